This is an optimization exercise on Yosys and OpenROAD, whose aim is a short achievable clock period and few clock cycles, not a production implementation. RTL that was checked went through simulation tests only; none was proved equivalent to the original. The runs stand in the order in which they began. Some may have run side by side, so a run need not build on the results above it, and the first need not be the original design. Not every run is shown, and edits may drop behaviour that the tests do not exercise. Function not checked in runs 2 to 4: the RTL went through the layout flow alone. The clock port is modelled as an ideal driver; clocking choices that lean on that would not hold on a real chip. Power figures rest on the tool's default switching activity, not on a simulated workload.

[flow/run.sh]
#!/bin/bash
# synth_recipe.tcl (not shown) runs the flow's synth.tcl, then flattens the netlist and writes it again
# the make line also repeats each setting of config.mk as NAME=value (left out here)
make -C /OpenROAD-flow-scripts/flow DESIGN_CONFIG=/design/flow/config.mk WORK_HOME=/design/flow/orfs CLKGATE_MAP_FILE= SYNTH_SCRIPT=/design/flow/synth_recipe.tcl finish
[flow/config.mk]
export PLATFORM = sky130hd
export DESIGN_NAME = simt_core
export DESIGN_NICKNAME = simt_core
export VERILOG_FILES = /design/flow/design.v
export SDC_FILE = /design/flow/constraint.sdc
export NUM_CORES = 8
export LEC_CHECK = 0
export CAP_MARGIN = 20
export CORE_MARGIN = 2
export CORE_UTILIZATION = 40
export SLEW_MARGIN = 20
[flow/constraint.sdc]
create_clock -name core_clock -period 10.0 [get_ports {clk}]
set_input_delay 2.0000 -clock core_clock [delete_from_list [all_inputs] [get_ports {clk}]]
set_output_delay 2.0000 -clock core_clock [all_outputs]
set_load 0.01 [all_outputs]
[flow/design.v]
package isa_pkg;
    typedef enum logic [3:0] {
        OP_ADD    = 4'h0,
        OP_SUB    = 4'h1,
        OP_AND    = 4'h2,
        OP_OR     = 4'h3,
        OP_XOR    = 4'h4,
        OP_ADDI   = 4'h5,
        OP_TID    = 4'h6,
        OP_SETLT  = 4'h7,
        OP_STORE  = 4'h8,
        OP_FINISH = 4'h9
    } opcode_t;
    typedef logic [2:0] reg_addr_t;
    typedef logic [2:0] warp_id_t;
    typedef struct packed {
        opcode_t    opcode;
        reg_addr_t  rd;
        reg_addr_t  rs1;
        reg_addr_t  rs2;
        logic [3:0] rsvd;
        logic [14:0] imm;
    } instr_t;
    typedef struct packed {
        logic        issue;
        warp_id_t    warp;
        opcode_t     alu;
        reg_addr_t   rd;
        reg_addr_t   rs1;
        reg_addr_t   rs2;
        logic [31:0] imm;
        logic        reg_we;
        logic        store_en;
        logic        mask_set;
    } lane_op_t;
endpackage
package core_pkg;
    typedef logic [31:0] data_t;
    typedef logic [9:0]  imem_addr_t;
    typedef logic [11:0] dmem_addr_t;
    typedef struct packed {
        logic [2:0] num_warps;
        imem_addr_t base_addr;
    } kernel_cfg_t;
    typedef enum logic [1:0] {
        SCHED_IDLE,
        SCHED_PICK,
        SCHED_FETCH,
        SCHED_EXEC
    } sched_state_t;
    typedef struct packed {
        logic       valid;
        dmem_addr_t addr;
        data_t      data;
    } store_req_t;
endpackage
module warp_scheduler #(
    parameter int WARPS = 4
) (
    input  logic                                           clk,
    input  logic                                           reset,
    input  logic                                           start,
    input  core_pkg::kernel_cfg_t                          cfg,
    input  logic                                           finish,
    output logic                                           done,
    output logic                                           imem_valid,
    output core_pkg::imem_addr_t                           imem_addr,
    input  logic                                           imem_ready,
    input  isa_pkg::instr_t                                imem_data,
    output isa_pkg::instr_t                                instr,
    output logic                                           exec,
    output logic [((WARPS > 1) ? $clog2(WARPS) : 1)-1:0]   warp
);
    localparam int WW = (WARPS > 1) ? $clog2(WARPS) : 1;
    core_pkg::sched_state_t   state;
    core_pkg::imem_addr_t     pc [WARPS];
    logic [WARPS-1:0] warp_done;
    logic [WARPS-1:0] done_next;
    logic [WW-1:0]  next_warp;
    assign imem_valid = (state == core_pkg::SCHED_FETCH);
    assign imem_addr  = pc[warp];
    assign exec       = (state == core_pkg::SCHED_EXEC);
    assign done_next = warp_done | (finish ? (WARPS'(1) << warp) : '0);
    always_comb begin
        next_warp = warp;
        for (int i = WARPS; i >= 1; i--) begin
            if (!warp_done[(int'(warp) + i) % WARPS]) begin
                next_warp = WW'((int'(warp) + i) % WARPS);
            end
        end
    end
    always_ff @(posedge clk or negedge reset) begin
        if (!reset) begin
            state     <= core_pkg::SCHED_IDLE;
            done      <= 1'b0;
            warp      <= '0;
            warp_done <= '1;
            for (int w = 0; w < WARPS; w++) begin
                pc[w] <= '0;
            end
        end else begin
            case (state)
                core_pkg::SCHED_IDLE: begin
                    if (start) begin
                        done <= (cfg.num_warps == 3'd0);
                        warp <= WW'(WARPS - 1);
                        for (int w = 0; w < WARPS; w++) begin
                            warp_done[w] <= (w >= int'(cfg.num_warps));
                            pc[w]        <= cfg.base_addr;
                        end
                        if (cfg.num_warps != 3'd0) begin
                            state <= core_pkg::SCHED_PICK;
                        end
                    end
                end
                core_pkg::SCHED_PICK: begin
                    warp  <= next_warp;
                    state <= core_pkg::SCHED_FETCH;
                end
                core_pkg::SCHED_FETCH: begin
                    if (imem_ready) begin
                        state <= core_pkg::SCHED_EXEC;
                    end
                end
                core_pkg::SCHED_EXEC: begin
                    pc[warp]  <= pc[warp] + 1'b1;
                    warp_done <= done_next;
                    if (&done_next) begin
                        done  <= 1'b1;
                        state <= core_pkg::SCHED_IDLE;
                    end else begin
                        state <= core_pkg::SCHED_PICK;
                    end
                end
                default: state <= core_pkg::SCHED_IDLE;
            endcase
        end
    end
    always_ff @(posedge clk) begin
        if (state == core_pkg::SCHED_FETCH && imem_ready) begin
            instr <= imem_data;
        end
    end
endmodule
module instr_decoder #(
    parameter int WARPS = 4
) (
    input  isa_pkg::instr_t                                instr,
    input  logic                                           exec,
    input  logic [((WARPS > 1) ? $clog2(WARPS) : 1)-1:0]   warp,
    output isa_pkg::lane_op_t                              op,
    output logic                                           finish
);
    assign finish = (instr.opcode == isa_pkg::OP_FINISH);
    always_comb begin
        op        = '0;
        op.issue  = exec;
        op.warp   = isa_pkg::warp_id_t'(warp);
        op.rd     = instr.rd;
        op.rs1    = instr.rs1;
        op.rs2    = instr.rs2;
        op.imm    = {{17{instr.imm[14]}}, instr.imm};
        op.alu    = isa_pkg::OP_ADD;
        case (instr.opcode)
            isa_pkg::OP_ADD, isa_pkg::OP_SUB, isa_pkg::OP_AND, isa_pkg::OP_OR, isa_pkg::OP_XOR, isa_pkg::OP_ADDI, isa_pkg::OP_TID: begin
                op.alu    = instr.opcode;
                op.reg_we = 1'b1;
            end
            isa_pkg::OP_SETLT: begin
                op.alu      = isa_pkg::OP_SETLT;
                op.mask_set = 1'b1;
            end
            isa_pkg::OP_STORE: begin
                op.alu      = isa_pkg::OP_ADDI;
                op.store_en = 1'b1;
            end
            default: begin
                op.alu = isa_pkg::OP_ADD;
            end
        endcase
    end
endmodule
module thread_lane #(
    parameter int WARPS   = 4,
    parameter int THREADS = 4,
    parameter int LANE_ID = 0
) (
    input  logic                 clk,
    input  logic                 reset,
    input  isa_pkg::lane_op_t    op,
    input  logic                 mask_bit,
    output logic                 cmp_bit,
    output logic                 store_valid,
    output core_pkg::dmem_addr_t store_addr,
    output core_pkg::data_t      store_data
);
    localparam int WW = (WARPS > 1) ? $clog2(WARPS) : 1;
    core_pkg::data_t         regs [WARPS][8];
    logic [WW-1:0] w;
    core_pkg::data_t         a;
    core_pkg::data_t         b;
    core_pkg::data_t         result;
    logic          active;
    assign w      = op.warp[WW-1:0];
    assign active = op.issue && mask_bit;
    assign a = (op.rs1 == '0) ? '0 : regs[w][op.rs1];
    assign b = (op.rs2 == '0) ? '0 : regs[w][op.rs2];
    assign cmp_bit = ($signed(a) < $signed(b));
    always_comb begin
        case (op.alu)
            isa_pkg::OP_ADD:   result = a + b;
            isa_pkg::OP_SUB:   result = a - b;
            isa_pkg::OP_AND:   result = a & b;
            isa_pkg::OP_OR:    result = a | b;
            isa_pkg::OP_XOR:   result = a ^ b;
            isa_pkg::OP_ADDI:  result = a + op.imm;
            isa_pkg::OP_TID:   result = core_pkg::data_t'(op.warp) * THREADS + LANE_ID;
            default:  result = a + b;
        endcase
    end
    always_ff @(posedge clk) begin
        if (active && op.reg_we && op.rd != '0) begin
            regs[w][op.rd] <= result;
        end
    end
    always_ff @(posedge clk or negedge reset) begin
        if (!reset) begin
            store_valid <= 1'b0;
            store_addr  <= '0;
            store_data  <= '0;
        end else begin
            store_valid <= active && op.store_en;
            store_addr  <= result[11:0];
            store_data  <= b;
        end
    end
endmodule
module lane_collector #(
    parameter int WARPS   = 4,
    parameter int THREADS = 4
) (
    input  logic               clk,
    input  logic               reset,
    input  logic               start,
    input  isa_pkg::lane_op_t  op,
    input  logic [THREADS-1:0] cmp_bits,
    output logic [THREADS-1:0] mask_bits
);
    localparam int WW = (WARPS > 1) ? $clog2(WARPS) : 1;
    logic [WARPS-1:0][THREADS-1:0] masks;
    logic [WW-1:0]                 w;
    assign w         = op.warp[WW-1:0];
    assign mask_bits = masks[w];
    always_ff @(posedge clk or negedge reset) begin
        if (!reset) begin
            masks <= '1;
        end else if (start) begin
            masks <= '1;
        end else if (op.issue && op.mask_set) begin
            masks[w] <= cmp_bits;
        end
    end
endmodule
module simt_core #(
    parameter int WARPS   = 4,
    parameter int THREADS = 4
) (
    input  logic                                 clk,
    input  logic                                 reset,
    input  logic                                 start,
    input  logic [2:0]                           cfg_num_warps,
    input  logic [9:0]                           cfg_base_addr,
    output logic                                 done,
    output logic                                 imem_valid,
    output logic [9:0]                           imem_addr,
    input  logic                                 imem_ready,
    input  logic [31:0]                          imem_data,
    output logic [THREADS-1:0]                   store_valid,
    output logic [THREADS*12-1:0]                store_addr,
    output logic [THREADS*32-1:0]                store_data
);
    localparam int WW = (WARPS > 1) ? $clog2(WARPS) : 1;
    core_pkg::kernel_cfg_t       cfg;
    isa_pkg::instr_t             imem_word;
    isa_pkg::instr_t             instr;
    logic               exec;
    logic [WW-1:0]      warp;
    logic               finish;
    isa_pkg::lane_op_t           op;
    logic [THREADS-1:0] cmp_bits;
    logic [THREADS-1:0] mask_bits;
    assign cfg.num_warps = cfg_num_warps;
    assign cfg.base_addr = cfg_base_addr;
    assign imem_word     = imem_data;
    warp_scheduler #(.WARPS(WARPS)) u_sched (
        .clk        (clk),
        .reset      (reset),
        .start      (start),
        .cfg        (cfg),
        .finish     (finish),
        .done       (done),
        .imem_valid (imem_valid),
        .imem_addr  (imem_addr),
        .imem_ready (imem_ready),
        .imem_data  (imem_word),
        .instr      (instr),
        .exec       (exec),
        .warp       (warp)
    );
    instr_decoder #(.WARPS(WARPS)) u_dec (
        .instr  (instr),
        .exec   (exec),
        .warp   (warp),
        .op     (op),
        .finish (finish)
    );
    for (genvar t = 0; t < THREADS; t++) begin : g_lane
        thread_lane #(.WARPS(WARPS), .THREADS(THREADS), .LANE_ID(t)) u_lane (
            .clk      (clk),
            .reset    (reset),
            .op       (op),
            .mask_bit (mask_bits[t]),
            .cmp_bit  (cmp_bits[t]),
            .store_valid (store_valid[t]),
            .store_addr  (store_addr[t*12 +: 12]),
            .store_data  (store_data[t*32 +: 32])
        );
    end
    lane_collector #(.WARPS(WARPS), .THREADS(THREADS)) u_coll (
        .clk       (clk),
        .reset     (reset),
        .start     (start),
        .op        (op),
        .cmp_bits  (cmp_bits),
        .mask_bits (mask_bits)
    );
endmodule
==> results of run 1 <==
-- logic make-up (layout without fill, tap and decap cells) --
| kind of cell | after synthesis | in the layout | synth area share [%] |
|---|---|---|---|
| XOR/XNOR | 166 | 166 | 0.668 |
| multiplexers | 2630 | 2630 | 26.8 |
| other | 1 | 544 | 0.00172 |
| AO/OA/AOI/OAI | 1516 | 1516 | 4.58 |
| adder cells (fa/ha/maj) | 527 | 527 | 3.06 |
| buffers and inverters | 1196 | 1931 | 2.23 |
| flip-flops | 4369 | 4369 | 59.7 |
| AND/OR/NAND/NOR | 1479 | 1479 | 2.88 |
-- routing by layer --
| metal | vias up | wire length (µm) |
|---|---|---|
| met1 | 67987 | 265000 |
| li1 | 51033 | - |
| met5 | - | 232 |
| met2 | 5793 | 323000 |
| met3 | 1090 | 59300 |
| met4 | 38 | 26400 |
-- report_power, final --
group / switching [µW] / internal [µW] / total, µW
Clock: 7480 / 9960 / 17400
Combinational: 20000 / 11100 / 31100
Sequential: 1380 / 30100 / 31400
Total: 28900 / 51100 / 79900
-- worst paths after layout --
kind                                         startpoint                                        end  slack [ps]  cells after the start
max in group asynchronous                         reset  g_lane[0].u_lane.store_data[17]$_DFF_PN0_        7580                      3
max reg2reg                 u_sched.instr[19]$_DFFE_PP_    g_lane[0].u_lane.regs[16][31]$_DFFE_PP_        2150                     19
min                        u_sched.pc[0][2]$_DFFE_PN0P_               u_sched.pc[0][2]$_DFFE_PN0P_         510                      1
min reg2reg                u_sched.pc[0][2]$_DFFE_PN0P_               u_sched.pc[0][2]$_DFFE_PN0P_         510                      1
min in group asynchronous                         reset   g_lane[2].u_lane.store_data[7]$_DFF_PN0_         860                      1
max                         u_sched.instr[19]$_DFFE_PP_    g_lane[0].u_lane.regs[16][31]$_DFFE_PP_        2150                     19
-- per-stage QoR --
stage / hold WS, ps / setup slack [ps]
global placement: 490 / 1900
finish: 509 / 2150
floorplan: 480 / 2630
CTS: 510 / 1820
detailed placement: 497 / 1880
global route: 517 / 1650
-- synth_stat cells, drive strengths merged, types with 36 or more instances --
library cell and count:
ha 519, xor2 58, dfrtp 225, buf 327
mux2 43, o211ai 39, xnor2 108, nand2b 43
o221ai 41, o21ai 349, a221oi 58, a21oi 379
edfxtp 4124, a21o 258, o21bai 44, nand3 49
clkbuf 480, nor2 462, inv 388, mux4 2559
nor3 58, nor2b 36, nand2 703
-- area by class of cell --
cell class	instances	area, µm²	area share, %
multi-input combinational	6830	86200	34.7
inverter	389	1480	0.593
antenna	32	80.1	0.0322
sequential	4369	130000	52.3
tap	7208	9020	3.63
timing repair buffer	687	6450	2.59
clock buffer	577	12300	4.95
clock inverter	278	3020	1.22
==> results.yml, run 1 <==
flow_run:
  drv_cap: 0
worst_setup_path:
  slowest_stage: "edfxtp_1"
  path_cells: "buf_12 > buf_4 > mux4_2 > mux4_2 > nand2_1 > a21oi_1 > inv_1 > o21ai_0 > ha_1 > a211oi_1 > o21ai_0 > a21o_1 > a221o_1 > o31ai_1 > a21boi_0 > nor2_1 > o32ai_1 > o211a_1 > or3_1"
  critPathBufInv: 3
  cp-start-kind: "flop"
  worst-setup-path-type: "reg -> reg"
  cp.required_ps: 10630
  critPathMaxStageDelay_ps: 980
  path_delay_family: "compound AO/OA/AOI/OAI gates"
  cp_max_fo: 32
  end_kind: "flop"
  crit_arrival_ps: 8470
die:
  fp.dieW_um: 742
  dieHeight_um: 742
  core_region_area_mm2: 0.541
  num_rows: 270
  die-area_mm2: 0.550
  start_util_pct: 40.2
  io_pins: 241
power_and_ir_drop:
  ir_worst_vdd_v: 0.000260
  finalPower_uw: 79900
  leakage_uw: 0.0834
  p_per_area_mw_per_mm2: 322
clocking:
  clockBufferDepth: 4
  clock_tree.root_cell: "clkbuf_16"
  cts_hold_buf: 0
  clk_latency_ps: 1090
  clk_pin_slew_ps: 60
  cts_resized: 0
  cts_buffers: 454
  cts_tree: "done"
  cts.sinks: 4369
  htree_levels: 5
  post_cts_buffers: 0
logic_synthesis:
  ys_seq_area_share_pct: 59.7
  synth_cells: 11884
  synth_top_area_share_pct: 56.9
  synth-edff-count: 4124
  synth_top_area_cell: "edfxtp_1"
  synth_ff_type: "edfxtp_1"
  yosysWarnings: 8
  ys_ff_latch: 4369
  synthTopCellsByArea: "edfxtp_1 (57%), mux4_2 (26%), ha_1 (3.0%), dfrtp_1 (2.6%), nand2_1 (1.2%)"
  syn_area_mm2: 0.218
  avgSynthCellArea_um2: 18.3
  synthDistinctLibCells: 90
  async_flop_share_pct: 5.61
global_route:
  gr-max-usage-layer: "met2"
  grt_max_degree: 122
  use_met2_pct: 39.3
  use_met1_pct: 33.0
  grt_pass1_wl_um: 952000
  first_global_vias: 127319
  grt_overflow: 0
  antenna_found_initial: 51
  use_met3_pct: 4.37
  grt_use_total_pct: 24.2
cells_and_area:
  fin_area_mm2: 0.249
  final_common_cell: "edfxtp_1"
  reg_top3: "g_lane.u_lane.regs: 4096 flops, g_lane.u_lane.store_data: 128 flops, g_lane.u_lane.store_addr: 48 flops"
  fill_cells: 45991
  drive_gt1_share_pct: 30.7
  stdcell_count: 20370
  nets: 13307
  largest_reg_flops: 4096
  syn_to_final_growth_pct: 14.2
  top_register: "g_lane.u_lane.regs"
  layout_common_cells: "edfxtp_1 (4,124), mux4_2 (2,559), nand2_1 (701)"
  utilization_pct: 45.9
detailed_routing:
  drcViolationCount: 0
  via_per_inst: 6.18
  ant_nets: 0
  dr.pass1.iters: 12
  vias: 125941
  wire_per_inst_um: 33.1
  wl_um: 674000
  drt_iter0_drc: 15296
timing:
  max_freq_mhz: 127
  finalCritPeriodShare_pct: 78.5
  setup_tns_ps: 0
  hold_viol: 0
  rsz0062_at_grt: "false"
  fin_worst_skew_ps: 69.6
  drv_slew: 0
  tightest_slew_ps: 1250
  layout_min_cycle_time_ps: 7850
  setup_viol: 0
  relSlewSlack_pct: 16.8
place:
  hpwl_um: 387000
  dp_cells: 19480
  place.gp.congestion: 0.892
  io_buffer_count: 236
  placed_area_mm2: 0.233
outcome:
  status: "timing/DRC/antenna clean"
hold_path:
  hold_path.class: "reg -> reg"
Testbench counts, summed over its fixed seeds: cycles 59,012.
==> run 2, diff against run 1 <==
==> flow/design.v (replaced) <==
package isa_pkg;
    typedef enum logic [3:0] {
        OP_ADD    = 4'h0,
        OP_SUB    = 4'h1,
        OP_AND    = 4'h2,
        OP_OR     = 4'h3,
        OP_XOR    = 4'h4,
        OP_ADDI   = 4'h5,
        OP_TID    = 4'h6,
        OP_SETLT  = 4'h7,
        OP_STORE  = 4'h8,
        OP_FINISH = 4'h9
    } opcode_t;
    typedef logic [2:0] reg_addr_t;
    typedef logic [2:0] warp_id_t;
    typedef struct packed {
        opcode_t    opcode;
        reg_addr_t  rd;
        reg_addr_t  rs1;
        reg_addr_t  rs2;
        logic [3:0] rsvd;
        logic [14:0] imm;
    } instr_t;
    typedef struct packed {
        logic        issue;
        warp_id_t    warp;
        opcode_t     alu;
        reg_addr_t   rd;
        reg_addr_t   rs1;
        reg_addr_t   rs2;
        logic [31:0] imm;
        logic        reg_we;
        logic        store_en;
        logic        mask_set;
    } lane_op_t;
endpackage
package core_pkg;
    typedef logic [31:0] data_t;
    typedef logic [9:0]  imem_addr_t;
    typedef logic [11:0] dmem_addr_t;
    typedef struct packed {
        logic [2:0] num_warps;
        imem_addr_t base_addr;
    } kernel_cfg_t;
    typedef enum logic [1:0] {
        SCHED_IDLE,
        SCHED_PICK,
        SCHED_FETCH,
        SCHED_EXEC
    } sched_state_t;
    typedef struct packed {
        logic       valid;
        dmem_addr_t addr;
        data_t      data;
    } store_req_t;
endpackage
module warp_scheduler (
    input  logic        clk,
    input  logic        reset,
    input  logic        start,
    input  logic [2:0]  cfg_num_warps,
    input  logic [9:0]  cfg_base_addr,
    output logic        done,
    output logic        imem_valid,
    output logic [9:0]  imem_addr,
    input  logic        imem_ready,
    input  logic [3:0]  imem_opcode,
    output logic        launch,       
    output logic        capture,      
    output logic [3:0]  warp_live,
    input  logic        room,         
    input  logic        drained,      
    input  logic        r_busy        
);
    logic running;
    logic fin_seen;
    logic cap_fin;
    assign launch  = start && !running;
    assign capture = imem_valid && imem_ready;
    assign cap_fin = capture && (imem_opcode == isa_pkg::OP_FINISH);
    always_ff @(posedge clk or negedge reset) begin
        if (!reset) begin
            running    <= 1'b0;
            fin_seen   <= 1'b0;
            done       <= 1'b0;
            imem_valid <= 1'b0;
            imem_addr  <= '0;
            warp_live  <= '0;
        end else if (!running) begin
            if (start) begin
                done <= (cfg_num_warps == 3'd0);
                if (cfg_num_warps != 3'd0) begin
                    running    <= 1'b1;
                    fin_seen   <= 1'b0;
                    imem_valid <= 1'b1;
                    imem_addr  <= cfg_base_addr;
                    warp_live  <= {cfg_num_warps >= 3'd4, cfg_num_warps >= 3'd3,
                                   cfg_num_warps >= 3'd2, 1'b1};
                end
            end
        end else begin
            if (capture) begin
                imem_addr  <= imem_addr + 10'd1;
                imem_valid <= !cap_fin && room;
                if (cap_fin) fin_seen <= 1'b1;
            end else if (!imem_valid && !fin_seen && room) begin
                imem_valid <= 1'b1;
            end
            if ((cap_fin || fin_seen) && !r_busy && drained) begin
                done    <= 1'b1;
                running <= 1'b0;
            end
        end
    end
endmodule
module instr_decoder (
    input  logic [31:0] instr,
    output logic [2:0]  rs1,
    output logic [2:0]  rs2,
    output logic [2:0]  rd,
    output logic [31:0] imm,
    output logic        reg_we,    
    output logic        use_logic, 
    output logic [1:0]  logic_sel, 
    output logic        b_inv,     
    output logic        b_imm,     
    output logic        setlt,
    output logic        store
);
    logic [3:0] opc;
    assign opc = instr[31:28];
    assign rd  = instr[27:25];
    assign rs1 = instr[24:22];
    assign rs2 = instr[21:19];
    assign imm = {{17{instr[14]}}, instr[14:0]};
    always_comb begin
        reg_we    = 1'b0;
        use_logic = 1'b0;
        logic_sel = 2'd0;
        b_inv     = 1'b0;
        b_imm     = 1'b0;
        setlt     = 1'b0;
        store     = 1'b0;
        case (opc)
            isa_pkg::OP_ADD:    reg_we = 1'b1;
            isa_pkg::OP_SUB:    begin reg_we = 1'b1; b_inv = 1'b1; end
            isa_pkg::OP_AND:    begin reg_we = 1'b1; use_logic = 1'b1; logic_sel = 2'd0; end
            isa_pkg::OP_OR:     begin reg_we = 1'b1; use_logic = 1'b1; logic_sel = 2'd1; end
            isa_pkg::OP_XOR:    begin reg_we = 1'b1; use_logic = 1'b1; logic_sel = 2'd2; end
            isa_pkg::OP_ADDI:   begin reg_we = 1'b1; b_imm = 1'b1; end
            isa_pkg::OP_TID:    begin reg_we = 1'b1; use_logic = 1'b1; logic_sel = 2'd3; end
            isa_pkg::OP_SETLT:  begin setlt = 1'b1; b_inv = 1'b1; end
            isa_pkg::OP_STORE:  begin store = 1'b1; b_imm = 1'b1; end
            default: ;
        endcase
        if (rd == 3'd0) reg_we = 1'b0;
    end
endmodule
module thread_lane #(
    parameter int TID = 0
) (
    input  logic        clk,
    input  logic        reset,
    input  logic        launch,       
    input  logic        warp_live,    
    input  logic        r_valid,
    input  logic [2:0]  r_rs1,
    input  logic [2:0]  r_rs2,
    input  logic [31:0] r_imm,
    input  logic        r_reg_we,
    input  logic        r_use_logic,
    input  logic [1:0]  r_logic_sel,
    input  logic        r_b_inv,
    input  logic        r_b_imm,
    input  logic        r_store,
    input  logic        x_cin,
    input  logic        x_setlt,
    input  logic [7:1]  x_rd_hot,
    input  logic [2:0]  x_rs2,
    output logic        x_store,
    output logic [11:0] x_addr,
    output logic [31:0] x_data
);
    logic [7:1][31:0] regs;
    logic             mask;
    logic [31:0] a;
    logic [31:0] b;
    logic [31:0] lres;
    logic [31:0] xa;
    logic [31:0] xb;
    logic        xwe;
    logic [31:0] sum;
    logic        lt;
    function automatic logic [31:0] rd_reg(input logic [7:1][31:0] r, input logic [2:0] sel);
        rd_reg = (sel == 3'd0) ? 32'd0 : r[sel];
    endfunction
    assign a = rd_reg(regs, r_rs1);
    assign b = rd_reg(regs, r_rs2);
    always_comb begin
        case (r_logic_sel)
            2'd0:    lres = a & b;
            2'd1:    lres = a | b;
            2'd2:    lres = a ^ b;
            default: lres = 32'(TID);
        endcase
    end
    always_ff @(posedge clk) begin
        xa <= r_use_logic ? 32'd0 : a;
        if (r_use_logic)  xb <= lres;
        else if (r_b_inv) xb <= ~b;
        else if (r_b_imm) xb <= r_imm;
        else              xb <= b;
    end
    always_ff @(posedge clk or negedge reset) begin
        if (!reset) begin
            xwe     <= 1'b0;
            x_store <= 1'b0;
        end else begin
            xwe     <= r_valid && r_reg_we && mask && warp_live;
            x_store <= r_valid && r_store && mask && warp_live;
        end
    end
    assign sum = xa + xb + 32'(x_cin);
    assign lt = (xa[31] == xb[31]) ? xa[31] : sum[31];
    always_ff @(posedge clk) begin
        for (int i = 1; i < 8; i++) begin
            if (xwe && x_rd_hot[i]) regs[i] <= sum;
        end
        if (launch)       mask <= 1'b1;
        else if (x_setlt) mask <= lt;
    end
    assign x_addr = sum[11:0];
    assign x_data = rd_reg(regs, x_rs2);
endmodule
module lane_collector #(
    parameter int QD = 4
) (
    input  logic              clk,
    input  logic              reset,
    input  logic [3:0]        g_valid,
    input  logic [3:0][11:0]  g_addr,
    input  logic [3:0][31:0]  g_data,
    output logic [$clog2(QD+1)-1:0] count_next,
    output logic              store_valid,
    output logic [11:0]       store_addr,
    output logic [31:0]       store_data
);
    localparam int CW = $clog2(QD+1);
    logic [QD-1:0][3:0]        qm;
    logic [QD-1:0][3:0][11:0]  qa;
    logic [QD-1:0][3:0][31:0]  qd;
    logic [CW-1:0]             qc;
    logic [1:0] hw;
    logic [3:0] hrest;
    logic       pop;
    logic [1:0] gw;
    logic [3:0] grest;
    logic       qempty;
    logic       enq;
    logic [3:0] enq_m;
    logic [CW-1:0] enq_pos;
    function automatic logic [1:0] lowest(input logic [3:0] m);
        if (m[0])      lowest = 2'd0;
        else if (m[1]) lowest = 2'd1;
        else if (m[2]) lowest = 2'd2;
        else           lowest = 2'd3;
    endfunction
    assign qempty = (qc == '0);
    assign hw     = lowest(qm[0]);
    assign hrest  = qm[0] & (qm[0] - 4'd1);
    assign pop    = !qempty && (hrest == 4'd0);
    assign gw     = lowest(g_valid);
    assign grest  = g_valid & (g_valid - 4'd1);
    always_comb begin
        if (qempty) begin
            enq   = (grest != 4'd0);
            enq_m = grest;
        end else begin
            enq   = (g_valid != 4'd0);
            enq_m = g_valid;
        end
        enq_pos    = qc - CW'(pop);
        count_next = qc - CW'(pop) + CW'(enq);
    end
    always_ff @(posedge clk or negedge reset) begin
        if (!reset) begin
            qc          <= '0;
            store_valid <= 1'b0;
        end else begin
            qc          <= count_next;
            store_valid <= !qempty || (g_valid != 4'd0);
        end
    end
    always_ff @(posedge clk) begin
        if (qempty) begin
            store_addr <= g_addr[gw];
            store_data <= g_data[gw];
        end else begin
            store_addr <= qa[0][hw];
            store_data <= qd[0][hw];
        end
        for (int i = 0; i < QD; i++) begin
            if (enq && CW'(i) == enq_pos) begin
                qm[i] <= enq_m;
                qa[i] <= g_addr;
                qd[i] <= g_data;
            end else if (pop) begin
                qm[i] <= qm[(i < QD - 1) ? i + 1 : i];
                qa[i] <= qa[(i < QD - 1) ? i + 1 : i];
                qd[i] <= qd[(i < QD - 1) ? i + 1 : i];
            end else if (i == 0 && !qempty) begin
                qm[0] <= hrest;
            end
        end
    end
endmodule
module simt_core #(
    parameter int WARPS   = 4,
    parameter int THREADS = 4
) (
    input  logic                                 clk,
    input  logic                                 reset,
    input  logic                                 start,
    input  logic [2:0]                           cfg_num_warps,
    input  logic [9:0]                           cfg_base_addr,
    output logic                                 done,
    output logic                                 imem_valid,
    output logic [9:0]                           imem_addr,
    input  logic                                 imem_ready,
    input  logic [31:0]                          imem_data,
    output logic [THREADS-1:0]                   store_valid,
    output logic [THREADS*12-1:0]                store_addr,
    output logic [THREADS*32-1:0]                store_data
);
    localparam int QD = 4;
    localparam int CW = $clog2(QD+1);
    logic        launch;
    logic        capture;
    logic [3:0]  warp_live;
    logic        room;
    logic        drained;
    logic [31:0] ir;
    logic        r_valid;
    always_ff @(posedge clk) begin
        ir <= imem_data;
    end
    always_ff @(posedge clk or negedge reset) begin
        if (!reset) r_valid <= 1'b0;
        else        r_valid <= capture && (imem_data[31:28] != isa_pkg::OP_FINISH);
    end
    warp_scheduler u_sched (
        .clk           (clk),
        .reset         (reset),
        .start         (start),
        .cfg_num_warps (cfg_num_warps),
        .cfg_base_addr (cfg_base_addr),
        .done          (done),
        .imem_valid    (imem_valid),
        .imem_addr     (imem_addr),
        .imem_ready    (imem_ready),
        .imem_opcode   (imem_data[31:28]),
        .launch        (launch),
        .capture       (capture),
        .warp_live     (warp_live),
        .room          (room),
        .drained       (drained),
        .r_busy        (r_valid)
    );
    logic [2:0]  r_rs1, r_rs2, r_rd;
    logic [31:0] r_imm;
    logic        r_reg_we, r_use_logic, r_b_inv, r_b_imm, r_setlt, r_store;
    logic [1:0]  r_logic_sel;
    instr_decoder u_dec (
        .instr     (ir),
        .rs1       (r_rs1),
        .rs2       (r_rs2),
        .rd        (r_rd),
        .imm       (r_imm),
        .reg_we    (r_reg_we),
        .use_logic (r_use_logic),
        .logic_sel (r_logic_sel),
        .b_inv     (r_b_inv),
        .b_imm     (r_b_imm),
        .setlt     (r_setlt),
        .store     (r_store)
    );
    logic        x_cin;
    logic        x_setlt;
    logic [7:1]  x_rd_hot;
    logic [2:0]  x_rs2;
    always_ff @(posedge clk) begin
        x_cin <= r_b_inv;
        x_rs2 <= r_rs2;
        for (int i = 1; i < 8; i++) x_rd_hot[i] <= (r_rd == 3'(i));
    end
    always_ff @(posedge clk or negedge reset) begin
        if (!reset) x_setlt <= 1'b0;
        else        x_setlt <= r_valid && r_setlt;
    end
    logic [15:0]       x_store;
    logic [15:0][11:0] x_addr;
    logic [15:0][31:0] x_data;
    for (genvar t = 0; t < 16; t++) begin : g_thr
        thread_lane #(.TID(t)) u_thr (
            .clk         (clk),
            .reset       (reset),
            .launch      (launch),
            .warp_live   (warp_live[t / 4]),
            .r_valid     (r_valid),
            .r_rs1       (r_rs1),
            .r_rs2       (r_rs2),
            .r_imm       (r_imm),
            .r_reg_we    (r_reg_we),
            .r_use_logic (r_use_logic),
            .r_logic_sel (r_logic_sel),
            .r_b_inv     (r_b_inv),
            .r_b_imm     (r_b_imm),
            .r_store     (r_store),
            .x_cin       (x_cin),
            .x_setlt     (x_setlt),
            .x_rd_hot    (x_rd_hot),
            .x_rs2       (x_rs2),
            .x_store     (x_store[t]),
            .x_addr      (x_addr[t]),
            .x_data      (x_data[t])
        );
    end
    logic [3:0][CW-1:0] q_next;
    logic [3:0]         l_room;
    logic [3:0]         l_empty;
    for (genvar l = 0; l < 4; l++) begin : g_lane
        lane_collector #(.QD(QD)) u_q (
            .clk         (clk),
            .reset       (reset),
            .g_valid     ({x_store[12 + l], x_store[8 + l], x_store[4 + l], x_store[l]}),
            .g_addr      ({x_addr[12 + l], x_addr[8 + l], x_addr[4 + l], x_addr[l]}),
            .g_data      ({x_data[12 + l], x_data[8 + l], x_data[4 + l], x_data[l]}),
            .count_next  (q_next[l]),
            .store_valid (store_valid[l]),
            .store_addr  (store_addr[l*12 +: 12]),
            .store_data  (store_data[l*32 +: 32])
        );
        assign l_room[l]  = (q_next[l] <= CW'(QD - 2));
        assign l_empty[l] = (q_next[l] == '0);
    end
    assign room    = &l_room;
    assign drained = &l_empty;
endmodule
==> results.yml, run 2 <==
worst_setup_path:
  cp.required_ps: 11020
  worst-setup-path-type: "reg -> reg"
  end_kind: "flop"
  crit_arrival_ps: 7560
  cp-start-kind: "flop"
  cp_max_fo: 83
global_route:
  grt_max_degree: 193
  antenna_found_initial: 139
  first_global_vias: 305830
  grt_pass1_wl_um: 2040000
  grt_overflow: 0
  grt_use_total_pct: 26.2
place:
  hpwl_um: 827000
  dp_slack_ps: 3570
  io_buffer_count: 236
  place.gp.congestion: 0.853
die:
  die-area_mm2: 1.04
  dieHeight_um: 1020
  core_region_area_mm2: 1.03
  io_pins: 241
  fp.dieW_um: 1020
  num_rows: 373
  start_util_pct: 40.1
outcome:
  status: "timing/DRC/antenna clean"
power_and_ir_drop:
  p_switching_uw: 37300
  p_per_area_mw_per_mm2: 243
  leakage_uw: 0.167
  finalPower_uw: 112000
  combPwrFrac_pct: 27.4
  ir_worst_vdd_v: 0.000467
  switching_share_pct: 33.4
  p_int_uw: 74600
  seq_power_share_pct: 43.3
  pwr-share-clk_pct: 29.3
clocking:
  cts_tree: "done"
  cts_resized: 0
  cts_buffers: 858
  post_cts_buffers: 0
  cts_hold_buf: 0
  clk_latency_ps: 1230
  clockBufferDepth: 5
  htree_levels: 6
  clock_tree.root_cell: "clkbuf_16"
  cts.sinks: 7791
  clk_pin_slew_ps: 60
cells_and_area:
  nets: 37658
  final_common_cell: "edfxtp_1"
  syn_to_final_growth_pct: 11.1
  drive_gt1_share_pct: 15.3
  largest_reg_flops: 3584
  reg_top3: "g_thr.u_thr.regs: 3584 flops, g_lane.u_q.qd: 2048 flops, g_lane.u_q.qa: 768 flops"
  top_register: "g_thr.u_thr.regs"
  layout_common_cells: "edfxtp_1 (6,464), nor2_1 (4,771), a21oi_1 (4,326)"
  utilization_pct: 44.6
detailed_routing:
  via_per_inst: 6.14
  drt_iter0_drc: 36728
  dr.pass1.iters: 12
  drcViolationCount: 0
  ant_nets: 0
  wire_per_inst_um: 28.0
  vias: 311882
  wl_um: 1420000
flow_run:
  drv_cap: 0
logic_synthesis:
  synth-edff-count: 6464
  ys_seq_area_share_pct: 53.4
  syn_area_mm2: 0.414
  yosysWarnings: 20
  synth_top_area_share_pct: 46.9
  synth_cells: 37044
  avgSynthCellArea_um2: 11.2
  async_flop_share_pct: 0.873
  synth_ff_type: "edfxtp_1"
  synthTopCellsByArea: "edfxtp_1 (47%), mux4_2 (8.4%), dfxtp_1 (6.1%), a21oi_1 (5.2%), mux2_2 (5.0%)"
  ys_ff_latch: 7791
  yosys-top-cells-count: "edfxtp_1 (6,464), nor2_1 (4,775), a21oi_1 (4,339)"
  synth_top_area_cell: "edfxtp_1"
  yosysMostFrequentCell: "edfxtp_1"
  synthDistinctLibCells: 90
timing:
  setup_viol: 0
  drv_slew: 0
  setup_tns_ps: 0
  max_freq_mhz: 153
  fin_ws_ps: 3460
  hold_viol: 0
  tightest_slew_ps: 1350
  layout_min_cycle_time_ps: 6540
  fin_worst_skew_ps: 88.5
  relSlewSlack_pct: 10.1
  rsz0062_at_grt: "false"
  finalCritPeriodShare_pct: 65.4
hold_path:
  hold_path.class: "reg -> reg"
run 2: power groups by stage:
stage                     Combinational (µW)  Clock [µW]  Sequential, µW
after global routing                   33000       34300           49000
after CTS                              30400       33100           48500
final                                  30700       32800           48500
after global placement                 29600           0           48900
after detailed placement               30300           0           49100
after floorplan                        18100           0           49800
run 2: worst paths after layout:
kind	slack, ps	cells after the start	to	startpoint
min in group asynchronous	830	1	g_lane[1].u_q.store_valid$_DFF_PN0_	reset
hold reg to reg	420	0	x_rs2[1]$_DFF_P_	ir[20]$_DFF_P_
max in group asynchronous	7500	2	g_thr[8].u_thr.x_store$_DFF_PN0_	reset
hold / removal	420	0	x_rs2[1]$_DFF_P_	ir[20]$_DFF_P_
setup / recovery	3460	15	g_lane[0].u_q.store_data[16]$_DFF_P_	x_rs2[0]$_DFF_P_
setup reg to reg	3460	15	g_lane[0].u_q.store_data[16]$_DFF_P_	x_rs2[0]$_DFF_P_
run 2: kinds of logic after synthesis:
kind of cell,share of synthesized area [%]
AOI/OAI and AO/OA,12.1
xor gates and xnor gates,0.995
adders and majority gates,4.80
buffers and inverters,3.81
DFF,53.4
muxes,15.6
and+or+nand+nor,9.22
run 2: critical path: stages (launching register included):
cell and delay (ps):
dfxtp_4 850, inv_8 400, ha_1 440, xor2_4 890, buf_4 760, buf_12 520
nand2_1 110, a21oi_1 160, a31oi_1 60, nor2_1 160, a21oi_1 120, nor2_1 550
mux2i_1 140, o21ai_0 540, mux2i_1 180, a21oi_1 390
run 2: routing by layer:
| layer | GRT usage (%) | part of all wire [%] | up-vias |
|---|---|---|---|
| met3 | 5.50 | 11 | 3729 |
| li1 | - | - | 134256 |
| met1 | 33.7 | 38 | 155523 |
| met2 | 41.4 | 45 | 18316 |
| met5 | 0 | 0.028 | - |
| met4 | 14.3 | 5.6 | 58 |
run 2: metrics by stage:
step | instance area [µm²] | hold WS, ps | std cells
floorplan | 414000 | 326 | 37044
global placement | 430000 | 427 | 48871
detailed placement | 430000 | 419 | 48874
CTS | 459000 | 425 | 50490
global route | 459000 | 428 | 50648
finish | 460000 | 418 | 50758
run 2: cell type report:
| class | count | area, µm² |
|---|---|---|
| repair buffers | 938 | 9150 |
| clock buffers | 1153 | 23600 |
| flip-flops and latches | 7791 | 221000 |
| fillers | 93087 | 572000 |
| diodes | 265 | 663 |
| inverters | 1322 | 4990 |
| clock inverters | 463 | 5260 |
| multi-input cells | 25139 | 178000 |
| well taps | 13687 | 17100 |
==> run 3, diff against run 2 <==
==> flow/design.v (replaced) <==
package isa_pkg;
    typedef enum logic [3:0] {
        OP_ADD    = 4'h0,
        OP_SUB    = 4'h1,
        OP_AND    = 4'h2,
        OP_OR     = 4'h3,
        OP_XOR    = 4'h4,
        OP_ADDI   = 4'h5,
        OP_TID    = 4'h6,
        OP_SETLT  = 4'h7,
        OP_STORE  = 4'h8,
        OP_FINISH = 4'h9
    } opcode_t;
    typedef logic [2:0] reg_addr_t;
    typedef logic [2:0] warp_id_t;
    typedef struct packed {
        opcode_t    opcode;
        reg_addr_t  rd;
        reg_addr_t  rs1;
        reg_addr_t  rs2;
        logic [3:0] rsvd;
        logic [14:0] imm;
    } instr_t;
    typedef struct packed {
        logic        issue;
        warp_id_t    warp;
        opcode_t     alu;
        reg_addr_t   rd;
        reg_addr_t   rs1;
        reg_addr_t   rs2;
        logic [31:0] imm;
        logic        reg_we;
        logic        store_en;
        logic        mask_set;
    } lane_op_t;
endpackage
package core_pkg;
    typedef logic [31:0] data_t;
    typedef logic [9:0]  imem_addr_t;
    typedef logic [11:0] dmem_addr_t;
    typedef struct packed {
        logic [2:0] num_warps;
        imem_addr_t base_addr;
    } kernel_cfg_t;
    typedef enum logic [1:0] {
        SCHED_IDLE,
        SCHED_PICK,
        SCHED_FETCH,
        SCHED_EXEC
    } sched_state_t;
    typedef struct packed {
        logic       valid;
        dmem_addr_t addr;
        data_t      data;
    } store_req_t;
endpackage
module warp_scheduler (
    input  logic        clk,
    input  logic        reset,
    input  logic        start,
    input  logic [2:0]  cfg_num_warps,
    input  logic [9:0]  cfg_base_addr,
    output logic        done,
    output logic        imem_valid,
    output logic [9:0]  imem_addr,
    input  logic        imem_ready,
    input  logic        imem_finish,  
    output logic        launch,       
    output logic        capture,      
    output logic [3:0]  warp_live,
    input  logic        room,         
    input  logic        drained,      
    input  logic        r_busy        
);
    logic running;
    logic fin_seen;
    logic cap_fin;
    assign launch  = start && !running;
    assign capture = imem_valid && imem_ready;
    assign cap_fin = capture && imem_finish;
    always_ff @(posedge clk or negedge reset) begin
        if (!reset) begin
            running    <= 1'b0;
            fin_seen   <= 1'b0;
            done       <= 1'b0;
            imem_valid <= 1'b0;
            imem_addr  <= '0;
            warp_live  <= '0;
        end else if (!running) begin
            if (start) begin
                done <= (cfg_num_warps == 3'd0);
                if (cfg_num_warps != 3'd0) begin
                    running    <= 1'b1;
                    fin_seen   <= 1'b0;
                    imem_valid <= 1'b1;
                    imem_addr  <= cfg_base_addr;
                    warp_live  <= {cfg_num_warps >= 3'd4, cfg_num_warps >= 3'd3,
                                   cfg_num_warps >= 3'd2, 1'b1};
                end
            end
        end else begin
            if (capture) begin
                imem_addr  <= imem_addr + 10'd1;
                imem_valid <= !imem_finish && room;
                if (imem_finish) fin_seen <= 1'b1;
            end else if (!imem_valid && !fin_seen && room) begin
                imem_valid <= 1'b1;
            end
            if ((cap_fin || fin_seen) && !r_busy && drained) begin
                done    <= 1'b1;
                running <= 1'b0;
            end
        end
    end
endmodule
module instr_decoder (
    input  logic [31:0] instr,
    output logic [7:1]  rs1_oh,     
    output logic [7:1]  rs2_oh,
    output logic [7:1]  rd_oh,      
    output logic        use_logic,  
    output logic [3:0]  logic_oh,   
    output logic        b_inv,      
    output logic        b_imm,      
    output logic        b_reg,      
    output logic        setlt,
    output logic        store,
    output logic        finish
);
    logic [3:0] opc;
    logic       reg_we;
    assign opc = instr[31:28];
    always_comb begin
        for (int i = 1; i < 8; i++) begin
            rs1_oh[i] = (instr[24:22] == 3'(i));
            rs2_oh[i] = (instr[21:19] == 3'(i));
        end
        reg_we    = 1'b0;
        use_logic = 1'b0;
        logic_oh  = 4'b0000;
        b_inv     = 1'b0;
        b_imm     = 1'b0;
        b_reg     = 1'b0;
        setlt     = 1'b0;
        store     = 1'b0;
        finish    = 1'b0;
        case (opc)
            isa_pkg::OP_ADD:    begin reg_we = 1'b1; b_reg = 1'b1; end
            isa_pkg::OP_SUB:    begin reg_we = 1'b1; b_inv = 1'b1; end
            isa_pkg::OP_AND:    begin reg_we = 1'b1; use_logic = 1'b1; logic_oh = 4'b0001; end
            isa_pkg::OP_OR:     begin reg_we = 1'b1; use_logic = 1'b1; logic_oh = 4'b0010; end
            isa_pkg::OP_XOR:    begin reg_we = 1'b1; use_logic = 1'b1; logic_oh = 4'b0100; end
            isa_pkg::OP_ADDI:   begin reg_we = 1'b1; b_imm = 1'b1; end
            isa_pkg::OP_TID:    begin reg_we = 1'b1; use_logic = 1'b1; logic_oh = 4'b1000; end
            isa_pkg::OP_SETLT:  begin setlt = 1'b1; b_inv = 1'b1; end
            isa_pkg::OP_STORE:  begin store = 1'b1; b_imm = 1'b1; end
            isa_pkg::OP_FINISH: finish = 1'b1;
            default: ;
        endcase
        for (int i = 1; i < 8; i++) begin
            rd_oh[i] = reg_we && (instr[27:25] == 3'(i));
        end
    end
endmodule
module thread_lane #(
    parameter int TID = 0
) (
    input  logic        clk,
    input  logic        reset,
    input  logic        launch,       
    input  logic        warp_live,    
    input  logic        r_valid,
    input  logic [7:1]  r_rs1_oh,
    input  logic [7:1]  r_rs2_oh,
    input  logic [31:0] r_imm,
    input  logic        r_reg_we,
    input  logic        r_use_logic,
    input  logic [3:0]  r_logic_oh,
    input  logic        r_b_inv,
    input  logic        r_b_imm,
    input  logic        r_b_reg,
    input  logic        x_cin,
    input  logic        x_setlt,
    input  logic [7:1]  x_rd_oh,
    output logic        mask,
    output logic [11:0] r_addr,
    output logic [31:0] r_data
);
    logic [7:1][31:0] regs;
    logic [31:0] a;
    logic [31:0] b;
    logic [31:0] lres;
    logic [31:0] opa;
    logic [31:0] opb;
    logic [31:0] xp;           
    logic [31:0] xg;           
    logic        xa31;
    logic        xb31;
    logic        xwe;
    logic [31:0] sum;
    logic        lt;
    always_comb begin
        a = '0;
        b = '0;
        for (int i = 1; i < 8; i++) begin
            a = a | (regs[i] & {32{r_rs1_oh[i]}});
            b = b | (regs[i] & {32{r_rs2_oh[i]}});
        end
    end
    assign lres = ((a & b)    & {32{r_logic_oh[0]}})
                | ((a | b)    & {32{r_logic_oh[1]}})
                | ((a ^ b)    & {32{r_logic_oh[2]}})
                | (32'(TID)   & {32{r_logic_oh[3]}});
    assign opa = a & {32{!r_use_logic}};
    assign opb = lres | (~b & {32{r_b_inv}}) | (r_imm & {32{r_b_imm}}) | (b & {32{r_b_reg}});
    assign r_addr = a[11:0] + r_imm[11:0];
    assign r_data = b;
    always_ff @(posedge clk) begin
        xp   <= opa ^ opb;
        xg   <= opa & opb;
        xa31 <= opa[31];
        xb31 <= opb[31];
    end
    always_ff @(posedge clk or negedge reset) begin
        if (!reset) begin
            xwe <= 1'b0;
        end else begin
            xwe <= r_valid && r_reg_we && mask && warp_live;
        end
    end
    always_comb begin
        logic [32:0] g, p, gn, pn;
        g = {xg, x_cin};
        p = {xp, 1'b0};
        for (int l = 0; l < 6; l++) begin
            for (int i = 0; i < 33; i++) begin
                if (i >= (1 << l)) begin
                    gn[i] = g[i] | (p[i] & g[i - (1 << l)]);
                    pn[i] = p[i] & p[i - (1 << l)];
                end else begin
                    gn[i] = g[i];
                    pn[i] = p[i];
                end
            end
            g = gn;
            p = pn;
        end
        sum = xp ^ g[31:0];
    end
    assign lt = (xa31 == xb31) ? xa31 : sum[31];
    always_ff @(posedge clk) begin
        for (int i = 1; i < 8; i++) begin
            if (xwe && x_rd_oh[i]) regs[i] <= sum;
        end
        if (launch)       mask <= 1'b1;
        else if (x_setlt) mask <= lt;
    end
endmodule
module lane_collector #(
    parameter int N = 8              
) (
    input  logic              clk,
    input  logic              reset,
    input  logic [3:0]        g_valid,
    input  logic [3:0][11:0]  g_addr,
    input  logic [3:0][31:0]  g_data,
    input  logic [4:0]        k1_oh,
    output logic              room_st,
    output logic              room_nost,
    output logic              drains,
    output logic              store_valid,
    output logic [11:0]       store_addr,
    output logic [31:0]       store_data
);
    logic [N-1:0][43:0] ent;
    logic [N-1:0]       hp;        
    logic [N-1:0]       tp;        
    logic [N:1]         th;        
    logic               qempty;
    logic [4:0]         pc_oh;     
    logic [3:0][3:0]    sel;       
    logic [3:0][43:0]   slot;
    logic [3:0]         sv;        
    logic [3:0][43:0]   qs;        
    logic [3:0]         qv;
    logic [43:0]        head;
    logic [N:1]         th_next;
    logic [8:0]         s_oh;      
    assign qempty = !th[1];
    always_comb begin
        logic [1:0] k;
        logic [2:0] n;
        sel = '0;
        k   = 2'd0;
        for (int w = 0; w < 4; w++) begin
            if (g_valid[w]) begin
                sel[k][w] = 1'b1;
                k = k + 2'd1;
            end
        end
        n = 3'(g_valid[0]) + 3'(g_valid[1]) + 3'(g_valid[2]) + 3'(g_valid[3]);
        for (int c = 0; c < 5; c++) pc_oh[c] = (n == 3'(c));
        for (int s = 0; s < 4; s++) sv[s] = (n > 3'(s));
    end
    always_comb begin
        for (int s = 0; s < 4; s++) begin
            slot[s] = '0;
            for (int w = 0; w < 4; w++) slot[s] = slot[s] | ({g_addr[w], g_data[w]} & {44{sel[s][w]}});
        end
        for (int j = 0; j < 4; j++) begin
            if (qempty) begin
                qs[j] = (j < 3) ? slot[(j + 1) % 4] : '0;
                qv[j] = (j < 3) ? sv[(j + 1) % 4] : 1'b0;
            end else begin
                qs[j] = slot[j];
                qv[j] = sv[j];
            end
        end
        head = '0;
        for (int e = 0; e < N; e++) head = head | (ent[e] & {44{hp[e]}});
    end
    function automatic logic thv(input logic [N:1] t, input int i);
        if (i <= 0)     thv = 1'b1;
        else if (i > N) thv = 1'b0;
        else            thv = t[i];
    endfunction
    always_comb begin
        for (int i = 1; i <= N; i++) begin
            th_next[i] = 1'b0;
            for (int c = 0; c < 5; c++) th_next[i] = th_next[i] | (pc_oh[c] && thv(th, i + 1 - c));
        end
        s_oh = '0;
        for (int c = 0; c < 5; c++)
            for (int k = 0; k < 5; k++)
                s_oh[c + k] = s_oh[c + k] | (pc_oh[c] && k1_oh[k]);
        room_st = 1'b0;
        for (int s = 0; s < 9; s++) room_st = room_st | (s_oh[s] && !thv(th, N + 1 - s));
        room_nost = 1'b0;
        for (int c = 0; c < 5; c++) room_nost = room_nost | (pc_oh[c] && !thv(th, N + 1 - c));
    end
    assign drains = !th_next[1];
    always_ff @(posedge clk or negedge reset) begin
        if (!reset) begin
            th          <= '0;
            hp          <= N'(1);
            tp          <= N'(1);
            store_valid <= 1'b0;
        end else begin
            th          <= th_next;
            if (!qempty) hp <= {hp[N-2:0], hp[N-1]};
            case (qv)
                4'b0001: tp <= {tp[N-2:0], tp[N-1]};
                4'b0011: tp <= {tp[N-3:0], tp[N-1:N-2]};
                4'b0111: tp <= {tp[N-4:0], tp[N-1:N-3]};
                4'b1111: tp <= {tp[N-5:0], tp[N-1:N-4]};
                default: ;
            endcase
            store_valid <= !qempty || sv[0];
        end
    end
    always_ff @(posedge clk) begin
        {store_addr, store_data} <= qempty ? slot[0] : head;
        for (int e = 0; e < N; e++) begin
            for (int j = 0; j < 4; j++) begin
                if (qv[j] && tp[(e - j + N) % N]) ent[e] <= qs[j];
            end
        end
    end
endmodule
module simt_core #(
    parameter int WARPS   = 4,
    parameter int THREADS = 4
) (
    input  logic                                 clk,
    input  logic                                 reset,
    input  logic                                 start,
    input  logic [2:0]                           cfg_num_warps,
    input  logic [9:0]                           cfg_base_addr,
    output logic                                 done,
    output logic                                 imem_valid,
    output logic [9:0]                           imem_addr,
    input  logic                                 imem_ready,
    input  logic [31:0]                          imem_data,
    output logic [THREADS-1:0]                   store_valid,
    output logic [THREADS*12-1:0]                store_addr,
    output logic [THREADS*32-1:0]                store_data
);
    localparam int QN = 8;                  
    logic        launch;
    logic        capture;
    logic [3:0]  warp_live;
    logic        room;
    logic        drained;
    logic [7:1]  d_rs1_oh, d_rs2_oh, d_rd_oh;
    logic        d_use_logic, d_b_inv, d_b_imm, d_b_reg, d_setlt, d_store, d_finish;
    logic [3:0]  d_logic_oh;
    instr_decoder u_dec (
        .instr     (imem_data),
        .rs1_oh    (d_rs1_oh),
        .rs2_oh    (d_rs2_oh),
        .rd_oh     (d_rd_oh),
        .use_logic (d_use_logic),
        .logic_oh  (d_logic_oh),
        .b_inv     (d_b_inv),
        .b_imm     (d_b_imm),
        .b_reg     (d_b_reg),
        .setlt     (d_setlt),
        .store     (d_store),
        .finish    (d_finish)
    );
    logic        r_valid;
    logic [7:1]  r_rs1_oh, r_rs2_oh, r_rd_oh;
    logic        r_use_logic, r_b_inv, r_b_imm, r_b_reg, r_setlt, r_store;
    logic [3:0]  r_logic_oh;
    logic [31:0] r_imm;
    always_ff @(posedge clk) begin
        r_rs1_oh    <= d_rs1_oh;
        r_rs2_oh    <= d_rs2_oh;
        r_rd_oh     <= d_rd_oh;
        r_use_logic <= d_use_logic;
        r_logic_oh  <= d_logic_oh;
        r_b_inv     <= d_b_inv;
        r_b_imm     <= d_b_imm;
        r_b_reg     <= d_b_reg;
        r_setlt     <= d_setlt;
        r_store     <= d_store;
        r_imm       <= {{17{imem_data[14]}}, imem_data[14:0]};
    end
    always_ff @(posedge clk or negedge reset) begin
        if (!reset) r_valid <= 1'b0;
        else        r_valid <= capture && !d_finish;
    end
    warp_scheduler u_sched (
        .clk           (clk),
        .reset         (reset),
        .start         (start),
        .cfg_num_warps (cfg_num_warps),
        .cfg_base_addr (cfg_base_addr),
        .done          (done),
        .imem_valid    (imem_valid),
        .imem_addr     (imem_addr),
        .imem_ready    (imem_ready),
        .imem_finish   (d_finish),
        .launch        (launch),
        .capture       (capture),
        .warp_live     (warp_live),
        .room          (room),
        .drained       (drained),
        .r_busy        (r_valid)
    );
    logic        x_cin;
    logic        x_setlt;
    logic [7:1]  x_rd_oh;
    always_ff @(posedge clk) begin
        x_cin   <= r_b_inv;
        x_rd_oh <= r_rd_oh;
    end
    always_ff @(posedge clk or negedge reset) begin
        if (!reset) x_setlt <= 1'b0;
        else        x_setlt <= r_valid && r_setlt;
    end
    logic [15:0]       mask;
    logic [15:0][11:0] r_addr;
    logic [15:0][31:0] r_data;
    for (genvar t = 0; t < 16; t++) begin : g_thr
        thread_lane #(.TID(t)) u_thr (
            .clk         (clk),
            .reset       (reset),
            .launch      (launch),
            .warp_live   (warp_live[t / 4]),
            .r_valid     (r_valid),
            .r_rs1_oh    (r_rs1_oh),
            .r_rs2_oh    (r_rs2_oh),
            .r_imm       (r_imm),
            .r_reg_we    (r_rd_oh != 7'd0),
            .r_use_logic (r_use_logic),
            .r_logic_oh  (r_logic_oh),
            .r_b_inv     (r_b_inv),
            .r_b_imm     (r_b_imm),
            .r_b_reg     (r_b_reg),
            .x_cin       (x_cin),
            .x_setlt     (x_setlt),
            .x_rd_oh     (x_rd_oh),
            .mask        (mask[t]),
            .r_addr      (r_addr[t]),
            .r_data      (r_data[t])
        );
    end
    logic [3:0] room_st;
    logic [3:0] room_nost;
    logic [3:0] l_drains;
    logic       st_inflight;
    assign st_inflight = capture && d_store;
    for (genvar l = 0; l < 4; l++) begin : g_lane
        logic [3:0] mask_col;
        logic [3:0] live_col;
        logic [4:0] k1_oh;
        logic [2:0] k1;
        assign mask_col = {mask[12 + l], mask[8 + l], mask[4 + l], mask[l]};
        assign live_col = warp_live & (mask_col | {4{x_setlt}});
        assign k1 = 3'(live_col[0]) + 3'(live_col[1]) + 3'(live_col[2]) + 3'(live_col[3]);
        for (genvar c = 0; c < 5; c++) begin : g_k1
            assign k1_oh[c] = (k1 == 3'(c));
        end
        lane_collector #(.N(QN)) u_q (
            .clk         (clk),
            .reset       (reset),
            .g_valid     ({4{r_valid && r_store}} & mask_col & warp_live),
            .g_addr      ({r_addr[12 + l], r_addr[8 + l], r_addr[4 + l], r_addr[l]}),
            .g_data      ({r_data[12 + l], r_data[8 + l], r_data[4 + l], r_data[l]}),
            .k1_oh       (k1_oh),
            .room_st     (room_st[l]),
            .room_nost   (room_nost[l]),
            .drains      (l_drains[l]),
            .store_valid (store_valid[l]),
            .store_addr  (store_addr[l*12 +: 12]),
            .store_data  (store_data[l*32 +: 32])
        );
    end
    assign room    = st_inflight ? &room_st : &room_nost;
    assign drained = &l_drains;
endmodule
--- a/flow/config.mk
+++ b/flow/config.mk
@@ -9,3 +9,4 @@
 export CORE_MARGIN = 2
 export CORE_UTILIZATION = 40
+export SETUP_SLACK_MARGIN = 5
 export SLEW_MARGIN = 20
==> results.yml, run 3 <==
power_and_ir_drop:
  leakage_uw: 0.145
  p_per_area_mw_per_mm2: 201
  ir_worst_vdd_v: 0.000286
logic_synthesis:
  synth_top_area_share_pct: 42.4
  yosysMostFrequentCell: "edfxtp_1"
  synth_cells: 33673
  synth-edff-count: 4992
  avgSynthCellArea_um2: 10.5
  yosysWarnings: 20
  async_flop_share_pct: 2.12
  synthTopCellsByArea: "edfxtp_1 (42%), dfxtp_1 (7.3%), a22oi_1 (6.9%), ha_1 (6.2%), a222oi_1 (3.2%)"
  synth_top_area_cell: "edfxtp_1"
  ys_seq_area_share_pct: 50.6
  synth_ff_type: "edfxtp_1"
  ys_ff_latch: 6414
  yosys-top-cells-count: "edfxtp_1 (4,992), a22oi_1 (3,242), nor2_1 (2,975)"
  syn_area_mm2: 0.354
  synthDistinctLibCells: 116
clocking:
  cts_tree: "done"
  cts_buffers: 706
  clock_tree.root_cell: "clkbuf_16"
  clockBufferDepth: 4
  cts.sinks: 6414
  cts_hold_buf: 0
  htree_levels: 6
  clk_latency_ps: 1260
  clk_pin_slew_ps: 60
cells_and_area:
  drive_gt1_share_pct: 10.1
  layout_common_cells: "edfxtp_1 (4,992), a22oi_1 (3,166), nor2_1 (2,947)"
  reg_top3: "g_thr.u_thr.regs: 3584 flops, g_lane.u_q.ent: 1408 flops, g_thr.u_thr.xp: 512 flops"
  utilization_pct: 45.4
  final_common_cell: "edfxtp_1"
  nets: 34695
  top_register: "g_thr.u_thr.regs"
  fill_cells: 80083
  largest_reg_flops: 3584
  syn_to_final_growth_pct: 13.1
  fin_area_mm2: 0.400
timing:
  rsz0062_at_grt: "true"
  setup_tns_ps: 0
  hold_viol: 0
  drv_slew: 0
  relSlewSlack_pct: 11.1
  finalCritPeriodShare_pct: 53.2
  setup_viol: 0
  fin_worst_skew_ps: 84.3
  tightest_slew_ps: 1330
  max_freq_mhz: 188
  layout_min_cycle_time_ps: 5320
die:
  start_util_pct: 40.1
  io_pins: 241
  die-area_mm2: 0.892
  dieHeight_um: 944
  num_rows: 345
  fp.dieW_um: 944
  core_region_area_mm2: 0.882
worst_setup_path:
  cp.required_ps: 11060
  cp-start-kind: "flop"
  worst-setup-path-type: "reg -> reg"
  end_kind: "flop"
  cp_max_fo: 37
  crit_arrival_ps: 6380
place:
  placed_area_mm2: 0.367
  hpwl_um: 916000
  place.gp.congestion: 0.980
  io_buffer_count: 236
detailed_routing:
  drt_iter0_drc: 58104
  drcViolationCount: 0
  vias: 319211
  dr.pass1.iters: 14
  via_per_inst: 7.03
  ant_nets: 0
  wire_per_inst_um: 35.1
  wl_um: 1590000
global_route:
  grt_pass1_wl_um: 2200000
  first_global_vias: 300058
  antenna_found_initial: 122
  grt_max_degree: 119
  grt_overflow: 0
  gr-max-usage-layer: "met2"
  grt_use_total_pct: 33.6
  use_met3_pct: 10.5
  use_met1_pct: 42.4
  use_met2_pct: 48.3
flow_run:
  drv_cap: 0
hold_path:
  hold_path.class: "reg -> reg"
outcome:
  status: "timing/DRC/antenna clean"
[run 3: cell count changes in the layout (fill, tap and decap cells not counted), sizes merged, moves of 422 or more]
| cell | previous run | this run |
|---|---|---|
| a22oi | 9 | 3248 |
| a21oi | 4341 | 1137 |
| nor2 | 4775 | 2976 |
| mux2 | 1850 | 198 |
| nand2 | 4294 | 2691 |
| mux4 | 1536 | 0 |
| edfxtp | 6464 | 4992 |
| a31oi | 1579 | 165 |
| a222oi | 0 | 1141 |
| nand3 | 81 | 942 |
| o311ai | 10 | 866 |
| and3 | 67 | 696 |
| o2111ai | 8 | 430 |
[run 3: cell type report]
| type | instances | area (µm²) | area share [%] |
|---|---|---|---|
| tap | 11798 | 14800 | 3.69 |
| multi-input combinational | 23200 | 163000 | 40.8 |
| sequential | 6414 | 179000 | 44.8 |
| clock buffer | 930 | 19400 | 4.84 |
| antenna | 113 | 283 | 0.0707 |
| clock inverter | 399 | 4500 | 1.13 |
| timing repair buffer | 1283 | 13800 | 3.45 |
| inverter | 1264 | 4790 | 1.20 |
[run 3: through the flow]
stage | hold slack (ps) | setup slack [ps] | std cells | total power [µW]
detailed placement | 336 | 1870 | 43574 | 51700
global placement | 333 | 1980 | 43563 | 51300
global route | 347 | 4890 | 45308 | 82500
finish | 345 | 4680 | 45401 | 80300
floorplan | 329 | 5000 | 33673 | 44500
CTS | 344 | 4850 | 45182 | 79200
[run 3: final timing paths]
| path | start | slack, ps | depth (start not counted) | endpoint |
|---|---|---|---|---|
| min reg2reg | r_rd_oh[2]$_DFF_P_ | 350 | 0 | x_rd_oh[2]$_DFF_P_ |
| max | r_rs2_oh[5]$_DFF_P_ | 4680 | 11 | g_lane[0].u_q.ent[282]$_DFFE_PP_ |
| min in group asynchronous | reset | 750 | 1 | g_lane[0].u_q.hp[2]$_DFFE_PN0P_ |
| max reg2reg | r_rs2_oh[5]$_DFF_P_ | 4680 | 11 | g_lane[0].u_q.ent[282]$_DFFE_PP_ |
| min | r_rd_oh[2]$_DFF_P_ | 350 | 0 | x_rd_oh[2]$_DFF_P_ |
| max in group asynchronous | reset | 7350 | 2 | g_lane[2].u_q.hp[6]$_DFFE_PN0P_ |
[run 3: timing repair]
item	in CTS	in global routing
gates resized for setup	651	354
setup buffers	222	69
hold endpoints to repair	0	0
cloned	57	23
pin swaps	101	33
endpoints found under the setup margin	3060	2179
[run 3: routing by layer]
metal | wire length (µm) | vias to the layer above
met2 | 652000 | 27549
met1 | 558000 | 155203
met5 | 782 | -
met4 | 142000 | 88
met3 | 240000 | 6297
li1 | - | 130074
[run 3: power breakdown]
group	total [µW]	leakage, µW	internal, µW	switching, µW
combinational	18200	0.0750	5330	12900
sequential	34900	0.0580	33000	1930
clock	27200	0.0116	15500	11700
[run 3: worst max-delay path: stages, from the launching register on]
cell      delay (ps)
dfxtp_4          940
buf_4            730
buf_4            570
a22oi_1          130
nand3_1          750
inv_1            520
o22ai_1          710
nor2_1            90
a21o_1           270
nand2_1           80
o311ai_0         130
o21ai_0          180
[run 3: cell families after synthesis]
| group | synth area share [%] |
|---|---|
| compound gates | 23.7 |
| simple gates | 10.2 |
| flops | 50.6 |
| buf+inv | 4.47 |
| fa+ha+maj | 6.34 |
| mux | 3.12 |
| xor+xnor | 1.51 |
==> run 4, diff against run 3 <==
==> flow/flow/run.sh (new file) <==
#!/bin/bash
set -euo pipefail
bash standard.sh synth > synth.log 2>&1
bash standard.sh SETUP_SLACK_MARGIN=6.5 finish > layout.log 2>&1
==> flow/standard.sh (new file) <==
#!/bin/bash
# synth_recipe.tcl (not shown) runs the flow's synth.tcl, then flattens the netlist and writes it again
# the make line also repeats each setting of config.mk as NAME=value (left out here)
make -C /OpenROAD-flow-scripts/flow DESIGN_CONFIG=/design/flow/config.mk WORK_HOME=/design/flow/orfs CLKGATE_MAP_FILE= SYNTH_SCRIPT=/design/flow/synth_recipe.tcl "${@:-finish}"
--- a/flow/config.mk
+++ b/flow/config.mk
@@ -9,4 +9,3 @@
 export CORE_MARGIN = 2
 export CORE_UTILIZATION = 40
-export SETUP_SLACK_MARGIN = 5
 export SLEW_MARGIN = 20
removed: flow/run.sh
==> results.yml, run 4 <==
outcome:
  status: "stopped before the end"
  stop_stage: "global routing"
  error: "[ERROR GRT-0232] Routing congestion too high. Check the congestion heatmap in the GUI."
clocking:
  htree_levels: 6
  cts.sinks: 6414
  cts_buffers: 712
  clock_tree.root_cell: "clkbuf_16"
  clockBufferDepth: 4
logic_synthesis:
  syn_area_mm2: 0.354
  yosys.area_share.simple_pct: 10.2
  synthXorXnorAreaFrac_pct: 1.51
  yosysMostFrequentCell: "edfxtp_1"
  synth_comb_area_leader: "compound AO/OA/AOI/OAI gates"
  synthTopCellsByArea: "edfxtp_1 (42%), dfxtp_1 (7.3%), a22oi_1 (6.9%), ha_1 (6.2%), a222oi_1 (3.2%)"
  async_flop_share_pct: 2.12
  yosys-top-cells-count: "edfxtp_1 (4,992), a22oi_1 (3,242), nor2_1 (2,975)"
  yosysWarnings: 20
  synth_ff_type: "edfxtp_1"
  synthAdderAreaFrac_pct: 6.34
  synth_top_area_cell: "edfxtp_1"
  synthMuxAreaShare_pct: 3.12
  synth_top_area_share_pct: 42.4
  synth-edff-count: 4992
  avgSynthCellArea_um2: 10.5
  synthDistinctLibCells: 116
  ys_ff_latch: 6414
  ys_seq_area_share_pct: 50.6
  synth_compound_area_share_pct: 23.7
  synth_cells: 33673
place:
  place.gp.congestion: 0.979
  placed_area_mm2: 0.369
  dp_cells: 43541
  io_buffer_count: 236
  hpwl_um: 912000
global_route:
  grt_max_degree: 174
  grt_use_total_pct: 45.1
  grt_overflow: 1
die:
  dieHeight_um: 944
  num_rows: 345
  start_util_pct: 40.1
  fp.dieW_um: 944
  io_pins: 241
==> run 4: cell counts after synthesis <==
Identical to the previous run, type by type.
==> run 4: logic make-up after synthesis <==
group / after synthesis
mux: 1078
compound gates: 11455
buf+inv: 4107
fa+ha+maj: 1777
simple gates: 8232
xor+xnor: 610
flops: 6414
==> run 4: power by group through the flow <==
stage	Clock (µW)	Sequential, µW	Combinational (µW)
global placement	0	35200	16400
floorplan	0	34500	10700
CTS	28000	35100	24000
detailed placement	0	35300	16800
==> run 4: timing repair <==
item,CTS
resized for setup,6236
hold buffers,0
setup buffers,1925
cloned,692
pin swaps,1330
setup endpoints to repair,5403
==> run 4: through the flow <==
stage / hold slack (ps) / utilization (%) / worst slack [ps]
after detailed placement: 335 / 41.9 / 2600
after floorplan: 329 / - / 5870
after global placement: 336 / 41.8 / 2430
after CTS: 343 / 51.1 / 5410
==> run 4: worst min path at each step <==
stage	endpoint	slack (ps)	cells after the start
2_1_floorplan	x_cin$_DFF_P_	330	0
3_5_place_dp	x_rd_oh[7]$_DFF_P_	330	0
3_3_place_gp	x_rd_oh[2]$_DFF_P_	340	0
4_1_cts	x_rd_oh[7]$_DFF_P_	340	0
==> run 4: routing by layer <==
metal	track usage, %	GRT overflow
met5	15.8	0
met4	39.7	0
met3	30.1	0
met2	57.2	1
met1	49.3	0
==> run 5, diff against run 4 <==
--- a/flow/design.v
+++ b/flow/design.v
@@ -177,13 +177,13 @@
     input  logic        r_use_logic,
     input  logic [3:0]  r_logic_oh,
-    input  logic        r_b_inv,
+    input  logic        r_b_inv,      
     input  logic        r_b_imm,
     input  logic        r_b_reg,
-    input  logic        x_cin,
+    input  logic        r_store,
     input  logic        x_setlt,
     input  logic [7:1]  x_rd_oh,
     output logic        mask,
-    output logic [11:0] r_addr,
-    output logic [31:0] r_data
+    output logic [11:0] x_addr,
+    output logic [31:0] x_data
 );
     logic [7:1][31:0] regs;
@@ -193,4 +193,7 @@
     logic [31:0] opa;
     logic [31:0] opb;
+    logic [31:0] p;
+    logic [31:0] g;
+    logic [11:0] saddr;
     logic [31:0] xp;           
     logic [31:0] xg;           
@@ -214,9 +217,32 @@
     assign opa = a & {32{!r_use_logic}};
     assign opb = lres | (~b & {32{r_b_inv}}) | (r_imm & {32{r_b_imm}}) | (b & {32{r_b_reg}});
-    assign r_addr = a[11:0] + r_imm[11:0];
-    assign r_data = b;
+    always_comb begin
+        p = opa ^ opb;
+        g = opa & opb;
+        p[0] = opa[0] ^ opb[0] ^ r_b_inv;
+        g[0] = (opa[0] & opb[0]) | ((opa[0] ^ opb[0]) & r_b_inv);
+    end
+    always_comb begin
+        logic [11:0] sg, sp, gn, pn;
+        sg = a[11:0] & r_imm[11:0];
+        sp = a[11:0] ^ r_imm[11:0];
+        for (int l = 0; l < 4; l++) begin
+            for (int i = 0; i < 12; i++) begin
+                if (i >= (1 << l)) begin
+                    gn[i] = sg[i] | (sp[i] & sg[i - (1 << l)]);
+                    pn[i] = sp[i] & sp[i - (1 << l)];
+                end else begin
+                    gn[i] = sg[i];
+                    pn[i] = sp[i];
+                end
+            end
+            sg = gn;
+            sp = pn;
+        end
+        saddr = a[11:0] ^ r_imm[11:0] ^ {sg[10:0], 1'b0};
+    end
     always_ff @(posedge clk) begin
-        xp   <= opa ^ opb;
-        xg   <= opa & opb;
+        xp   <= r_store ? b : p;
+        xg   <= r_store ? {20'd0, saddr} : g;
         xa31 <= opa[31];
         xb31 <= opb[31];
@@ -230,21 +256,21 @@
     end
     always_comb begin
-        logic [32:0] g, p, gn, pn;
-        g = {xg, x_cin};
-        p = {xp, 1'b0};
-        for (int l = 0; l < 6; l++) begin
-            for (int i = 0; i < 33; i++) begin
+        logic [31:0] cg, cp, gn, pn;
+        cg = xg;
+        cp = {xp[31:1], 1'b0};
+        for (int l = 0; l < 5; l++) begin
+            for (int i = 0; i < 32; i++) begin
                 if (i >= (1 << l)) begin
-                    gn[i] = g[i] | (p[i] & g[i - (1 << l)]);
-                    pn[i] = p[i] & p[i - (1 << l)];
+                    gn[i] = cg[i] | (cp[i] & cg[i - (1 << l)]);
+                    pn[i] = cp[i] & cp[i - (1 << l)];
                 end else begin
-                    gn[i] = g[i];
-                    pn[i] = p[i];
+                    gn[i] = cg[i];
+                    pn[i] = cp[i];
                 end
             end
-            g = gn;
-            p = pn;
+            cg = gn;
+            cp = pn;
         end
-        sum = xp ^ g[31:0];
+        sum = {xp[31:1] ^ cg[30:0], xp[0]};
     end
     assign lt = (xa31 == xb31) ? xa31 : sum[31];
@@ -256,11 +282,13 @@
         else if (x_setlt) mask <= lt;
     end
+    assign x_addr = xg[11:0];
+    assign x_data = xp;
 endmodule
 module lane_collector #(
-    parameter int N = 8              
+    parameter int N = 12             
 ) (
     input  logic              clk,
     input  logic              reset,
-    input  logic [3:0]        g_valid,
+    input  logic [3:0]        r_group,
     input  logic [3:0][11:0]  g_addr,
     input  logic [3:0][31:0]  g_data,
@@ -288,18 +316,35 @@
     logic [8:0]         s_oh;      
     assign qempty = !th[1];
+    function automatic logic [3:0] rank_oh(input logic [3:0] g, input int w);
+        logic [3:0] r;
+        r = 4'b0001;
+        for (int i = 0; i < 4; i++) begin
+            if (i < w) r = g[i] ? {r[2:0], 1'b0} : r;
+        end
+        rank_oh = r;
+    endfunction
+    logic [3:0][3:0]    r_sel;
+    logic [4:0]         r_pc_oh;
     always_comb begin
-        logic [1:0] k;
-        logic [2:0] n;
-        sel = '0;
-        k   = 2'd0;
         for (int w = 0; w < 4; w++) begin
-            if (g_valid[w]) begin
-                sel[k][w] = 1'b1;
-                k = k + 2'd1;
-            end
+            logic [3:0] r;
+            r = rank_oh(r_group, w);
+            for (int s = 0; s < 4; s++) r_sel[s][w] = r_group[w] && r[s];
         end
-        n = 3'(g_valid[0]) + 3'(g_valid[1]) + 3'(g_valid[2]) + 3'(g_valid[3]);
-        for (int c = 0; c < 5; c++) pc_oh[c] = (n == 3'(c));
-        for (int s = 0; s < 4; s++) sv[s] = (n > 3'(s));
+        r_pc_oh = 5'b00001;
+        for (int i = 0; i < 4; i++) r_pc_oh = r_group[i] ? {r_pc_oh[3:0], 1'b0} : r_pc_oh;
+    end
+    always_ff @(posedge clk or negedge reset) begin
+        if (!reset) begin
+            pc_oh <= 5'b00001;
+            sv    <= '0;
+        end else begin
+            pc_oh <= r_pc_oh;
+            sv    <= {r_pc_oh[4], r_pc_oh[4] | r_pc_oh[3], r_pc_oh[4] | r_pc_oh[3] | r_pc_oh[2],
+                      r_pc_oh[4] | r_pc_oh[3] | r_pc_oh[2] | r_pc_oh[1]};
+        end
+    end
+    always_ff @(posedge clk) begin
+        sel <= r_sel;
     end
     always_comb begin
@@ -335,7 +380,7 @@
                 s_oh[c + k] = s_oh[c + k] | (pc_oh[c] && k1_oh[k]);
         room_st = 1'b0;
-        for (int s = 0; s < 9; s++) room_st = room_st | (s_oh[s] && !thv(th, N + 1 - s));
+        for (int s = 0; s < 9; s++) room_st = room_st | (s_oh[s] && !thv(th, N + 2 - s));
         room_nost = 1'b0;
-        for (int c = 0; c < 5; c++) room_nost = room_nost | (pc_oh[c] && !thv(th, N + 1 - c));
+        for (int c = 0; c < 5; c++) room_nost = room_nost | (pc_oh[c] && !thv(th, N + 2 - c));
     end
     assign drains = !th_next[1];
@@ -362,7 +407,13 @@
         {store_addr, store_data} <= qempty ? slot[0] : head;
         for (int e = 0; e < N; e++) begin
+            logic        we;
+            logic [43:0] d;
+            we = 1'b0;
+            d  = '0;
             for (int j = 0; j < 4; j++) begin
-                if (qv[j] && tp[(e - j + N) % N]) ent[e] <= qs[j];
+                we = we | (qv[j] && tp[(e - j + N) % N]);
+                d  = d | (qs[j] & {44{tp[(e - j + N) % N]}});
             end
+            if (we) ent[e] <= d;
         end
     end
@@ -386,5 +437,5 @@
     output logic [THREADS*32-1:0]                store_data
 );
-    localparam int QN = 8;                  
+    localparam int QN = 12;                 
     logic        launch;
     logic        capture;
@@ -449,9 +500,7 @@
         .r_busy        (r_valid)
     );
-    logic        x_cin;
     logic        x_setlt;
     logic [7:1]  x_rd_oh;
     always_ff @(posedge clk) begin
-        x_cin   <= r_b_inv;
         x_rd_oh <= r_rd_oh;
     end
@@ -461,6 +510,6 @@
     end
     logic [15:0]       mask;
-    logic [15:0][11:0] r_addr;
-    logic [15:0][31:0] r_data;
+    logic [15:0][11:0] x_addr;
+    logic [15:0][31:0] x_data;
     for (genvar t = 0; t < 16; t++) begin : g_thr
         thread_lane #(.TID(t)) u_thr (
@@ -479,10 +528,10 @@
             .r_b_imm     (r_b_imm),
             .r_b_reg     (r_b_reg),
-            .x_cin       (x_cin),
+            .r_store     (r_store),
             .x_setlt     (x_setlt),
             .x_rd_oh     (x_rd_oh),
             .mask        (mask[t]),
-            .r_addr      (r_addr[t]),
-            .r_data      (r_data[t])
+            .x_addr      (x_addr[t]),
+            .x_data      (x_data[t])
         );
     end
@@ -491,22 +540,21 @@
     logic [3:0] l_drains;
     logic       st_inflight;
-    assign st_inflight = capture && d_store;
+    assign st_inflight = capture ? d_store : (r_valid && r_store);
     for (genvar l = 0; l < 4; l++) begin : g_lane
         logic [3:0] mask_col;
         logic [3:0] live_col;
         logic [4:0] k1_oh;
-        logic [2:0] k1;
         assign mask_col = {mask[12 + l], mask[8 + l], mask[4 + l], mask[l]};
         assign live_col = warp_live & (mask_col | {4{x_setlt}});
-        assign k1 = 3'(live_col[0]) + 3'(live_col[1]) + 3'(live_col[2]) + 3'(live_col[3]);
-        for (genvar c = 0; c < 5; c++) begin : g_k1
-            assign k1_oh[c] = (k1 == 3'(c));
+        always_comb begin
+            k1_oh = 5'b00001;
+            for (int i = 0; i < 4; i++) k1_oh = live_col[i] ? {k1_oh[3:0], 1'b0} : k1_oh;
         end
         lane_collector #(.N(QN)) u_q (
             .clk         (clk),
             .reset       (reset),
-            .g_valid     ({4{r_valid && r_store}} & mask_col & warp_live),
-            .g_addr      ({r_addr[12 + l], r_addr[8 + l], r_addr[4 + l], r_addr[l]}),
-            .g_data      ({r_data[12 + l], r_data[8 + l], r_data[4 + l], r_data[l]}),
+            .r_group     ({4{r_valid && r_store}} & mask_col & warp_live),
+            .g_addr      ({x_addr[12 + l], x_addr[8 + l], x_addr[4 + l], x_addr[l]}),
+            .g_data      ({x_data[12 + l], x_data[8 + l], x_data[4 + l], x_data[l]}),
             .k1_oh       (k1_oh),
             .room_st     (room_st[l]),
==> flow/run.sh (new file) <==
#!/bin/bash
# synth_recipe.tcl (not shown) runs the flow's synth.tcl, then flattens the netlist and writes it again
# the make line also repeats each setting of config.mk as NAME=value (left out here)
make -C /OpenROAD-flow-scripts/flow DESIGN_CONFIG=/design/flow/config.mk WORK_HOME=/design/flow/orfs CLKGATE_MAP_FILE= SYNTH_SCRIPT=/design/flow/synth_recipe.tcl finish
--- a/flow/config.mk
+++ b/flow/config.mk
@@ -9,3 +9,4 @@
 export CORE_MARGIN = 2
 export CORE_UTILIZATION = 40
+export SETUP_SLACK_MARGIN = 5
 export SLEW_MARGIN = 20
removed: flow/flow/run.sh
removed: flow/standard.sh
==> results.yml, run 5 <==
die:
  start_util_pct: 40.1
  die-area_mm2: 0.987
  fp.dieW_um: 993
  dieHeight_um: 993
  core_region_area_mm2: 0.976
  io_pins: 241
  num_rows: 363
timing:
  finalCritPeriodShare_pct: 50.0
  setup_tns_ps: 0
  relSlewSlack_pct: 10.8
  whs_ps: 316
  fin_worst_skew_ps: 74.0
  tightest_slew_ps: 1340
  hold_viol: 0
  drv_slew: 0
  setup_viol: 0
  layout_min_cycle_time_ps: 5000
  max_freq_mhz: 200
  rsz0062_at_grt: "true"
global_route:
  grt_max_degree: 193
  first_global_vias: 325714
  grt_overflow: 0
  antenna_found_initial: 133
  grt_pass1_wl_um: 2310000
  grt_use_total_pct: 31.5
logic_synthesis:
  async_flop_share_pct: 2.98
  yosysMostFrequentCell: "edfxtp_1"
  syn_area_mm2: 0.391
  ys_ff_latch: 7237
  avgSynthCellArea_um2: 10.7
  yosys-top-cells-count: "edfxtp_1 (5,696), nand2_1 (5,692), clkbuf_1 (3,909)"
  ys_seq_area_share_pct: 51.9
  synthTopCellsByArea: "edfxtp_1 (44%), a222oi_1 (8.6%), dfxtp_1 (6.8%), ha_1 (5.5%), nand2_1 (5.5%)"
  synthDistinctLibCells: 94
  synth_top_area_cell: "edfxtp_1"
  synth-edff-count: 5696
  synth_cells: 36665
  synth_top_area_share_pct: 43.7
  yosysWarnings: 20
  synth_ff_type: "edfxtp_1"
outcome:
  violations: "antenna violations"
  status: "finished with violations"
clocking:
  cts_tree: "done"
  cts.sinks: 7237
  clock_tree.root_cell: "clkbuf_16"
  cts_buffers: 816
  clockBufferDepth: 5
  clk_latency_ps: 1180
  clk_pin_slew_ps: 60
  htree_levels: 6
cells_and_area:
  syn_to_final_growth_pct: 9.77
  drive_gt1_share_pct: 7.34
  top_register: "g_thr.u_thr.regs"
  utilization_pct: 44.0
  fill_cells: 88696
  layout_common_cells: "edfxtp_1 (5,696), nand2_1 (5,684), a222oi_1 (3,344)"
  stdcell_count: 48149
  reg_top3: "g_thr.u_thr.regs: 3584 flops, g_lane.u_q.ent: 2112 flops, g_thr.u_thr.xp: 512 flops"
  final_common_cell: "edfxtp_1"
  largest_reg_flops: 3584
  regArea_mm2: 0.204
  nets: 36086
  multiInputGateArea_mm2: 0.169
power_and_ir_drop:
  pwr-share-clk_pct: 40.2
  leakage_uw: 0.153
  seq_power_share_pct: 48.3
  combPwrFrac_pct: 11.5
  p_int_uw: 55600
  ir_worst_vdd_v: 0.000168
  p_switching_uw: 22000
  finalPower_uw: 77600
  p_per_area_mw_per_mm2: 181
  switching_share_pct: 28.4
place:
  dp_cells: 46413
  place.gp.congestion: 0.903
  io_buffer_count: 236
  hpwl_um: 934000
worst_setup_path:
  path_cells: "buf_4 > buf_4 > a22oi_1 > and3_1 > inv_1 > ha_1 > a21oi_1 > o21bai_1 > a21oi_1 > nor2b_1 > o21a_1 > o31a_1 > o41ai_1 > xnor2_1 > mux2_2"
  cp_max_fo: 41
  cp-start-kind: "flop"
  slowest_stage: "dfxtp_4"
  worst-setup-path-type: "reg -> reg"
  r2r_setup_slack_ps: 5000
  end_kind: "flop"
  cp.required_ps: 11020
  critPathMaxStageDelay_ps: 750
  crit_arrival_ps: 6020
detailed_routing:
  drt_iter0_drc: 71552
  dr.pass1.iters: 28
  drcViolationCount: 0
  wl_um: 1640000
  via_per_inst: 7.08
  ant_nets: 4
  vias: 340752
  wire_per_inst_um: 34.1
flow_run:
  drv_cap: 0
hold_path:
  hold_path.class: "reg -> reg"
[run 5: cell types whose count changed after synthesis, sizes merged, moves of 446 or more]
cell	previous run	this run
a221oi	367	858
clkbuf	2232	3913
a222oi	1141	3344
edfxtp	4992	5696
o21ai	1959	607
nor2b	75	521
a22oi	3248	2572
o311ai	866	3
a22o	134	905
nand2	2682	5692
nor2	2976	1619
[run 5: worst max-delay path, delay by kind of cell (launching register included)]
kind	cells	cell delay [ps]
flip-flops	1	750
AND/OR/NAND/NOR	2	350
multiplexers	1	270
XOR/XNOR	1	130
adder cells (fa/ha/maj)	1	270
AO/OA/AOI/OAI	7	1650
buffers and inverters	3	1340
[run 5: area by class of cell]
type	instances	area share, %
Clock inverter	399	1.08
Sequential cell	7237	47.4
Multi-Input combinational cell	24075	39.3
Clock buffer	1124	5.26
Antenna cell	199	0.116
Inverter	1240	1.09
Timing Repair Buffer	918	1.96
Tap cell	12957	3.77
[run 5: repair_timing]
action | 4_1_cts | 5_1_grt
hold buffers | 0 | 0
gates cloned | 0 | 0
pin swaps | 0 | 0
resized for setup | 1 | 15
setup endpoints to repair | 1 | 11
setup buffers | 0 | 2
[run 5: worst paths after layout]
kind	start	endpoint	cells after the start
setup / recovery	r_rs1_oh[4]$_DFF_P_	g_thr[14].u_thr.xg[11]$_DFF_P_	15
hold / removal	r_rd_oh[7]$_DFF_P_	x_rd_oh[7]$_DFF_P_	0
setup reg to reg	r_rs1_oh[4]$_DFF_P_	g_thr[14].u_thr.xg[11]$_DFF_P_	15
hold reg to reg	r_rd_oh[7]$_DFF_P_	x_rd_oh[7]$_DFF_P_	0
max in group asynchronous	reset	g_lane[3].u_q.hp[1]$_DFFE_PN0P_	2
min in group asynchronous	reset	g_lane[0].u_q.tp[9]$_DFFE_PN0P_	1
[run 5: power groups by stage]
| stage | Clock [µW] | Sequential, µW | Combinational, µW |
|---|---|---|---|
| after floorplan | 0 | 35700 | 6350 |
| after global placement | 0 | 37900 | 8260 |
| after detailed placement | 0 | 37900 | 8580 |
| after CTS | 31300 | 37300 | 8640 |
| after global routing | 32500 | 37400 | 9640 |
| final | 31200 | 37500 | 8900 |
[run 5: metal layers]
| layer | share of wire [%] | global-route usage (%) |
|---|---|---|
| met1 | 35 | 39.2 |
| met2 | 42 | 46.8 |
| met3 | 15 | 10.1 |
| met4 | 7.5 | 20.8 |
| met5 | 0.040 | 0.0772 |
[run 5: kinds of logic after synthesis]
kind of cell | share of synthesized area (%)
DFF | 51.9
buffers and inverters | 5.15
and+or+nand+nor | 10.8
adders and majority gates | 5.66
xor gates and xnor gates | 1.36
AOI/OAI and AO/OA | 23.0
muxes | 2.12
[run 5: metrics by stage]
step / setup slack (ps) / area [µm²]
floorplan: 5860 / 391000
global placement: 5040 / 402000
detailed placement: 5030 / 402000
CTS: 5060 / 429000
global route: 4990 / 429000
finish: 5000 / 430000
Testbench counts for the RTL of run 5, summed over its fixed seeds: cycles 8,743.
==> run 6, diff against run 5 <==
--- a/flow/design.v
+++ b/flow/design.v
@@ -85,5 +85,4 @@
             done       <= 1'b0;
             imem_valid <= 1'b0;
-            imem_addr  <= '0;
             warp_live  <= '0;
         end else if (!running) begin
@@ -94,5 +93,4 @@
                     fin_seen   <= 1'b0;
                     imem_valid <= 1'b1;
-                    imem_addr  <= cfg_base_addr;
                     warp_live  <= {cfg_num_warps >= 3'd4, cfg_num_warps >= 3'd3,
                                    cfg_num_warps >= 3'd2, 1'b1};
@@ -101,5 +99,4 @@
         end else begin
             if (capture) begin
-                imem_addr  <= imem_addr + 10'd1;
                 imem_valid <= !imem_finish && room;
                 if (imem_finish) fin_seen <= 1'b1;
@@ -113,4 +110,11 @@
         end
     end
+    always_ff @(posedge clk) begin
+        if (!running) begin
+            if (start) imem_addr <= cfg_base_addr;
+        end else if (capture) begin
+            imem_addr <= imem_addr + 10'd1;
+        end
+    end
 endmodule
 module instr_decoder (
@@ -119,5 +123,5 @@
     output logic [7:1]  rs2_oh,
     output logic [7:1]  rd_oh,      
-    output logic        use_logic,  
+    output logic        a_zero,     
     output logic [3:0]  logic_oh,   
     output logic        b_inv,      
@@ -137,5 +141,5 @@
         end
         reg_we    = 1'b0;
-        use_logic = 1'b0;
+        a_zero    = 1'b0;
         logic_oh  = 4'b0000;
         b_inv     = 1'b0;
@@ -148,11 +152,11 @@
             isa_pkg::OP_ADD:    begin reg_we = 1'b1; b_reg = 1'b1; end
             isa_pkg::OP_SUB:    begin reg_we = 1'b1; b_inv = 1'b1; end
-            isa_pkg::OP_AND:    begin reg_we = 1'b1; use_logic = 1'b1; logic_oh = 4'b0001; end
-            isa_pkg::OP_OR:     begin reg_we = 1'b1; use_logic = 1'b1; logic_oh = 4'b0010; end
-            isa_pkg::OP_XOR:    begin reg_we = 1'b1; use_logic = 1'b1; logic_oh = 4'b0100; end
+            isa_pkg::OP_AND:    begin reg_we = 1'b1; a_zero = 1'b1; logic_oh = 4'b0001; end
+            isa_pkg::OP_OR:     begin reg_we = 1'b1; a_zero = 1'b1; logic_oh = 4'b0010; end
+            isa_pkg::OP_XOR:    begin reg_we = 1'b1; a_zero = 1'b1; logic_oh = 4'b0100; end
             isa_pkg::OP_ADDI:   begin reg_we = 1'b1; b_imm = 1'b1; end
-            isa_pkg::OP_TID:    begin reg_we = 1'b1; use_logic = 1'b1; logic_oh = 4'b1000; end
+            isa_pkg::OP_TID:    begin reg_we = 1'b1; a_zero = 1'b1; logic_oh = 4'b1000; end
             isa_pkg::OP_SETLT:  begin setlt = 1'b1; b_inv = 1'b1; end
-            isa_pkg::OP_STORE:  begin store = 1'b1; b_imm = 1'b1; end
+            isa_pkg::OP_STORE:  begin store = 1'b1; a_zero = 1'b1; b_reg = 1'b1; end
             isa_pkg::OP_FINISH: finish = 1'b1;
             default: ;
@@ -175,12 +179,12 @@
     input  logic [31:0] r_imm,
     input  logic        r_reg_we,
-    input  logic        r_use_logic,
+    input  logic        r_a_zero,
     input  logic [3:0]  r_logic_oh,
     input  logic        r_b_inv,      
     input  logic        r_b_imm,
     input  logic        r_b_reg,
-    input  logic        r_store,
     input  logic        x_setlt,
     input  logic [7:1]  x_rd_oh,
+    input  logic [11:0] x_imm,
     output logic        mask,
     output logic [11:0] x_addr,
@@ -198,4 +202,5 @@
     logic [31:0] xp;           
     logic [31:0] xg;           
+    logic [11:0] xsa;          
     logic        xa31;
     logic        xb31;
@@ -215,5 +220,5 @@
                 | ((a ^ b)    & {32{r_logic_oh[2]}})
                 | (32'(TID)   & {32{r_logic_oh[3]}});
-    assign opa = a & {32{!r_use_logic}};
+    assign opa = a & {32{!r_a_zero}};
     assign opb = lres | (~b & {32{r_b_inv}}) | (r_imm & {32{r_b_imm}}) | (b & {32{r_b_reg}});
     always_comb begin
@@ -223,26 +228,8 @@
         g[0] = (opa[0] & opb[0]) | ((opa[0] ^ opb[0]) & r_b_inv);
     end
-    always_comb begin
-        logic [11:0] sg, sp, gn, pn;
-        sg = a[11:0] & r_imm[11:0];
-        sp = a[11:0] ^ r_imm[11:0];
-        for (int l = 0; l < 4; l++) begin
-            for (int i = 0; i < 12; i++) begin
-                if (i >= (1 << l)) begin
-                    gn[i] = sg[i] | (sp[i] & sg[i - (1 << l)]);
-                    pn[i] = sp[i] & sp[i - (1 << l)];
-                end else begin
-                    gn[i] = sg[i];
-                    pn[i] = sp[i];
-                end
-            end
-            sg = gn;
-            sp = pn;
-        end
-        saddr = a[11:0] ^ r_imm[11:0] ^ {sg[10:0], 1'b0};
-    end
     always_ff @(posedge clk) begin
-        xp   <= r_store ? b : p;
-        xg   <= r_store ? {20'd0, saddr} : g;
+        xp   <= p;
+        xg   <= g;
+        xsa  <= a[11:0];
         xa31 <= opa[31];
         xb31 <= opb[31];
@@ -282,5 +269,24 @@
         else if (x_setlt) mask <= lt;
     end
-    assign x_addr = xg[11:0];
+    always_comb begin
+        logic [11:0] sg, sp, gn, pn;
+        sg = xsa & x_imm;
+        sp = xsa ^ x_imm;
+        for (int l = 0; l < 4; l++) begin
+            for (int i = 0; i < 12; i++) begin
+                if (i >= (1 << l)) begin
+                    gn[i] = sg[i] | (sp[i] & sg[i - (1 << l)]);
+                    pn[i] = sp[i] & sp[i - (1 << l)];
+                end else begin
+                    gn[i] = sg[i];
+                    pn[i] = sp[i];
+                end
+            end
+            sg = gn;
+            sp = pn;
+        end
+        saddr = xsa ^ x_imm ^ {sg[10:0], 1'b0};
+    end
+    assign x_addr = saddr;
     assign x_data = xp;
 endmodule
@@ -310,6 +316,4 @@
     logic [3:0][43:0]   slot;
     logic [3:0]         sv;        
-    logic [3:0][43:0]   qs;        
-    logic [3:0]         qv;
     logic [43:0]        head;
     logic [N:1]         th_next;
@@ -353,13 +357,4 @@
             for (int w = 0; w < 4; w++) slot[s] = slot[s] | ({g_addr[w], g_data[w]} & {44{sel[s][w]}});
         end
-        for (int j = 0; j < 4; j++) begin
-            if (qempty) begin
-                qs[j] = (j < 3) ? slot[(j + 1) % 4] : '0;
-                qv[j] = (j < 3) ? sv[(j + 1) % 4] : 1'b0;
-            end else begin
-                qs[j] = slot[j];
-                qv[j] = sv[j];
-            end
-        end
         head = '0;
         for (int e = 0; e < N; e++) head = head | (ent[e] & {44{hp[e]}});
@@ -393,6 +388,6 @@
         end else begin
             th          <= th_next;
-            if (!qempty) hp <= {hp[N-2:0], hp[N-1]};
-            case (qv)
+            if (!qempty || sv[0]) hp <= {hp[N-2:0], hp[N-1]};
+            case (sv)
                 4'b0001: tp <= {tp[N-2:0], tp[N-1]};
                 4'b0011: tp <= {tp[N-3:0], tp[N-1:N-2]};
@@ -412,6 +407,6 @@
             d  = '0;
             for (int j = 0; j < 4; j++) begin
-                we = we | (qv[j] && tp[(e - j + N) % N]);
-                d  = d | (qs[j] & {44{tp[(e - j + N) % N]}});
+                we = we | (sv[j] && tp[(e - j + N) % N]);
+                d  = d | (slot[j] & {44{tp[(e - j + N) % N]}});
             end
             if (we) ent[e] <= d;
@@ -444,5 +439,5 @@
     logic        drained;
     logic [7:1]  d_rs1_oh, d_rs2_oh, d_rd_oh;
-    logic        d_use_logic, d_b_inv, d_b_imm, d_b_reg, d_setlt, d_store, d_finish;
+    logic        d_a_zero, d_b_inv, d_b_imm, d_b_reg, d_setlt, d_store, d_finish;
     logic [3:0]  d_logic_oh;
     instr_decoder u_dec (
@@ -451,5 +446,5 @@
         .rs2_oh    (d_rs2_oh),
         .rd_oh     (d_rd_oh),
-        .use_logic (d_use_logic),
+        .a_zero (d_a_zero),
         .logic_oh  (d_logic_oh),
         .b_inv     (d_b_inv),
@@ -462,5 +457,5 @@
     logic        r_valid;
     logic [7:1]  r_rs1_oh, r_rs2_oh, r_rd_oh;
-    logic        r_use_logic, r_b_inv, r_b_imm, r_b_reg, r_setlt, r_store;
+    logic        r_a_zero, r_b_inv, r_b_imm, r_b_reg, r_setlt, r_store;
     logic [3:0]  r_logic_oh;
     logic [31:0] r_imm;
@@ -469,5 +464,5 @@
         r_rs2_oh    <= d_rs2_oh;
         r_rd_oh     <= d_rd_oh;
-        r_use_logic <= d_use_logic;
+        r_a_zero <= d_a_zero;
         r_logic_oh  <= d_logic_oh;
         r_b_inv     <= d_b_inv;
@@ -502,6 +497,8 @@
     logic        x_setlt;
     logic [7:1]  x_rd_oh;
+    logic [11:0] x_imm;
     always_ff @(posedge clk) begin
         x_rd_oh <= r_rd_oh;
+        x_imm   <= r_imm[11:0];
     end
     always_ff @(posedge clk or negedge reset) begin
@@ -523,12 +520,12 @@
             .r_imm       (r_imm),
             .r_reg_we    (r_rd_oh != 7'd0),
-            .r_use_logic (r_use_logic),
+            .r_a_zero (r_a_zero),
             .r_logic_oh  (r_logic_oh),
             .r_b_inv     (r_b_inv),
             .r_b_imm     (r_b_imm),
             .r_b_reg     (r_b_reg),
-            .r_store     (r_store),
             .x_setlt     (x_setlt),
             .x_rd_oh     (x_rd_oh),
+            .x_imm       (x_imm),
             .mask        (mask[t]),
             .x_addr      (x_addr[t]),
==> flow/flow/run.sh (new file) <==
#!/bin/bash
set -euo pipefail
bash standard.sh synth > synth.log 2>&1
bash standard.sh SETUP_SLACK_MARGIN=6.5 TNS_END_PERCENT=10 \
    PRE_CTS_TCL="$PWD/flow/pre_cts.tcl" finish > layout.log 2>&1
==> flow/flow/pre_cts.tcl (new file) <==
# Before clock tree synthesis: put the register that drives each output
# port's buffer next to that buffer, and the buffer (made a buf_4) next to
# its pin, so the path from the register to the port is short. Then legalize.
set block [ord::get_db_block]
set moved 0
foreach bterm [$block getBTerms] {
  if {[$bterm getIoType] ne "OUTPUT"} { continue }
  set net [$bterm getNet]
  if {$net eq "NULL"} { continue }
  set buf ""
  foreach it [$net getITerms] {
    if {[$it isOutputSignal]} { set buf [$it getInst] }
  }
  if {$buf eq ""} { continue }
  # the pin's position
  set pins [$bterm getBPins]
  if {[llength $pins] == 0} { continue }
  set box [[lindex $pins 0] getBBox]
  set px [expr {([$box xMin] + [$box xMax]) / 2}]
  set py [expr {([$box yMin] + [$box yMax]) / 2}]
  # the register behind the buffer
  set reg ""
  foreach it [$buf getITerms] {
    if {[$it isInputSignal]} {
      set n [$it getNet]
      if {$n eq "NULL"} { continue }
      foreach d [$n getITerms] {
        if {[$d isOutputSignal]} {
          set m [[$d getInst] getMaster]
          if {[string match "*df*" [$m getName]]} { set reg [$d getInst] }
        }
      }
    }
  }
  # place the buffer, then the register, a little inside the core from the pin
  set core [$block getCoreArea]
  set cx [expr {min(max($px, [$core xMin]), [$core xMax] - 20000)}]
  set cy [expr {min(max($py, [$core yMin]), [$core yMax] - 20000)}]
  # a buffer strong enough for the port's load
  if {[[$buf getMaster] getName] ne "sky130_fd_sc_hd__buf_4"} {
    replace_cell [$buf getName] sky130_fd_sc_hd__buf_4
  }
  $buf setLocation $cx $cy
  $buf setPlacementStatus PLACED
  if {$reg ne ""} {
    $reg setLocation $cx $cy
    $reg setPlacementStatus PLACED
    incr moved
  }
}
puts "pre_cts: moved $moved output registers next to their port buffers"
detailed_placement
check_placement
==> flow/standard.sh (new file) <==
#!/bin/bash
# synth_recipe.tcl (not shown) runs the flow's synth.tcl, then flattens the netlist and writes it again
# the make line also repeats each setting of config.mk as NAME=value (left out here)
make -C /OpenROAD-flow-scripts/flow DESIGN_CONFIG=/design/flow/config.mk WORK_HOME=/design/flow/orfs CLKGATE_MAP_FILE= SYNTH_SCRIPT=/design/flow/synth_recipe.tcl "${@:-finish}"
--- a/flow/config.mk
+++ b/flow/config.mk
@@ -9,4 +9,3 @@
 export CORE_MARGIN = 2
 export CORE_UTILIZATION = 40
-export SETUP_SLACK_MARGIN = 5
 export SLEW_MARGIN = 20
removed: flow/run.sh
==> results.yml, run 6 <==
worst_setup_path:
  r2r_cells: 7
  path_cells: "and3_1 > nand2_1 > ha_1 > and2_1 > a21oi_1 > o21ai_0 > or2_2"
  critPathMaxStageDelay_ps: 870
  crit_arrival_ps: 5050
  critPathBufInv: 0
  end_kind: "flop"
  slowest_stage: "dfrtp_1"
  path_delay_family: "simple AND/OR/NAND/NOR gates"
  cp-start-kind: "flop"
  cp_max_fo: 10
  path_depth: 7
  cp.required_ps: 11040
  worst-setup-path-type: "reg -> reg"
global_route:
  grt_max_degree: 157
  grt_pass1_wl_um: 2290000
  antenna_found_initial: 162
  grt_overflow: 0
  grt_use_total_pct: 32.1
  first_global_vias: 314976
clocking:
  clk_latency_ps: 1160
  cts_tree: "done"
  cts_buffers: 822
  clk_pin_slew_ps: 60
  cts.sinks: 7441
die:
  fp.dieW_um: 981
  num_rows: 358
  io_pins: 241
  start_util_pct: 40.2
  dieHeight_um: 981
  core_region_area_mm2: 0.951
  die-area_mm2: 0.962
cells_and_area:
  reg_top3: "g_thr.u_thr.regs: 3584 flops, g_lane.u_q.ent: 2112 flops, g_thr.u_thr.xp: 512 flops"
  top_register: "g_thr.u_thr.regs"
  syn_to_final_growth_pct: 11.6
  final_common_cell: "edfxtp_1"
  fill_cells: 85713
  stdcell_count: 46634
  layout_common_cells: "edfxtp_1 (5,706), nand2_1 (5,566), a222oi_1 (3,119)"
  nets: 34925
  largest_reg_flops: 3584
  drive_gt1_share_pct: 9.51
place:
  io_buffer_count: 236
  place.gp.congestion: 0.912
  hpwl_um: 897000
  dp_cells: 44673
logic_synthesis:
  synth_ff_type: "edfxtp_1"
  avgSynthCellArea_um2: 10.9
  synth-edff-count: 5706
  synth_cells: 34933
  synth_top_area_share_pct: 44.9
  yosys-top-cells-count: "edfxtp_1 (5,706), nand2_1 (5,638), clkbuf_1 (3,555)"
  synthDistinctLibCells: 109
  syn_area_mm2: 0.382
  yosysMostFrequentCell: "edfxtp_1"
  ys_seq_area_share_pct: 54.2
  synth_top_area_cell: "edfxtp_1"
  async_flop_share_pct: 2.77
  ys_ff_latch: 7441
  synthTopCellsByArea: "edfxtp_1 (45%), a222oi_1 (8.2%), dfxtp_1 (8.0%), a22oi_1 (6.1%), ha_1 (5.6%)"
  yosysWarnings: 20
timing:
  setup_tns_ps: 0
  whs_ps: 344
  relSlewSlack_pct: 10.3
  layout_min_cycle_time_ps: 4000
  fin_worst_skew_ps: 94.1
  drv_slew: 0
  hold_viol: 0
  tightest_slew_ps: 1350
  finalCritPeriodShare_pct: 40.0
  rsz0062_at_grt: "true"
  max_freq_mhz: 250
  setup_viol: 0
detailed_routing:
  vias: 330289
  dr.pass1.iters: 23
  wire_per_inst_um: 35.2
  wl_um: 1640000
  drcViolationCount: 0
  ant_nets: 0
  via_per_inst: 7.08
  drt_iter0_drc: 68300
power_and_ir_drop:
  leakage_uw: 0.158
  p_per_area_mw_per_mm2: 201
  ir_worst_vdd_v: 0.000251
flow_run:
  drv_cap: 0
outcome:
  status: "timing/DRC/antenna clean"
hold_path:
  hold_path.class: "reg -> reg"
  min_delay_path_depth: 0
[run 6: report_power, final]
group,switching (µW),total (µW),leakage (µW),internal (µW)
combinational,10900,14400,0.0804,3460
sequential,4130,39900,0.0644,35700
clock,13200,31400,0.0134,18200
total,28300,85700,0.158,57400
[run 6: path summary, 6_finish.rpt]
path                                                  start                               to  slack [ps]
max                        u_sched.warp_live[1]$_DFFE_PN0P_    g_lane[0].u_q.sv[1]$_DFF_PN0_        6000
min                                      r_rd_oh[5]$_DFF_P_               x_rd_oh[5]$_DFF_P_         340
max reg2reg                u_sched.warp_live[1]$_DFFE_PN0P_    g_lane[0].u_q.sv[1]$_DFF_PN0_        6000
min reg2reg                              r_rd_oh[5]$_DFF_P_               x_rd_oh[5]$_DFF_P_         340
max in group asynchronous                             reset  g_lane[0].u_q.hp[8]$_DFFE_PN0P_        6940
min in group asynchronous                             reset  g_lane[2].u_q.hp[5]$_DFFE_PN0P_         810
[run 6: cell families after synthesis]
kind of cell             count (synthesis)  share of synthesized area [%]
AO/OA/AOI/OAI                        10797                           23.2
XOR/XNOR                               617                           1.42
adder cells (fa/ha/maj)               1750                           5.80
buffers and inverters                 5074                           5.01
flip-flops                            7441                           54.2
multiplexers                            55                          0.162
AND/OR/NAND/NOR                       9199                           10.2
[run 6: cell type report]
type | count | area (µm²) | area share, %
antenna | 199 | 498 | 0.117
clock buffer | 1161 | 23400 | 5.49
clock inverter | 371 | 4050 | 0.951
inverter | 1298 | 4890 | 1.15
multi-input combinational | 22433 | 159000 | 37.3
sequential | 7441 | 208000 | 48.7
tap | 12600 | 15800 | 3.70
timing repair buffer | 1131 | 11000 | 2.57
[run 6: per-stage QoR]
step | total power [µW] | instance area [µm²] | setup slack (ps) | utilization (%)
6_report | 85700 | 426000 | 6000 | 44.8
5_1_grt | 87400 | 426000 | 6070 | 44.8
4_1_cts | 84600 | 423000 | 6190 | 44.5
3_5_place_dp | 53300 | 393000 | 5250 | 41.3
3_3_place_gp | 52900 | 393000 | 5230 | 41.3
2_1_floorplan | 46500 | 382000 | 6230 | -
[run 6: layer usage]
layer / track usage [%] / vias to the layer above / share of wire [%] / wire length (µm)
met5: 0 / - / 0.035 / 580
met4: 23.2 / 86 / 8.2 / 134000
met3: 9.70 / 5786 / 15 / 248000
met2: 46.9 / 29231 / 42 / 691000
met1: 40.3 / 161379 / 35 / 568000
li1: - / 133807 / - / -
[run 6: timing repair]
action | 4_1_cts | 5_1_grt
setup endpoints to repair | 2524 | 2502
gates cloned | 27 | 15
resized for setup | 402 | 281
pin swaps | 133 | 150
hold buffers | 0 | 0
setup buffers | 105 | 75
[run 6: worst reg2reg max path: cells and delay by family (launching register included)]
family | cells | cell delay [ps]
and+or+nand+nor | 4 | 1710
AOI/OAI and AO/OA | 2 | 890
DFF | 1 | 870
adders and majority gates | 1 | 440
Testbench counts for the RTL of run 6, summed over its fixed seeds: cycles 8,743.

==> what the ideal ports hide <==
The results above use ideal ports. As a check the final layouts listed here were re-extracted and re-timed, cells and wires unchanged.
Step 1 sets driving cells, clkbuf_16 on the clock port and buf_2 on the other inputs (assumed; they add their load-dependent delay and slew).
Step 2 times the ports against the registers' clock, not the clock port: input delays grow and output delays shrink by t, the midpoint of the rising clock arrivals with the driver on.
Slacks: ideal ports / drivers / drivers and shift; pairs: ideal ports / drivers.
run | t, ns | setup WS [ns] | slew at the worst register clock pin (ns)
run 1 | 1.190 | 2.152 / 2.152 / 2.152 | 0.07 / 0.07
run 2 | 1.336 | 3.457 / 3.457 / 3.457 | 0.07 / 0.07
run 3 | 1.374 | 4.681 / 4.681 / 4.681 | 0.07 / 0.07
run 5 | 1.276 | 5.000 / 5.000 / 4.896 | 0.07 / 0.07
run 6 | 1.263 | 5.997 / 5.997 / 4.888 | 0.08 / 0.08
For run 6, which loses most, drivers alone change the setup slack by 0.000 ns; drivers and shift together by -1.109 ns.
